What follows belongs to an exercise in optimizing a design on an open flow for small area and a short achievable clock period; a production flow would make more cautious choices. Function was checked by simulation only, so behaviour that the tests miss may differ from the original. The runs stand in the order in which they began. Some may have run side by side, so a run need not build on the results above it, and the first need not be the original design. The series may have gaps, and a smaller design here may also do less where the tests do not look. No activity file was given, so power comes from the tool's default toggle rates.

## constraint.sdc

```tcl
create_clock -name core_clock -period 4.2 [get_ports {clk}]
set_input_delay 0.8400 -clock core_clock [delete_from_list [all_inputs] [get_ports {clk}]]
set_output_delay 0.8400 -clock core_clock [all_outputs]
set_load 0.01 [all_outputs]
```

## config.mk

```make
export PLATFORM = sky130hd
export DESIGN_NAME = banked_arbitrated_ram
export DESIGN_NICKNAME = banked_arbitrated_ram
export VERILOG_FILES = /design/flow/design.v
export SDC_FILE = /design/flow/constraint.sdc
export NUM_CORES = 4
export LEC_CHECK = 0
export CAP_MARGIN = 20
export CORE_MARGIN = 2
export CORE_UTILIZATION = 40
export SLEW_MARGIN = 20
```

## run.sh

```bash
#!/bin/bash
# synth_recipe.tcl (not shown) runs the flow's synth.tcl, then flattens the netlist and writes it again
# the make line also repeats each setting of config.mk as NAME=value (left out here)
make -C /OpenROAD-flow-scripts/flow DESIGN_CONFIG=/design/flow/config.mk WORK_HOME=/design/flow/orfs CLKGATE_MAP_FILE= SYNTH_SCRIPT=/design/flow/synth_recipe.tcl finish
```

## design.v

```verilog
package banked_arbitrated_ram_pkg;
  typedef enum logic {
    ST_INIT = 1'b0,
    ST_RUN  = 1'b1
  } state_e;
  function automatic int idx_w(input int n);
    if (n > 1) idx_w = $clog2(n);
    else       idx_w = 1;
  endfunction
  function automatic int bank_w(input int b);
    if (b > 1) bank_w = $clog2(b);
    else       bank_w = 1;
  endfunction
  function automatic int row_w(input int d, input int b);
    if ((d / b) > 1) row_w = $clog2(d / b);
    else             row_w = 1;
  endfunction
  function automatic bit params_ok(input int d, input int b, input int width);
    params_ok = (b >= 1) && ((d % b) == 0) && ((b & (b - 1)) == 0) && ((width % 8) == 0);
  endfunction
endpackage
module rr_arb_sync #(
  parameter int N     = 2,
  parameter int LOG_N = 1
) (
  input  logic             clk,
  input  logic             rst,
  input  logic [N-1:0]     i_req,
  output logic [N-1:0]     o_gnt,
  output logic [LOG_N-1:0] o_idx,
  output logic             o_any
);
  logic [LOG_N-1:0] r_ptr;
  always_comb begin
    o_gnt = '0;
    o_idx = '0;
    o_any = 1'b0;
    for (int k = 0; k < N; k++) begin
      if (!o_any && i_req[k] && (k >= int'(r_ptr))) begin
        o_any    = 1'b1;
        o_idx    = LOG_N'(k);
        o_gnt[k] = 1'b1;
      end
    end
    for (int k = 0; k < N; k++) begin
      if (!o_any && i_req[k] && (k < int'(r_ptr))) begin
        o_any    = 1'b1;
        o_idx    = LOG_N'(k);
        o_gnt[k] = 1'b1;
      end
    end
  end
  always_ff @(posedge clk) begin
    if (rst)        r_ptr <= '0;
    else if (o_any) r_ptr <= (o_idx == LOG_N'(N - 1)) ? '0 : o_idx + 1'b1;
  end
endmodule
import banked_arbitrated_ram_pkg::*;
module banked_arbitrated_ram #(
  parameter int W          = 2,
  parameter int R          = 2,
  parameter int D          = 64,
  parameter int B          = 4,
  parameter int WIDTH      = 32,
  parameter int RD_FWD     = 0,
  parameter int CLR_ON_RST = 1
) (
  input  logic                    clk,
  input  logic                    rst,
  input  logic [W-1:0]            we_i,
  output logic [W-1:0]            wrRdy_o,
  input  logic [W*$clog2(D)-1:0]   wadr_i,
  input  logic [W*WIDTH-1:0]      wdat_i,
  input  logic [W*(WIDTH/8)-1:0]  wbe_i,
  input  logic [R-1:0]            re_i,
  output logic [R-1:0]            rdRdy_o,
  input  logic [R*$clog2(D)-1:0]   radr_i,
  output logic [R-1:0]            rvld_o,
  output logic [R*WIDTH-1:0]      rdat_o,
  output logic                    init_done_o
);
  localparam int LOG_D   = (D > 1) ? $clog2(D) : 1;
  localparam int LOG_B   = (B > 1) ? $clog2(B) : 1;
  localparam int SH      = (B > 1) ? $clog2(B) : 0;
  localparam int ROWS    = D / B;
  localparam int LOG_ROW = ((D / B) > 1) ? $clog2(D / B) : 1;
  localparam int NBE     = WIDTH / 8;
  localparam int LOG_W   = (W > 1) ? $clog2(W) : 1;
  localparam int LOG_R   = (R > 1) ? $clog2(R) : 1;
  localparam int CNT_W   = $clog2(ROWS + 1);
  if (!((B >= 1) && ((D % B) == 0) && ((B & (B - 1)) == 0) && ((WIDTH % 8) == 0))) begin : g_param_err
    $error("banked_arbitrated_ram: illegal D/B/WIDTH combination");
  end
  banked_arbitrated_ram_pkg::state_e r_state, w_nstate;
  logic [CNT_W-1:0]              r_row, w_nrow;
  logic                          w_run, w_clr;
  logic [W-1:0][LOG_B-1:0]       w_wbank;
  logic [W-1:0][LOG_ROW-1:0]     w_wrow;
  logic [R-1:0][LOG_B-1:0]       w_rbank;
  logic [R-1:0][LOG_ROW-1:0]     w_rrow;
  logic [B-1:0][W-1:0]           w_bank_wgnt;
  logic [B-1:0][R-1:0]           w_bank_rgnt;
  logic [B-1:0][WIDTH-1:0]       w_bank_rdat;
  logic [W-1:0]                  w_wr_rdy;
  logic [R-1:0]                  w_rd_rdy;
  logic [R-1:0]                  r_rvld;
  logic [R-1:0][WIDTH-1:0]       r_rdat;
  logic [W-1:0][LOG_D-1:0]       bus_wadr;
  logic [W-1:0][WIDTH-1:0]       bus_wdat;
  logic [W-1:0][NBE-1:0]         bus_wbe;
  logic [R-1:0][LOG_D-1:0]       bus_radr;
  assign bus_wadr = wadr_i;
  assign bus_wdat = wdat_i;
  assign bus_wbe  = wbe_i;
  assign bus_radr = radr_i;
  assign w_run = (r_state == ST_RUN) && !rst;
  assign w_clr = (CLR_ON_RST != 0) && (r_state == ST_INIT) && !rst && (r_row < CNT_W'(ROWS));
  always_ff @(posedge clk) begin
    if (rst) begin
      r_state <= ST_INIT;
      r_row   <= '0;
    end else begin
      r_state <= w_nstate;
      r_row   <= w_nrow;
    end
  end
  always_comb begin
    w_nstate = r_state;
    w_nrow   = r_row;
    if (r_state == ST_INIT) begin
      if ((CLR_ON_RST == 0) || (r_row == CNT_W'(ROWS))) begin
        w_nstate = ST_RUN;
        w_nrow   = '0;
      end else begin
        w_nrow = r_row + 1'b1;
      end
    end
  end
  always_comb begin
    for (int w = 0; w < W; w++) begin
      w_wbank[w] = LOG_B'(bus_wadr[w] & LOG_D'(B - 1));
      w_wrow[w]  = LOG_ROW'(bus_wadr[w] >> SH);
    end
    for (int r = 0; r < R; r++) begin
      w_rbank[r] = LOG_B'(bus_radr[r] & LOG_D'(B - 1));
      w_rrow[r]  = LOG_ROW'(bus_radr[r] >> SH);
    end
  end
  for (genvar b = 0; b < B; b++) begin : g_bank
    logic [W-1:0]         w_wreq, w_wgnt;
    logic [LOG_W-1:0]     w_widx;
    logic                 w_wany;
    logic [R-1:0]         w_rreq, w_rgnt;
    logic [LOG_R-1:0]     w_ridx;
    logic                 w_rany;
    logic [LOG_ROW-1:0]   w_wr_row, w_rd_row;
    logic [WIDTH-1:0]     w_rdat;
    logic [WIDTH-1:0]     r_mem [ROWS];
    always_comb begin
      for (int w = 0; w < W; w++) w_wreq[w] = w_run & we_i[w] & (w_wbank[w] == LOG_B'(b));
      for (int r = 0; r < R; r++) w_rreq[r] = w_run & re_i[r] & (w_rbank[r] == LOG_B'(b));
    end
    rr_arb_sync #(.N(W), .LOG_N(LOG_W)) u_warb (
      .clk(clk), .rst(rst), .i_req(w_wreq), .o_gnt(w_wgnt), .o_idx(w_widx), .o_any(w_wany)
    );
    rr_arb_sync #(.N(R), .LOG_N(LOG_R)) u_rarb (
      .clk(clk), .rst(rst), .i_req(w_rreq), .o_gnt(w_rgnt), .o_idx(w_ridx), .o_any(w_rany)
    );
    assign w_wr_row       = w_wrow[w_widx];
    assign w_rd_row       = w_rrow[w_ridx];
    assign w_bank_wgnt[b] = w_wgnt;
    assign w_bank_rgnt[b] = w_rgnt;
    assign w_bank_rdat[b] = w_rdat;
    always_ff @(posedge clk) begin
      if (w_clr) begin
        r_mem[r_row[LOG_ROW-1:0]] <= '0;
      end else if (w_wany) begin
        for (int k = 0; k < NBE; k++)
          if (bus_wbe[w_widx][k]) r_mem[w_wr_row][8*k +: 8] <= bus_wdat[w_widx][8*k +: 8];
      end
    end
    always_comb begin
      w_rdat = r_mem[w_rd_row];
      if ((RD_FWD != 0) && w_rany && w_wany && (w_wr_row == w_rd_row)) begin
        for (int k = 0; k < NBE; k++)
          if (bus_wbe[w_widx][k]) w_rdat[8*k +: 8] = bus_wdat[w_widx][8*k +: 8];
      end
    end
  end
  always_comb begin
    w_wr_rdy = '0;
    w_rd_rdy = '0;
    for (int b = 0; b < B; b++) begin
      w_wr_rdy = w_wr_rdy | w_bank_wgnt[b];
      w_rd_rdy = w_rd_rdy | w_bank_rgnt[b];
    end
  end
  always_ff @(posedge clk) begin
    if (rst) begin
      r_rvld <= '0;
      r_rdat <= '0;
    end else begin
      for (int r = 0; r < R; r++) begin
        r_rvld[r] <= w_rd_rdy[r];
        if (w_rd_rdy[r]) r_rdat[r] <= w_bank_rdat[w_rbank[r]];
      end
    end
  end
  assign wrRdy_o     = w_wr_rdy;
  assign rdRdy_o     = w_rd_rdy;
  assign rvld_o      = r_rvld;
  assign rdat_o      = r_rdat;
  assign init_done_o = (r_state == ST_RUN);
endmodule
```

==> flow_results.xml, run 1 <==
<?xml version="1.0" encoding="UTF-8"?>
<metrics>
  <group name="yosys">
    <metric name="async_reset_ff_frac" unit="">0</metric>
    <metric name="yosys.area.top_type_share" unit="">0.705</metric>
    <metric name="post_synth_main_area_contributors" unit="">sky130_fd_sc_hd__edfxtp_1, sky130_fd_sc_hd__mux2i_1, sky130_fd_sc_hd__nand2_1</metric>
    <metric name="synth_xor_area_frac" unit="">0.000100</metric>
    <metric name="ys_ff_latch" unit="">2128</metric>
    <metric name="main_combinational_cell_family_by_area_after_synthesis" unit="">multiplexers</metric>
    <metric name="synth_ff_type" unit="">sky130_fd_sc_hd__edfxtp_1</metric>
    <metric name="muxShareOfSynthArea" unit="">0.111</metric>
    <metric name="synth_adder_area_share" unit="">0.000287</metric>
    <metric name="synth.yosys.seq_area_share" unit="">0.724</metric>
    <metric name="fraction_of_the_mapped_netlist_area_in_compound_gates" unit="">0.0892</metric>
    <metric name="synth.avg_cell_area" unit="sq um">15.1</metric>
    <metric name="netlist_instances" unit="">5773</metric>
    <metric name="yosysWarnings" unit="">2</metric>
    <metric name="synthesized_area" unit="sq um">87200</metric>
    <metric name="yosys.area_share.simple" unit="">0.0565</metric>
    <metric name="synth_largest_area_cell" unit="">sky130_fd_sc_hd__edfxtp_1</metric>
    <metric name="number_of_enable_flip_flop_cells_after_synthesis" unit="">2048</metric>
    <metric name="ys_types" unit="">70</metric>
  </group>
  <group name="timing">
    <metric name="timing_hold_violations_final" unit="">0</metric>
    <metric name="report.final.slew_viol_count" unit="">0</metric>
    <metric name="tns" unit="ps">0</metric>
    <metric name="worst_pin_slew" unit="ps">1100</metric>
    <metric name="period_share" unit="">1.00</metric>
    <metric name="final-setup-viol-count" unit="">0</metric>
    <metric name="unrepaired_setup_endpoints_after_global_routing" unit="">no</metric>
    <metric name="fin_worst_skew" unit="ps">86.4</metric>
    <metric name="max_slew_margin" unit="">0.269</metric>
    <metric name="clock.fmax" unit="GHz">0.238</metric>
    <metric name="hold_worst_slack" unit="ps">509</metric>
    <metric name="post-route-worst-setup-slack" unit="ps">1.23</metric>
    <metric name="finalCriticalPeriod" unit="ps">4200</metric>
  </group>
  <group name="clock_network">
    <metric name="clock_latency" unit="ps">900</metric>
    <metric name="worst_setup_hold_path_clk_slew" unit="ps">60</metric>
    <metric name="cts-hold-fix-buffers" unit="">0</metric>
    <metric name="clock_tree_from_tritoncts" unit="">done</metric>
    <metric name="clk_path_buf_depth" unit="">3</metric>
    <metric name="cts_root_buffer" unit="">sky130_fd_sc_hd__clkbuf_16</metric>
    <metric name="numClockSinks" unit="">2128</metric>
    <metric name="numCtsBuffers" unit="">215</metric>
    <metric name="ctsHtreeMaxLevel" unit="">4</metric>
  </group>
  <group name="floorplan">
    <metric name="floorplan.die_area" unit="sq um">222000</metric>
    <metric name="die_w" unit="microns">471</metric>
    <metric name="core" unit="sq um">217000</metric>
    <metric name="die_h" unit="microns">471</metric>
    <metric name="ios" unit="">173</metric>
    <metric name="num_rows" unit="">171</metric>
    <metric name="floorplan.initialDensity" unit="">0.402</metric>
  </group>
  <group name="setup_path">
    <metric name="path_cells" unit="">buf_4 -&gt; nand3b_1 -&gt; o311ai_4 -&gt; buf_12 -&gt; mux2i_4 -&gt; buf_12 -&gt; buf_12 -&gt; mux2i_1 -&gt; o22ai_1 -&gt; nor4_1 -&gt; buf_4 -&gt; o22a_1 -&gt; a41oi_1</metric>
    <metric name="timing.critical_path.slowest_cell_delay" unit="ps">860</metric>
    <metric name="worstSetupEndpointType" unit="">flip-flop</metric>
    <metric name="worst_path_max_delay_cell" unit="">sky130_fd_sc_hd__nor4_1</metric>
    <metric name="cpMostUsedCell" unit="">sky130_fd_sc_hd__buf_12</metric>
    <metric name="crit_path_max_fanout" unit="">17</metric>
    <metric name="start_kind" unit="">flip-flop</metric>
    <metric name="required" unit="ps">4920</metric>
    <metric name="arrival_time_at_the_worst_endpoint" unit="ps">4920</metric>
    <metric name="timing.setup.critical_path_class" unit="">reg -&gt; reg</metric>
    <metric name="r2r_setup_slack" unit="ps">1</metric>
  </group>
  <group name="cells_and_area">
    <metric name="design.final.nets" unit="">6846</metric>
    <metric name="post-route-cell-area" unit="sq um">107000</metric>
    <metric name="final_cell_count_without_fillers" unit="">9779</metric>
    <metric name="num-fill-cells" unit="">18342</metric>
    <metric name="layout_commonest_cell" unit="">sky130_fd_sc_hd__edfxtp_1</metric>
    <metric name="fraction_of_layout_cells_with_a_size_suffix_above_1" unit="">0.216</metric>
    <metric name="mostFrequentLayoutCells" unit="">sky130_fd_sc_hd__edfxtp_1, sky130_fd_sc_hd__buf_4, sky130_fd_sc_hd__mux2i_1</metric>
    <metric name="syn_to_final_growth" unit="%">23.0</metric>
    <metric name="post-route-util" unit="">0.494</metric>
  </group>
  <group name="global_routing">
    <metric name="maximum_number_of_pins_on_one_net_before_global_route_repair" unit="">53</metric>
    <metric name="grt.total_usage" unit="">0.249</metric>
    <metric name="via_count_of_the_first_global_routing_pass" unit="">54320</metric>
    <metric name="grt_first_pass_wirelength" unit="microns">397000</metric>
    <metric name="antenna_found_initial" unit="">12</metric>
    <metric name="grt_overflow" unit="">0</metric>
  </group>
  <group name="power_and_ir_drop">
    <metric name="pwr-share-seq" unit="">0.510</metric>
    <metric name="p_int" unit="mW">35.4</metric>
    <metric name="pwr_total" unit="mW">45.6</metric>
    <metric name="leakagePower" unit="nW">41.1</metric>
    <metric name="netSwitchingFraction" unit="">0.223</metric>
    <metric name="max-vdd-ir-drop" unit="uV">385</metric>
    <metric name="clockPowerShare" unit="">0.426</metric>
    <metric name="power.density" unit="nW/um^2">425</metric>
    <metric name="comb_power_share" unit="">0.065</metric>
    <metric name="switchingPower" unit="mW">10.2</metric>
  </group>
  <group name="drt">
    <metric name="route.detailed.drc" unit="">0</metric>
    <metric name="routed_via_density" unit="">5.71</metric>
    <metric name="detail_route.wl_per_cell" unit="microns">28.9</metric>
    <metric name="first_iter_violations" unit="">6172</metric>
    <metric name="route.antenna.remaining_nets" unit="">0</metric>
    <metric name="postRouteWirelength" unit="microns">282000</metric>
    <metric name="dr_total_vias" unit="">55856</metric>
    <metric name="firstDrtPassIters" unit="">5</metric>
  </group>
  <group name="placement">
    <metric name="port_buffers" unit="">172</metric>
    <metric name="worst_setup_slack_before_clock_tree_synthesis" unit="ps">-726</metric>
    <metric name="placement.cell_area" unit="sq um">99900</metric>
    <metric name="hpwlAfterDp" unit="microns">207000</metric>
    <metric name="post_placement_cell_count" unit="">9375</metric>
    <metric name="gp_routability_congestion" unit="">0.966</metric>
  </group>
  <group name="worst_hold_path">
    <metric name="timing.hold.worst.class" unit="">reg -&gt; reg</metric>
  </group>
  <group name="run_status">
    <metric name="run_status" unit="">no timing/DRC/antenna violations</metric>
  </group>
  <group name="flow_run">
    <metric name="drv_cap" unit="">0</metric>
  </group>
</metrics>
## final timing paths
kind	start	to	depth (start not counted)
worst max-delay path	r_state	r_rdat[63]	13
worst min-delay path	g_bank[2].u_rarb.r_ptr	g_bank[2].u_rarb.r_ptr	2
worst min register to register	g_bank[2].u_rarb.r_ptr	g_bank[2].u_rarb.r_ptr	2
worst max register to register	r_state	r_rdat[63]	13
## layer usage
| metal | vias to the layer above | share of wire | track usage | wire length (microns) |
|---|---|---|---|---|
| li1 | 24539 | - | - | - |
| met1 | 28259 | 0.38 | 0.312 | 108000 |
| met2 | 2472 | 0.47 | 0.405 | 134000 |
| met3 | 584 | 0.078 | 0.0485 | 21900 |
| met4 | 2 | 0.063 | 0.139 | 17800 |
| met5 | - | 0.000046 | 0 | 13 |
## power groups by stage
stage / clock (mW) / combinational (mW) / sequential (mW)
4_1_cts: 19.7 / 2.92 / 23.2
2_1_floorplan: 0 / 1.31 / 23.6
3_3_place_gp: 0 / 2.89 / 23.7
5_1_grt: 20.5 / 3.05 / 23.2
6_report: 19.4 / 2.95 / 23.2
3_5_place_dp: 0 / 2.90 / 23.7
## cells in the mapped netlist, drive strengths merged (3+ instances only)
cell type and number:
o31a 3, a221oi 63, o311a 5, a41oi 61, dfxtp 80, mux2 115
or2 6, nand2 644, a21oi 233, o21bai 60, o22a 62, nand3 12
buf 138, and2 35, a211oi 64, a22oi 78, o311ai 5, mux2i 840
a311oi 36, edfxtp 2048, o21a 4, nand2b 10, a32o 63, nor3 5
clkbuf 247, and4 3, inv 8, nor2b 45, nor2 330, nand4 3
o22ai 290, o21ai 73, nor4 65
## critical path, delay by kind of cell (launching register included)
kind / cells / cell delay [ps]
buffers and inverters: 5 / 1090
and+or+nand+nor: 2 / 1080
DFF: 1 / 440
AOI/OAI and AO/OA: 4 / 830
muxes: 2 / 570
## area by class of cell
type | instances | area [sq um] | share of cell area
multi-input combinational | 3251 | 23000 | 0.214
antenna | 4 | 10.0 | 0.0000933
sequential | 2128 | 63100 | 0.588
timing repair buffer | 1137 | 10300 | 0.0963
clock buffer | 260 | 5610 | 0.0523
tap | 2854 | 3570 | 0.0333
inverter | 9 | 33.8 | 0.000315
clock inverter | 136 | 1590 | 0.0149
## registers in the layout, indices dropped and copies added (netlist names)
name,cells
r_state,1
r_rvld,2
g_bank.u_rarb.r_ptr,4
r_row,5
g_bank.u_warb.r_ptr,4
r_rdat,64
g_bank.r_mem,2048
## logic make-up after synthesis
| family | after synthesis |
|---|---|
| XOR/XNOR | 1 |
| adder cells (fa/ha/maj) | 2 |
| AND/OR/NAND/NOR | 1173 |
| buffers and inverters | 394 |
| flip-flops | 2128 |
| multiplexers | 955 |
| AO/OA/AOI/OAI | 1120 |
## timing repair
action,in CTS,in global routing
setup endpoints to repair,23,3
setup buffers,1,0
gates resized for setup,6,2
==> run 2: changes to the inputs <==
==> design.v (replaced) <==
package banked_arbitrated_ram_pkg;
  typedef enum logic {
    ST_INIT = 1'b0,
    ST_RUN  = 1'b1
  } state_e;
  function automatic int idx_w(input int n);
    if (n > 1) idx_w = $clog2(n);
    else       idx_w = 1;
  endfunction
  function automatic int bank_w(input int b);
    if (b > 1) bank_w = $clog2(b);
    else       bank_w = 1;
  endfunction
  function automatic int row_w(input int d, input int b);
    if ((d / b) > 1) row_w = $clog2(d / b);
    else             row_w = 1;
  endfunction
  function automatic bit params_ok(input int d, input int b, input int width);
    params_ok = (b >= 1) && ((d % b) == 0) && ((b & (b - 1)) == 0) && ((width % 8) == 0);
  endfunction
endpackage
module rr_arb_sync (
  input  logic       clk,
  input  logic       rst,
  input  logic [1:0] i_req,
  output logic [1:0] o_gnt,
  output logic       o_idx,
  output logic       o_any,
  output logic       o_ptr
);
  logic r_ptr;
  assign o_idx    = i_req[1] & (~i_req[0] | r_ptr);
  assign o_any    = i_req[0] | i_req[1];
  assign o_gnt[0] = i_req[0] & ~o_idx;
  assign o_gnt[1] = o_idx;
  assign o_ptr    = r_ptr;
  always_ff @(posedge clk) begin
    if (rst)        r_ptr <= 1'b0;
    else if (o_any) r_ptr <= ~o_idx;
  end
endmodule
import banked_arbitrated_ram_pkg::*;
module banked_arbitrated_ram (
  input  logic        clk,
  input  logic        rst,
  input  logic [1:0]  we_i,
  output logic [1:0]  wrRdy_o,
  input  logic [11:0] wadr_i,
  input  logic [63:0] wdat_i,
  input  logic [7:0]  wbe_i,
  input  logic [1:0]  re_i,
  output logic [1:0]  rdRdy_o,
  input  logic [11:0] radr_i,
  output logic [1:0]  rvld_o,
  output logic [63:0] rdat_o,
  output logic        init_done_o
);
  banked_arbitrated_ram_pkg::state_e r_state, w_nstate;
  logic [4:0]  r_row;
  logic        w_run, w_init;
  assign w_nstate = rst ? ST_INIT : ((r_state == ST_RUN) | r_row[4]) ? ST_RUN : ST_INIT;
  always_ff @(posedge clk) begin
    r_state <= w_nstate;
    if (rst)                    r_row <= '0;
    else if (r_state == ST_RUN) r_row <= '0;
    else if (r_row[4])          r_row <= '0;
    else                        r_row <= r_row + 1'b1;
  end
  assign w_run  = (r_state == ST_RUN) & ~rst;
  assign w_init = (r_state == ST_INIT) & ~rst;
  logic [15:0] w_clr_row;
  always_comb
    for (int j = 0; j < 16; j++)
      w_clr_row[j] = w_init & ~r_row[4] & (r_row[3:0] == 4'(j));
  logic [1:0][1:0]  w_wbank, w_rbank;
  logic [1:0][3:0]  w_wbank_oh, w_rbank_oh;
  logic [1:0][15:0] w_wrow_oh, w_rrow_oh;
  always_comb
    for (int p = 0; p < 2; p++) begin
      w_wbank[p] = wadr_i[6*p +: 2];
      w_rbank[p] = radr_i[6*p +: 2];
      for (int b = 0; b < 4; b++) begin
        w_wbank_oh[p][b] = (wadr_i[6*p +: 2] == 2'(b));
        w_rbank_oh[p][b] = (radr_i[6*p +: 2] == 2'(b));
      end
      for (int j = 0; j < 16; j++) begin
        w_wrow_oh[p][j] = (wadr_i[6*p+2 +: 4] == 4'(j));
        w_rrow_oh[p][j] = (radr_i[6*p+2 +: 4] == 4'(j));
      end
    end
  logic [3:0][31:0] w_bank_rdat;
  logic [3:0]       w_wptr, w_rptr;
  logic [3:0][1:0]  w_nwptr, w_nrptr;
  for (genvar b = 0; b < 4; b++) begin : g_bank
    logic [1:0]  w_wreq, w_wgnt, w_rreq, w_rgnt;
    logic        w_widx, w_wany, w_ridx, w_rany;
    logic        w_rsel1;
    logic [15:0] w_rd_oh;
    logic [31:0] w_wd;
    logic [31:0] r_mem [16];
    always_comb
      for (int p = 0; p < 2; p++) begin
        w_wreq[p] = w_run & we_i[p] & w_wbank_oh[p][b];
        w_rreq[p] = w_run & re_i[p] & w_rbank_oh[p][b];
      end
    rr_arb_sync u_warb (
      .clk(clk), .rst(rst), .i_req(w_wreq), .o_gnt(w_wgnt), .o_idx(w_widx), .o_any(w_wany),
      .o_ptr(w_wptr[b])
    );
    rr_arb_sync u_rarb (
      .clk(clk), .rst(rst), .i_req(w_rreq), .o_gnt(w_rgnt), .o_idx(w_ridx), .o_any(w_rany),
      .o_ptr(w_rptr[b])
    );
    assign w_nwptr[b] = rst ? 2'b00 : w_wany ? {1'b0, ~w_widx} : {1'b0, w_wptr[b]};
    assign w_nrptr[b] = rst ? 2'b00 : w_rany ? {1'b0, ~w_ridx} : {1'b0, w_rptr[b]};
    assign w_wd = (w_widx ? wdat_i[63:32] : wdat_i[31:0]) & {32{~w_init}};
    for (genvar j = 0; j < 16; j++) begin : g_row
      for (genvar k = 0; k < 4; k++) begin : g_byte
        logic w_en;
        assign w_en = w_clr_row[j]
                    | (w_wgnt[0] & w_wrow_oh[0][j] & wbe_i[k])
                    | (w_wgnt[1] & w_wrow_oh[1][j] & wbe_i[4+k]);
        always_ff @(posedge clk)
          if (w_en) r_mem[j][8*k +: 8] <= w_wd[8*k +: 8];
      end
    end
    assign w_rsel1 = re_i[1] & w_rbank_oh[1][b] & ~(re_i[0] & w_rbank_oh[0][b] & ~w_rptr[b]);
    assign w_rd_oh = w_rsel1 ? w_rrow_oh[1] : w_rrow_oh[0];
    always_comb begin
      w_bank_rdat[b] = '0;
      for (int j = 0; j < 16; j++)
        w_bank_rdat[b] = w_bank_rdat[b] | (r_mem[j] & {32{w_rd_oh[j]}});
    end
  end
  logic [3:0] r_wq0, r_wq1, r_rq0, r_rq1;
  always_ff @(posedge clk)
    for (int b = 0; b < 4; b++) begin
      r_wq0[b] <= (w_nstate == ST_RUN) & ~w_nwptr[b][0];
      r_wq1[b] <= (w_nstate == ST_RUN) &  w_nwptr[b][0];
      r_rq0[b] <= (w_nstate == ST_RUN) & ~w_nrptr[b][0];
      r_rq1[b] <= (w_nstate == ST_RUN) &  w_nrptr[b][0];
    end
  logic       w_wconf, w_rconf;
  logic [1:0] w_wr_rdy, w_rd_rdy;
  assign w_wconf = we_i[0] & we_i[1] & (w_wbank[0] == w_wbank[1]);
  assign w_rconf = re_i[0] & re_i[1] & (w_rbank[0] == w_rbank[1]);
  always_comb begin
    w_wr_rdy[0] = ~rst & we_i[0] & ((~w_wconf & (r_state == ST_RUN)) | (w_wconf & |(w_wbank_oh[0] & r_wq0)));
    w_wr_rdy[1] = ~rst & we_i[1] & ((~w_wconf & (r_state == ST_RUN)) | (w_wconf & |(w_wbank_oh[1] & r_wq1)));
    w_rd_rdy[0] = ~rst & re_i[0] & ((~w_rconf & (r_state == ST_RUN)) | (w_rconf & |(w_rbank_oh[0] & r_rq0)));
    w_rd_rdy[1] = ~rst & re_i[1] & ((~w_rconf & (r_state == ST_RUN)) | (w_rconf & |(w_rbank_oh[1] & r_rq1)));
  end
  logic [1:0]       r_rvld;
  logic [1:0][31:0] r_rdat;
  always_ff @(posedge clk) begin
    if (rst) begin
      r_rvld <= '0;
      r_rdat <= '0;
    end else begin
      for (int r = 0; r < 2; r++) begin
        r_rvld[r] <= w_rd_rdy[r];
        if (w_rd_rdy[r]) r_rdat[r] <= w_bank_rdat[w_rbank[r]];
      end
    end
  end
  assign wrRdy_o     = w_wr_rdy;
  assign rdRdy_o     = w_rd_rdy;
  assign rvld_o      = r_rvld;
  assign rdat_o      = r_rdat;
  assign init_done_o = (r_state == ST_RUN);
endmodule
--- a/config.mk
+++ b/config.mk
@@ -9,3 +9,6 @@
 export CORE_MARGIN = 2
-export CORE_UTILIZATION = 40
+export CORE_UTILIZATION = 55
+export GPL_TIMING_DRIVEN = 0
+export SETUP_SLACK_MARGIN = 1.3
 export SLEW_MARGIN = 20
+export TNS_END_PERCENT = 10
==> flow_results.xml, run 2 <==
<?xml version="1.0" encoding="UTF-8"?>
<metrics>
  <group name="setup_path">
    <metric name="start_kind" unit="">input port</metric>
    <metric name="crit_path_max_fanout" unit="">10</metric>
    <metric name="cp_top_family" unit="">buffers and inverters</metric>
    <metric name="worstSetupEndpointType" unit="">flip-flop</metric>
    <metric name="regToRegStartpoint" unit="">g_bank[0].u_rarb.r_ptr</metric>
    <metric name="reg2regPathDepth" unit="">13</metric>
    <metric name="path_cells" unit="">clkdlybuf4s15_2 -&gt; buf_6 -&gt; buf_4 -&gt; nand2b_1 -&gt; clkbuf_4 -&gt; buf_12 -&gt; buf_6 -&gt; a21oi_1 -&gt; nor4_1 -&gt; o2bb2ai_2 -&gt; nor4_2 -&gt; buf_4 -&gt; nor2_4 -&gt; nor2_4 -&gt; a21oi_2</metric>
    <metric name="worst_r2r_endpoint" unit="">r_rdat[52]</metric>
    <metric name="crit_buf_inv" unit="">7</metric>
    <metric name="timing.critical_path.slowest_cell_delay" unit="ps">590</metric>
    <metric name="required" unit="ps">5020</metric>
    <metric name="worst_path_max_delay_cell" unit="">sky130_fd_sc_hd__nor4_1</metric>
    <metric name="r2r_setup_slack" unit="ps">940</metric>
    <metric name="arrival_time_at_the_worst_endpoint" unit="ps">4220</metric>
    <metric name="timing.setup.critical_path_class" unit="">in -&gt; reg</metric>
  </group>
  <group name="timing">
    <metric name="period_share" unit="">0.808</metric>
    <metric name="report.final.slew_viol_count" unit="">0</metric>
    <metric name="post-route-worst-setup-slack" unit="ps">806</metric>
    <metric name="timing_hold_violations_final" unit="">0</metric>
    <metric name="unrepaired_setup_endpoints_after_global_routing" unit="">yes</metric>
    <metric name="finalCriticalPeriod" unit="ps">3390</metric>
    <metric name="hold_worst_slack" unit="ps">458</metric>
    <metric name="final-setup-viol-count" unit="">0</metric>
    <metric name="fin_worst_skew" unit="ps">66.5</metric>
    <metric name="worst_pin_slew" unit="ps">1430</metric>
    <metric name="clock.fmax" unit="GHz">0.295</metric>
    <metric name="max_slew_margin" unit="">0.0419</metric>
  </group>
  <group name="cells_and_area">
    <metric name="design.final.nets" unit="">8761</metric>
    <metric name="storage_element_area" unit="sq um">63400</metric>
    <metric name="reg.largest.list" unit="">g_bank.r_mem: 2048 flops, r_rdat: 64 flops, r_row: 5 flops</metric>
    <metric name="num-fill-cells" unit="">11373</metric>
    <metric name="multiInputGateArea" unit="sq um">38500</metric>
    <metric name="mostFrequentLayoutCells" unit="">sky130_fd_sc_hd__edfxtp_1, sky130_fd_sc_hd__nand2_1, sky130_fd_sc_hd__a22oi_1</metric>
    <metric name="final_cell_count_without_fillers" unit="">11226</metric>
    <metric name="syn_to_final_growth" unit="%">29.5</metric>
    <metric name="fraction_of_layout_cells_with_a_size_suffix_above_1" unit="">0.265</metric>
    <metric name="registers.top_by_ff_count" unit="">g_bank.r_mem</metric>
    <metric name="post-route-cell-area" unit="sq um">125000</metric>
    <metric name="largest_register_ff_count" unit="">2048</metric>
    <metric name="layout_commonest_cell" unit="">sky130_fd_sc_hd__edfxtp_1</metric>
  </group>
  <group name="global_routing">
    <metric name="maximum_number_of_pins_on_one_net_before_global_route_repair" unit="">18</metric>
    <metric name="grt_first_pass_wirelength" unit="microns">620000</metric>
    <metric name="via_count_of_the_first_global_routing_pass" unit="">76880</metric>
    <metric name="grt.total_usage" unit="">0.507</metric>
    <metric name="grt_overflow" unit="">0</metric>
    <metric name="antenna_found_initial" unit="">44</metric>
  </group>
  <group name="clock_network">
    <metric name="cts_root_buffer" unit="">sky130_fd_sc_hd__clkbuf_16</metric>
    <metric name="clock_tree_from_tritoncts" unit="">done</metric>
    <metric name="clock_latency" unit="ps">950</metric>
    <metric name="worst_setup_hold_path_clk_slew" unit="ps">60</metric>
    <metric name="numClockSinks" unit="">2144</metric>
    <metric name="ctsHtreeMaxLevel" unit="">4</metric>
    <metric name="clk_path_buf_depth" unit="">3</metric>
    <metric name="numCtsBuffers" unit="">211</metric>
  </group>
  <group name="worst_hold_path">
    <metric name="endpoint_with_the_worst_hold_slack" unit="">r_wq1[1]</metric>
    <metric name="hold_path_startpoint" unit="">wadr_i[0]</metric>
    <metric name="whs_path_depth" unit="">3</metric>
    <metric name="timing.hold.worst.class" unit="">in -&gt; reg</metric>
  </group>
  <group name="floorplan">
    <metric name="core" unit="sq um">174000</metric>
    <metric name="floorplan.initialDensity" unit="">0.555</metric>
    <metric name="die_w" unit="microns">423</metric>
    <metric name="floorplan.die_area" unit="sq um">179000</metric>
    <metric name="ios" unit="">173</metric>
    <metric name="num_rows" unit="">153</metric>
    <metric name="die_h" unit="microns">423</metric>
  </group>
  <group name="power_and_ir_drop">
    <metric name="power.density" unit="nW/um^2">387</metric>
    <metric name="max-vdd-ir-drop" unit="uV">546</metric>
    <metric name="leakagePower" unit="nW">40.2</metric>
  </group>
  <group name="yosys">
    <metric name="netlist_instances" unit="">7739</metric>
    <metric name="number_of_enable_flip_flop_cells_after_synthesis" unit="">2048</metric>
    <metric name="yosys.area.top_type_share" unit="">0.636</metric>
    <metric name="ys_ff_latch" unit="">2144</metric>
    <metric name="synth_top_cells_by_count" unit="">sky130_fd_sc_hd__edfxtp_1, sky130_fd_sc_hd__nand2_1, sky130_fd_sc_hd__a21oi_1, sky130_fd_sc_hd__clkbuf_1, sky130_fd_sc_hd__a22oi_1</metric>
    <metric name="synth_ff_type" unit="">sky130_fd_sc_hd__edfxtp_1</metric>
    <metric name="ys_types" unit="">79</metric>
    <metric name="synth.yosys.seq_area_share" unit="">0.656</metric>
    <metric name="yosysWarnings" unit="">6</metric>
    <metric name="async_reset_ff_frac" unit="">0</metric>
    <metric name="synth_largest_area_cell" unit="">sky130_fd_sc_hd__edfxtp_1</metric>
    <metric name="synthesized_area" unit="sq um">96700</metric>
    <metric name="synth_most_common_cell" unit="">sky130_fd_sc_hd__edfxtp_1</metric>
    <metric name="synth.avg_cell_area" unit="sq um">12.5</metric>
    <metric name="post_synth_main_area_contributors" unit="">sky130_fd_sc_hd__edfxtp_1, sky130_fd_sc_hd__a22oi_1, sky130_fd_sc_hd__a21oi_1</metric>
  </group>
  <group name="placement">
    <metric name="post_placement_cell_count" unit="">10500</metric>
    <metric name="hpwlAfterDp" unit="microns">343000</metric>
    <metric name="worst_setup_slack_before_clock_tree_synthesis" unit="ps">-2490</metric>
    <metric name="gp_routability_congestion" unit="">1.17</metric>
    <metric name="placement.cell_area" unit="sq um">108000</metric>
    <metric name="port_buffers" unit="">160</metric>
  </group>
  <group name="flow_run">
    <metric name="drv_cap" unit="">0</metric>
  </group>
  <group name="drt">
    <metric name="route.antenna.remaining_nets" unit="">0</metric>
    <metric name="routed_via_density" unit="">7.44</metric>
    <metric name="first_iter_violations" unit="">14947</metric>
    <metric name="detail_route.wl_per_cell" unit="microns">41.8</metric>
    <metric name="route.detailed.drc" unit="">0</metric>
    <metric name="firstDrtPassIters" unit="">14</metric>
    <metric name="postRouteWirelength" unit="microns">470000</metric>
    <metric name="dr_total_vias" unit="">83520</metric>
  </group>
  <group name="run_status">
    <metric name="run_status" unit="">no timing/DRC/antenna violations</metric>
  </group>
</metrics>
==> run 2: per-layer routing <==
metal  track usage  up-vias  part of all wire
met5       0.00296        -           0.00096
met4         0.444       22              0.11
met3         0.224     1968              0.16
met2         0.696     7825              0.41
met1         0.604    40872              0.32
li1              -    32833                 -
==> run 2: power by group <==
group | total, mW | internal (mW) | switching, mW
logic | 5.49 | 1.71 | 3.78
registers | 23.8 | 23.7 | 0.106
clock network | 19.2 | 10.5 | 8.69
total | 48.5 | 35.9 | 12.6
==> run 2: worst max-delay path by stage <==
stage | startpoint | endpoint | depth (start not counted)
5_1_grt | radr_i[8] | r_rdat[52] | 15
3_3_place_gp | rst | g_bank[3].r_mem[1][14] | 7
3_5_place_dp | radr_i[3] | r_rdat[54] | 14
6_report | radr_i[8] | r_rdat[52] | 15
4_1_cts | r_state | g_bank[3].r_mem[11][22] | 8
2_1_floorplan | wadr_i[0] | g_bank[3].r_mem[0][0] | 6
==> run 2: worst min-delay path: cells and delay by family <==
family / cells / cell delay (ps)
AND/OR/NAND/NOR: 1 / 60
buffers and inverters: 1 / 180
AO/OA/AOI/OAI: 1 / 230
==> run 2: kinds of logic (layout without fill, tap and decap cells) <==
| kind of cell | Yosys count | after routing | synth area share |
|---|---|---|---|
| buffers and inverters | 724 | 1825 | 0.0288 |
| muxes | 91 | 91 | 0.00995 |
| AOI/OAI and AO/OA | 2519 | 2519 | 0.176 |
| adders and majority gates | 4 | 4 | 0.000518 |
| other | 0 | 61 | 0 |
| xor gates and xnor gates | 6 | 6 | 0.000544 |
| DFF | 2144 | 2144 | 0.656 |
| and+or+nand+nor | 2251 | 2251 | 0.128 |
==> run 2: area by class of cell <==
type | count | area share
inverters | 11 | 0.000330
clock buffers | 244 | 0.0432
repair buffers | 703 | 0.0709
flip-flops and latches | 2144 | 0.507
multi-input cells | 4871 | 0.308
plain buffers | 713 | 0.0348
diodes | 61 | 0.00122
well taps | 2325 | 0.0232
clock inverters | 154 | 0.0122
==> run 2: through the flow <==
stage | util | power, mW | TNS, ps
after floorplan | - | 26.1 | 0
after global placement | 0.587 | 28.1 | -6012940
after detailed placement | 0.623 | 28.5 | -2900130
after CTS | 0.693 | 47.5 | 0
after global routing | 0.718 | 49.1 | 0
final | 0.719 | 48.5 | 0
==> run 2: what timing repair did <==
| item | 4_1_cts | 5_1_grt |
|---|---|---|
| cloned | 5 | 4 |
| hold buffers | 0 | 0 |
| gates resized for setup | 898 | 940 |
| endpoints found under the setup margin | 4171 | 4127 |
| pin swaps | 140 | 199 |
| setup buffers | 124 | 132 |
==> run 3: changes to the inputs <==
--- a/design.v
+++ b/design.v
@@ -90,3 +90,4 @@
     end
-  logic [3:0][31:0] w_bank_rdat;
+  logic [3:0][15:0][31:0] w_mem_flat;
+  logic [3:0] r_wq0, r_wq1, r_rq0, r_rq1;
   logic [3:0]       w_wptr, w_rptr;
@@ -96,4 +97,2 @@
     logic        w_widx, w_wany, w_ridx, w_rany;
-    logic        w_rsel1;
-    logic [15:0] w_rd_oh;
     logic [31:0] w_wd;
@@ -116,2 +115,10 @@
     assign w_wd = (w_widx ? wdat_i[63:32] : wdat_i[31:0]) & {32{~w_init}};
+    logic [1:0]       w_wok;
+    logic [15:0]      w_wgo0, w_wgo1;
+    assign w_wok[0] = (we_i[1] & w_wbank_oh[1][b]) ? r_wq0[b] : (r_state == ST_RUN);
+    assign w_wok[1] = (we_i[0] & w_wbank_oh[0][b]) ? r_wq1[b] : (r_state == ST_RUN);
+    for (genvar j = 0; j < 16; j++) begin : g_wrow
+      assign w_wgo0[j] = w_wok[0] & (~rst & we_i[0] & w_wbank_oh[0][b] & w_wrow_oh[0][j]);
+      assign w_wgo1[j] = w_wok[1] & (~rst & we_i[1] & w_wbank_oh[1][b] & w_wrow_oh[1][j]);
+    end
     for (genvar j = 0; j < 16; j++) begin : g_row
@@ -119,5 +126,3 @@
         logic w_en;
-        assign w_en = w_clr_row[j]
-                    | (w_wgnt[0] & w_wrow_oh[0][j] & wbe_i[k])
-                    | (w_wgnt[1] & w_wrow_oh[1][j] & wbe_i[4+k]);
+        assign w_en = w_clr_row[j] | (w_wgo0[j] & wbe_i[k]) | (w_wgo1[j] & wbe_i[4+k]);
         always_ff @(posedge clk)
@@ -126,11 +131,14 @@
     end
-    assign w_rsel1 = re_i[1] & w_rbank_oh[1][b] & ~(re_i[0] & w_rbank_oh[0][b] & ~w_rptr[b]);
-    assign w_rd_oh = w_rsel1 ? w_rrow_oh[1] : w_rrow_oh[0];
-    always_comb begin
-      w_bank_rdat[b] = '0;
-      for (int j = 0; j < 16; j++)
-        w_bank_rdat[b] = w_bank_rdat[b] | (r_mem[j] & {32{w_rd_oh[j]}});
+    for (genvar j = 0; j < 16; j++) begin : g_rrow
+      assign w_mem_flat[b][j] = r_mem[j];
     end
   end
-  logic [3:0] r_wq0, r_wq1, r_rq0, r_rq1;
+  logic [1:0][31:0] w_rword;
+  always_comb
+    for (int r = 0; r < 2; r++) begin
+      w_rword[r] = '0;
+      for (int b = 0; b < 4; b++)
+        for (int j = 0; j < 16; j++)
+          w_rword[r] = w_rword[r] | (w_mem_flat[b][j] & {32{w_rbank_oh[r][b] & w_rrow_oh[r][j]}});
+    end
   always_ff @(posedge clk)
@@ -161,3 +169,3 @@
         r_rvld[r] <= w_rd_rdy[r];
-        if (w_rd_rdy[r]) r_rdat[r] <= w_bank_rdat[w_rbank[r]];
+        if (w_rd_rdy[r]) r_rdat[r] <= w_rword[r];
       end
==> flow/run.sh (new file) <==
#!/bin/bash
# Layout flow: the standard ORFS flow, unchanged except that the input and
# output ports are buffered with a plain buffer cell instead of the delay
# buffer buffer_ports picks by default. Each tool's output goes to orfs/logs
# (ORFS's own per-step logs) and to make.log in the work folder.
set -euo pipefail
export BUFFER_PORTS_ARGS="-buffer_cell sky130_fd_sc_hd__buf_4"
bash standard.sh synth > make_synth.log 2>&1
bash standard.sh finish > make_finish.log 2>&1
==> standard.sh (new file) <==
#!/bin/bash
# synth_recipe.tcl (not shown) runs the flow's synth.tcl, then flattens the netlist and writes it again
# the make line also repeats each setting of config.mk as NAME=value (left out here)
make -C /OpenROAD-flow-scripts/flow DESIGN_CONFIG=/design/flow/config.mk WORK_HOME=/design/flow/orfs CLKGATE_MAP_FILE= SYNTH_SCRIPT=/design/flow/synth_recipe.tcl "${@:-finish}"
--- a/config.mk
+++ b/config.mk
@@ -7,8 +7,10 @@
 export LEC_CHECK = 0
-export CAP_MARGIN = 20
+export CAP_MARGIN = 10
 export CORE_MARGIN = 2
-export CORE_UTILIZATION = 55
+export CORE_UTILIZATION = 45
+export CTS_CLUSTER_DIAMETER = 100
+export CTS_CLUSTER_SIZE = 30
 export GPL_TIMING_DRIVEN = 0
-export SETUP_SLACK_MARGIN = 1.3
-export SLEW_MARGIN = 20
-export TNS_END_PERCENT = 10
+export SETUP_SLACK_MARGIN = 1.5
+export SLEW_MARGIN = 10
+export TNS_END_PERCENT = 5
removed: run.sh
==> flow_results.xml, run 3 <==
<?xml version="1.0" encoding="UTF-8"?>
<metrics>
  <group name="yosys">
    <metric name="fraction_of_the_mapped_netlist_area_in_compound_gates" unit="">0.203</metric>
    <metric name="synth.avg_cell_area" unit="sq um">13.6</metric>
    <metric name="number_of_enable_flip_flop_cells_after_synthesis" unit="">2048</metric>
    <metric name="netlist_instances" unit="">7013</metric>
    <metric name="yosysWarnings" unit="">6</metric>
    <metric name="synth_top_cells_by_count" unit="">sky130_fd_sc_hd__edfxtp_1, sky130_fd_sc_hd__a22oi_1, sky130_fd_sc_hd__nand2_1, sky130_fd_sc_hd__clkbuf_1, sky130_fd_sc_hd__nand4_1</metric>
    <metric name="ys_types" unit="">79</metric>
    <metric name="yosys.area.top_type_share" unit="">0.646</metric>
    <metric name="post_synth_main_area_contributors" unit="">sky130_fd_sc_hd__edfxtp_1, sky130_fd_sc_hd__a22oi_1, sky130_fd_sc_hd__o221ai_1</metric>
    <metric name="ys_ff_latch" unit="">2144</metric>
    <metric name="synthesized_area" unit="sq um">95100</metric>
    <metric name="synth_xor_area_frac" unit="">0.000552</metric>
    <metric name="async_reset_ff_frac" unit="">0</metric>
    <metric name="synth_ff_type" unit="">sky130_fd_sc_hd__edfxtp_1</metric>
    <metric name="main_combinational_cell_family_by_area_after_synthesis" unit="">compound AO/OA/AOI/OAI gates</metric>
    <metric name="synth_adder_area_share" unit="">0.000526</metric>
    <metric name="synth_largest_area_cell" unit="">sky130_fd_sc_hd__edfxtp_1</metric>
    <metric name="synth.yosys.seq_area_share" unit="">0.667</metric>
    <metric name="yosys.area_share.simple" unit="">0.0839</metric>
    <metric name="muxShareOfSynthArea" unit="">0.0174</metric>
    <metric name="synth_most_common_cell" unit="">sky130_fd_sc_hd__edfxtp_1</metric>
  </group>
  <group name="global_routing">
    <metric name="grt_first_pass_wirelength" unit="microns">1440000</metric>
    <metric name="maximum_number_of_pins_on_one_net_before_global_route_repair" unit="">32</metric>
    <metric name="grt_overflow" unit="">11010</metric>
    <metric name="grt.total_usage" unit="">1.01</metric>
    <metric name="via_count_of_the_first_global_routing_pass" unit="">117128</metric>
  </group>
  <group name="floorplan">
    <metric name="ios" unit="">173</metric>
    <metric name="floorplan.initialDensity" unit="">0.453</metric>
    <metric name="die_w" unit="microns">464</metric>
    <metric name="num_rows" unit="">168</metric>
    <metric name="die_h" unit="microns">464</metric>
  </group>
  <group name="clock_network">
    <metric name="numClockSinks" unit="">2144</metric>
    <metric name="numCtsBuffers" unit="">91</metric>
    <metric name="cts-hold-fix-buffers" unit="">0</metric>
    <metric name="clk_path_buf_depth" unit="">3</metric>
    <metric name="cts_root_buffer" unit="">sky130_fd_sc_hd__clkbuf_16</metric>
    <metric name="ctsHtreeMaxLevel" unit="">3</metric>
  </group>
  <group name="run_status">
    <metric name="stop_stage" unit="">global routing (5_1_grt)</metric>
    <metric name="first-error" unit="">[ERROR GRT-0116] Global routing finished with congestion. Check the congestion regions in the DRC Viewer.</metric>
    <metric name="run_status" unit="">aborted with a tool error</metric>
  </group>
  <group name="placement">
    <metric name="post_placement_cell_count" unit="">10519</metric>
    <metric name="gp_routability_congestion" unit="">1.61</metric>
    <metric name="hpwlAfterDp" unit="microns">715000</metric>
    <metric name="port_buffers" unit="">161</metric>
  </group>
</metrics>
==> run 3: cell types whose count changed after synthesis, sizes merged, moves of 92 or more <==
cell    delta
a22oi    +732
clkbuf   -316
o21ai    -449
nand2    -195
buf      +188
o221ai   +221
a21oi    -346
a32oi     +92
nand3b   -243
o311ai   -254
or3b     -122
a221oi   +239
==> run 3: power groups by stage <==
stage | clock network [mW] | logic [mW] | registers [mW]
3_3_place_gp | 0 | 3.31 | 24.4
3_5_place_dp | 0 | 3.96 | 24.4
4_1_cts | 11.7 | 4.25 | 23.9
2_1_floorplan | 0 | 1.13 | 24.3
==> run 3: per-layer routing <==
metal  GRT overflow  global-route usage
met2           5011                1.07
met1           1889               0.991
met3           1749               0.984
met5            202               0.894
met4           2159               0.993
==> run 3: cell families after synthesis <==
family          count (synthesis)
xor+xnor                        6
fa+ha+maj                       4
compound gates               2522
flops                        2144
buf+inv                       596
mux                           151
simple gates                 1590
==> run 3: what timing repair did <==
| action | in CTS |
|---|---|
| resized for setup | 853 |
| cloned | 1 |
| setup buffers | 207 |
| pin swaps | 139 |
| setup endpoints to repair | 4173 |
==> run 3: worst min-delay path by stage <==
| stage | start | endpoint | slack (ps) | cells after the start |
|---|---|---|---|---|
| floorplan | r_row[0] | r_row[0] | 440 | 1 |
| CTS | wdat_i[38] | g_bank[3].r_mem[3][6] | 400 | 3 |
| detailed placement | r_rdat[23] | r_rdat[23] | 460 | 2 |
| global placement | r_rdat[30] | r_rdat[30] | 450 | 2 |
==> run 3: stage by stage <==
stage	hold WS [ps]	area, sq um	worst slack [ps]	power, mW
floorplan	445	95300	1220	25.4
global placement	453	100000	-4360	27.7
detailed placement	460	116000	-2280	28.3
CTS	398	125000	702	39.8
==> run 4: changes to the inputs <==
--- a/design.v
+++ b/design.v
@@ -90,3 +90,3 @@
     end
-  logic [3:0][15:0][31:0] w_mem_flat;
+  logic [3:0][31:0] w_bank_rdat;
   logic [3:0] r_wq0, r_wq1, r_rq0, r_rq1;
@@ -131,4 +131,10 @@
     end
-    for (genvar j = 0; j < 16; j++) begin : g_rrow
-      assign w_mem_flat[b][j] = r_mem[j];
+    logic        w_rsel1;
+    logic [15:0] w_rd_oh;
+    assign w_rsel1 = re_i[1] & w_rbank_oh[1][b] & ~(re_i[0] & w_rbank_oh[0][b] & ~w_rptr[b]);
+    assign w_rd_oh = w_rsel1 ? w_rrow_oh[1] : w_rrow_oh[0];
+    always_comb begin
+      w_bank_rdat[b] = '0;
+      for (int j = 0; j < 16; j++)
+        w_bank_rdat[b] = w_bank_rdat[b] | (r_mem[j] & {32{w_rd_oh[j]}});
     end
@@ -140,4 +146,3 @@
       for (int b = 0; b < 4; b++)
-        for (int j = 0; j < 16; j++)
-          w_rword[r] = w_rword[r] | (w_mem_flat[b][j] & {32{w_rbank_oh[r][b] & w_rrow_oh[r][j]}});
+        w_rword[r] = w_rword[r] | (w_bank_rdat[b] & {32{w_rbank_oh[r][b]}});
     end
==> flow/run.sh (replaced) <==
#!/bin/bash
# Layout flow: the standard ORFS flow with two changes to how the layout
# is made: the input and output ports are buffered with a plain buffer cell
# instead of the delay buffer buffer_ports picks by default, and the buffers
# ABC inserts during synthesis are removed at floorplan so that placement-time
# repair rebuilds the fanout trees from the real placement. Synthesis is the
# standard one. Each tool's output goes to ORFS's per-step logs under orfs/logs
# and to the make_*.log files in the work folder.
set -euo pipefail
export BUFFER_PORTS_ARGS="-buffer_cell sky130_fd_sc_hd__buf_4"
export REMOVE_ABC_BUFFERS=1
bash standard.sh synth > make_synth.log 2>&1
bash standard.sh finish > make_finish.log 2>&1
--- a/config.mk
+++ b/config.mk
@@ -9,7 +9,5 @@
 export CORE_MARGIN = 2
-export CORE_UTILIZATION = 45
-export CTS_CLUSTER_DIAMETER = 100
-export CTS_CLUSTER_SIZE = 30
-export GPL_TIMING_DRIVEN = 0
-export SETUP_SLACK_MARGIN = 1.5
+export CORE_UTILIZATION = 50
+export GPL_TIMING_DRIVEN = 1
+export SETUP_SLACK_MARGIN = 1.9
 export SLEW_MARGIN = 10
==> flow_results.xml, run 4 <==
<?xml version="1.0" encoding="UTF-8"?>
<metrics>
  <group name="run_status">
    <metric name="run_status" unit="">no timing/DRC/antenna violations</metric>
  </group>
  <group name="clock_network">
    <metric name="numCtsBuffers" unit="">215</metric>
    <metric name="clk_path_buf_depth" unit="">3</metric>
    <metric name="clock_latency" unit="ps">910</metric>
    <metric name="worst_setup_hold_path_clk_slew" unit="ps">60</metric>
    <metric name="ctsHtreeMaxLevel" unit="">4</metric>
    <metric name="numClockSinks" unit="">2144</metric>
    <metric name="clock_tree_from_tritoncts" unit="">done</metric>
    <metric name="cts-hold-fix-buffers" unit="">0</metric>
    <metric name="cts_root_buffer" unit="">sky130_fd_sc_hd__clkbuf_16</metric>
  </group>
  <group name="floorplan">
    <metric name="die_w" unit="microns">435</metric>
    <metric name="floorplan.die_area" unit="sq um">189000</metric>
    <metric name="die_h" unit="microns">435</metric>
    <metric name="core" unit="sq um">185000</metric>
    <metric name="ios" unit="">173</metric>
    <metric name="num_rows" unit="">158</metric>
    <metric name="floorplan.initialDensity" unit="">0.502</metric>
  </group>
  <group name="timing">
    <metric name="finalCriticalPeriod" unit="ps">3130</metric>
    <metric name="worst_pin_slew" unit="ps">1320</metric>
    <metric name="period_share" unit="">0.746</metric>
    <metric name="tns" unit="ps">0</metric>
    <metric name="max_slew_margin" unit="">0.123</metric>
    <metric name="timing_hold_violations_final" unit="">0</metric>
    <metric name="hold_worst_slack" unit="ps">377</metric>
    <metric name="fin_worst_skew" unit="ps">53.9</metric>
    <metric name="final-setup-viol-count" unit="">0</metric>
    <metric name="post-route-worst-setup-slack" unit="ps">1070</metric>
    <metric name="report.final.slew_viol_count" unit="">0</metric>
    <metric name="clock.fmax" unit="GHz">0.319</metric>
    <metric name="unrepaired_setup_endpoints_after_global_routing" unit="">yes</metric>
  </group>
  <group name="cells_and_area">
    <metric name="post-route-util" unit="">0.620</metric>
    <metric name="final_cell_count_without_fillers" unit="">10321</metric>
    <metric name="post-route-cell-area" unit="sq um">115000</metric>
    <metric name="fraction_of_layout_cells_with_a_size_suffix_above_1" unit="">0.254</metric>
    <metric name="mostFrequentLayoutCells" unit="">sky130_fd_sc_hd__edfxtp_1, sky130_fd_sc_hd__buf_4, sky130_fd_sc_hd__a22oi_1</metric>
    <metric name="design.final.nets" unit="">7707</metric>
    <metric name="largest_register_ff_count" unit="">2048</metric>
    <metric name="layout_commonest_cell" unit="">sky130_fd_sc_hd__edfxtp_1</metric>
    <metric name="syn_to_final_growth" unit="%">23.5</metric>
    <metric name="reg.largest.list" unit="">g_bank.r_mem: 2048 flops, r_rdat: 64 flops, r_row: 5 flops</metric>
    <metric name="registers.top_by_ff_count" unit="">g_bank.r_mem</metric>
  </group>
  <group name="drt">
    <metric name="routed_length_on_met2" unit="microns">180000</metric>
    <metric name="topRoutingLayerUsed" unit="">met5</metric>
    <metric name="firstDrtPassIters" unit="">10</metric>
    <metric name="dr_total_vias" unit="">75969</metric>
    <metric name="routedLengthMet1" unit="microns">155000</metric>
    <metric name="routed_via_density" unit="">7.36</metric>
    <metric name="postRouteWirelength" unit="microns">428000</metric>
    <metric name="route.detailed.drc" unit="">0</metric>
    <metric name="detail_route.wl_per_cell" unit="microns">41.5</metric>
    <metric name="first_iter_violations" unit="">14107</metric>
    <metric name="route.antenna.remaining_nets" unit="">0</metric>
    <metric name="routed-wl-met3" unit="microns">63600</metric>
  </group>
  <group name="setup_path">
    <metric name="required" unit="ps">3360</metric>
    <metric name="worstSetupEndpointType" unit="">output pin</metric>
    <metric name="start_kind" unit="">flip-flop</metric>
    <metric name="timing.setup.critical_path_class" unit="">reg -&gt; out</metric>
    <metric name="reg2regPathDepth" unit="">13</metric>
    <metric name="regToRegStartpoint" unit="">g_bank[0].u_rarb.r_ptr</metric>
    <metric name="arrival_time_at_the_worst_endpoint" unit="ps">2290</metric>
    <metric name="r2r_setup_slack" unit="ps">1170</metric>
    <metric name="worst_r2r_endpoint" unit="">r_rdat[61]</metric>
    <metric name="crit_path_max_fanout" unit="">2</metric>
  </group>
  <group name="worst_hold_path">
    <metric name="hold_path_startpoint" unit="">rst</metric>
    <metric name="endpoint_with_the_worst_hold_slack" unit="">g_bank[3].u_warb.r_ptr</metric>
    <metric name="whs_path_depth" unit="">2</metric>
    <metric name="timing.hold.worst.class" unit="">in -&gt; reg</metric>
  </group>
  <group name="yosys">
    <metric name="synth_largest_area_cell" unit="">sky130_fd_sc_hd__edfxtp_1</metric>
    <metric name="yosys.area.top_type_share" unit="">0.662</metric>
    <metric name="post_synth_main_area_contributors" unit="">sky130_fd_sc_hd__edfxtp_1, sky130_fd_sc_hd__a22oi_1, sky130_fd_sc_hd__o221ai_1</metric>
    <metric name="ys_ff_latch" unit="">2144</metric>
    <metric name="ys_types" unit="">72</metric>
    <metric name="async_reset_ff_frac" unit="">0</metric>
    <metric name="synth_top_cells_by_count" unit="">sky130_fd_sc_hd__edfxtp_1, sky130_fd_sc_hd__a22oi_1, sky130_fd_sc_hd__nand2_1, sky130_fd_sc_hd__o21ai_0, sky130_fd_sc_hd__clkbuf_1</metric>
    <metric name="synthesized_area" unit="sq um">92900</metric>
    <metric name="yosysWarnings" unit="">6</metric>
    <metric name="synth_most_common_cell" unit="">sky130_fd_sc_hd__edfxtp_1</metric>
    <metric name="synth.avg_cell_area" unit="sq um">13.5</metric>
    <metric name="synth.yosys.seq_area_share" unit="">0.683</metric>
    <metric name="synth_ff_type" unit="">sky130_fd_sc_hd__edfxtp_1</metric>
    <metric name="number_of_enable_flip_flop_cells_after_synthesis" unit="">2048</metric>
    <metric name="netlist_instances" unit="">6874</metric>
  </group>
  <group name="placement">
    <metric name="gp_routability_congestion" unit="">1.04</metric>
    <metric name="worst_setup_slack_before_clock_tree_synthesis" unit="ps">-78.4</metric>
    <metric name="port_buffers" unit="">172</metric>
    <metric name="placement.cell_area" unit="sq um">102000</metric>
    <metric name="post_placement_cell_count" unit="">9628</metric>
    <metric name="hpwlAfterDp" unit="microns">286000</metric>
  </group>
  <group name="global_routing">
    <metric name="grt.total_usage" unit="">0.438</metric>
    <metric name="maximum_number_of_pins_on_one_net_before_global_route_repair" unit="">86</metric>
    <metric name="via_count_of_the_first_global_routing_pass" unit="">69989</metric>
    <metric name="grt_first_pass_wirelength" unit="microns">576000</metric>
    <metric name="antenna_found_initial" unit="">45</metric>
    <metric name="grt_overflow" unit="">0</metric>
  </group>
  <group name="power_and_ir_drop">
    <metric name="max-vdd-ir-drop" unit="uV">364</metric>
    <metric name="pwr_total" unit="mW">47.3</metric>
    <metric name="leakagePower" unit="nW">37.6</metric>
    <metric name="power.density" unit="nW/um^2">413</metric>
  </group>
  <group name="flow_run">
    <metric name="drv_cap" unit="">0</metric>
  </group>
</metrics>
-- run 4: changes by cell type after synthesis, moves of 93 or more --
cell	change
sky130_fd_sc_hd__a32oi_1	-93
sky130_fd_sc_hd__a22oi_1	-461
sky130_fd_sc_hd__nor4_1	-105
sky130_fd_sc_hd__a222oi_1	+110
sky130_fd_sc_hd__buf_2	-143
sky130_fd_sc_hd__clkbuf_1	+218
sky130_fd_sc_hd__o221ai_1	+158
sky130_fd_sc_hd__a221oi_1	-234
sky130_fd_sc_hd__nor2_1	-99
sky130_fd_sc_hd__a22o_1	-231
sky130_fd_sc_hd__o21ai_0	+521
-- run 4: layer usage --
layer,track usage,vias to the layer above
met3,0.146,1214
met2,0.621,6532
li1,-,30009
met1,0.594,38194
met4,0.240,20
met5,0,-
-- run 4: repair_timing --
action,CTS,global route
endpoints found under the setup margin,4228,3929
gates cloned,38,6
gates resized for setup,495,144
setup buffers,166,26
endpoints found under the hold margin,0,0
pin swaps,218,110
-- run 4: worst max path at each step --
stage,start,end,slack [ps],depth (start not counted)
floorplan,radr_i[7],r_rdat[30],-3470,7
global placement,radr_i[8],r_rdat[17],-450,10
detailed placement,radr_i[7],r_rdat[3],-80,11
CTS,r_rq0[3],rdRdy_o[0],1040,5
global route,r_rq0[3],rdRdy_o[0],1010,5
finish,r_rq0[3],rdRdy_o[0],1070,5
-- run 4: logic make-up after synthesis --
kind of cell / after synthesis / share of synthesized area
compound gates: 2493 / 0.191
xor+xnor: 6 / 0.000566
fa+ha+maj: 4 / 0.000539
buf+inv: 666 / 0.0291
flops: 2144 / 0.683
mux: 149 / 0.0179
simple gates: 1412 / 0.0778
-- run 4: area by class of cell --
cell class	count	area (sq um)
Fill cell	14084	70300
Sequential cell	2144	63400
Multi-Input combinational cell	4074	29900
Timing Repair Buffer	1158	11300
Clock buffer	264	5580
Tap cell	2480	3100
Clock inverter	143	1310
Antenna cell	50	125
Inverter	8	33.8
-- run 4: worst max-delay path, stage by stage (launching register included) --
cell and delay, ps:
sky130_fd_sc_hd__dfxtp_1 300, sky130_fd_sc_hd__mux4_2 470, sky130_fd_sc_hd__mux2i_2 210, sky130_fd_sc_hd__nor3b_2 80, sky130_fd_sc_hd__buf_4 170, sky130_fd_sc_hd__buf_12 150
-- run 4: report_power, final --
group | leakage [nW] | internal (mW) | switching [mW]
clock network | 3.33 | 10.5 | 8.49
registers | 19.6 | 23.7 | 0.0806
logic | 14.7 | 1.43 | 3.15
==> run 5: changes to the inputs <==
--- a/config.mk
+++ b/config.mk
@@ -10,2 +10,4 @@
 export CORE_UTILIZATION = 50
+export CTS_CLUSTER_DIAMETER = 70
+export CTS_CLUSTER_SIZE = 22
 export GPL_TIMING_DRIVEN = 1
==> flow_results.xml, run 5 <==
<?xml version="1.0" encoding="UTF-8"?>
<metrics>
  <group name="timing">
    <metric name="report.final.slew_viol_count" unit="">0</metric>
    <metric name="worst_pin_slew" unit="ps">1470</metric>
    <metric name="final-setup-viol-count" unit="">0</metric>
    <metric name="fin_worst_skew" unit="ps">38.8</metric>
    <metric name="unrepaired_setup_endpoints_after_global_routing" unit="">yes</metric>
    <metric name="finalCriticalPeriod" unit="ps">3080</metric>
    <metric name="max_slew_margin" unit="">0.0216</metric>
    <metric name="post-route-worst-setup-slack" unit="ps">1120</metric>
    <metric name="period_share" unit="">0.732</metric>
    <metric name="clock.fmax" unit="GHz">0.325</metric>
    <metric name="timing_hold_violations_final" unit="">0</metric>
    <metric name="hold_worst_slack" unit="ps">419</metric>
  </group>
  <group name="cells_and_area">
    <metric name="num-fill-cells" unit="">14329</metric>
    <metric name="syn_to_final_growth" unit="%">21.1</metric>
    <metric name="mostFrequentLayoutCells" unit="">sky130_fd_sc_hd__edfxtp_1, sky130_fd_sc_hd__buf_4, sky130_fd_sc_hd__a22oi_1</metric>
    <metric name="design.final.nets" unit="">7636</metric>
    <metric name="fraction_of_layout_cells_with_a_size_suffix_above_1" unit="">0.250</metric>
    <metric name="reg.largest.list" unit="">g_bank.r_mem: 2048 flops, r_rdat: 64 flops, r_row: 5 flops</metric>
    <metric name="registers.top_by_ff_count" unit="">g_bank.r_mem</metric>
    <metric name="layout_commonest_cell" unit="">sky130_fd_sc_hd__edfxtp_1</metric>
    <metric name="post-route-util" unit="">0.608</metric>
    <metric name="largest_register_ff_count" unit="">2048</metric>
  </group>
  <group name="setup_path">
    <metric name="crit_path_max_fanout" unit="">8</metric>
    <metric name="reg2regPathDepth" unit="">12</metric>
    <metric name="arrival_time_at_the_worst_endpoint" unit="ps">2240</metric>
    <metric name="worstSetupEndpointType" unit="">output pin</metric>
    <metric name="start_kind" unit="">input port</metric>
    <metric name="timing.setup.critical_path_class" unit="">in -&gt; out</metric>
    <metric name="required" unit="ps">3360</metric>
    <metric name="critical_path_startpoint" unit="">radr_i[6]</metric>
    <metric name="r2r_setup_slack" unit="ps">1200</metric>
    <metric name="regToRegStartpoint" unit="">g_bank[0].u_rarb.r_ptr</metric>
    <metric name="worst_r2r_endpoint" unit="">r_rdat[42]</metric>
    <metric name="worstSetupEndpoint" unit="">rdRdy_o[0]</metric>
  </group>
  <group name="flow_run">
    <metric name="drv_cap" unit="">0</metric>
  </group>
  <group name="global_routing">
    <metric name="antenna_found_initial" unit="">45</metric>
    <metric name="maximum_number_of_pins_on_one_net_before_global_route_repair" unit="">86</metric>
    <metric name="grt_overflow" unit="">0</metric>
    <metric name="grt.total_usage" unit="">0.436</metric>
    <metric name="via_count_of_the_first_global_routing_pass" unit="">68870</metric>
    <metric name="grt_first_pass_wirelength" unit="microns">571000</metric>
  </group>
  <group name="power_and_ir_drop">
    <metric name="switchingPower" unit="mW">10.8</metric>
    <metric name="netSwitchingFraction" unit="">0.254</metric>
    <metric name="comb_power_share" unit="">0.107</metric>
    <metric name="max-vdd-ir-drop" unit="uV">456</metric>
    <metric name="leakagePower" unit="nW">36.5</metric>
    <metric name="pwr-share-seq" unit="">0.557</metric>
    <metric name="p_int" unit="mW">31.9</metric>
    <metric name="clockPowerShare" unit="">0.337</metric>
    <metric name="power.density" unit="nW/um^2">380</metric>
  </group>
  <group name="floorplan">
    <metric name="floorplan.initialDensity" unit="">0.502</metric>
    <metric name="core" unit="sq um">185000</metric>
    <metric name="num_rows" unit="">158</metric>
    <metric name="ios" unit="">173</metric>
    <metric name="die_h" unit="microns">435</metric>
    <metric name="floorplan.die_area" unit="sq um">189000</metric>
    <metric name="die_w" unit="microns">435</metric>
  </group>
  <group name="worst_hold_path">
    <metric name="timing.hold.worst.class" unit="">in -&gt; reg</metric>
  </group>
  <group name="yosys">
    <metric name="post_synth_main_area_contributors" unit="">sky130_fd_sc_hd__edfxtp_1, sky130_fd_sc_hd__a22oi_1, sky130_fd_sc_hd__o221ai_1</metric>
    <metric name="yosys.area.top_type_share" unit="">0.662</metric>
    <metric name="synth_largest_area_cell" unit="">sky130_fd_sc_hd__edfxtp_1</metric>
    <metric name="yosysWarnings" unit="">6</metric>
    <metric name="ys_ff_latch" unit="">2144</metric>
    <metric name="synth_top_cells_by_count" unit="">sky130_fd_sc_hd__edfxtp_1, sky130_fd_sc_hd__a22oi_1, sky130_fd_sc_hd__nand2_1, sky130_fd_sc_hd__o21ai_0, sky130_fd_sc_hd__clkbuf_1</metric>
    <metric name="netlist_instances" unit="">6874</metric>
    <metric name="number_of_enable_flip_flop_cells_after_synthesis" unit="">2048</metric>
    <metric name="synth_most_common_cell" unit="">sky130_fd_sc_hd__edfxtp_1</metric>
    <metric name="synth.avg_cell_area" unit="sq um">13.5</metric>
    <metric name="synth_ff_type" unit="">sky130_fd_sc_hd__edfxtp_1</metric>
    <metric name="ys_types" unit="">72</metric>
    <metric name="synth.yosys.seq_area_share" unit="">0.683</metric>
    <metric name="synthesized_area" unit="sq um">92900</metric>
    <metric name="async_reset_ff_frac" unit="">0</metric>
  </group>
  <group name="drt">
    <metric name="route.detailed.drc" unit="">0</metric>
    <metric name="route.antenna.remaining_nets" unit="">0</metric>
    <metric name="routed_via_density" unit="">7.44</metric>
    <metric name="dr_total_vias" unit="">75475</metric>
    <metric name="first_iter_violations" unit="">13805</metric>
    <metric name="firstDrtPassIters" unit="">10</metric>
    <metric name="postRouteWirelength" unit="microns">426000</metric>
    <metric name="detail_route.wl_per_cell" unit="microns">42.0</metric>
  </group>
  <group name="placement">
    <metric name="port_buffers" unit="">172</metric>
    <metric name="gp_routability_congestion" unit="">1.04</metric>
    <metric name="worst_setup_slack_before_clock_tree_synthesis" unit="ps">-78.4</metric>
    <metric name="hpwlAfterDp" unit="microns">286000</metric>
  </group>
  <group name="run_status">
    <metric name="run_status" unit="">no timing/DRC/antenna violations</metric>
  </group>
  <group name="clock_network">
    <metric name="cts_root_buffer" unit="">sky130_fd_sc_hd__clkbuf_16</metric>
    <metric name="ctsHtreeMaxLevel" unit="">4</metric>
    <metric name="numCtsBuffers" unit="">134</metric>
    <metric name="cts-hold-fix-buffers" unit="">0</metric>
    <metric name="clock_tree_from_tritoncts" unit="">done</metric>
    <metric name="clock_latency" unit="ps">860</metric>
    <metric name="worst_setup_hold_path_clk_slew" unit="ps">70</metric>
    <metric name="clk_path_buf_depth" unit="">3</metric>
    <metric name="numClockSinks" unit="">2144</metric>
  </group>
</metrics>
-- run 5: final cells by class --
cell class	count	area, sq um	share of cell area
sequential	2144	63400	0.564
multi-input combinational	4076	30100	0.268
timing repair buffer	1166	11300	0.101
clock buffer	162	3590	0.0319
tap	2480	3100	0.0276
clock inverter	66	790	0.00702
antenna	47	118	0.00105
inverter	8	33.8	0.000300
-- run 5: metrics by stage --
step                instances  TNS (ps)  cell area [sq um]  total power [mW]
floorplan                6216  -4349750              90200              25.7
global placement         9627    -19810             102000              27.9
detailed placement       9628      -315             102000              28.0
CTS                     10061         0             111000              42.4
global route            10128         0             112000              43.5
finish                  10149         0             113000              42.7
-- run 5: power by group through the flow --
| stage | Combinational, mW | Sequential, mW | Clock [mW] |
|---|---|---|---|
| after CTS | 4.21 | 23.8 | 14.4 |
| final | 4.55 | 23.8 | 14.4 |
| after detailed placement | 3.70 | 24.3 | 0 |
| after global routing | 4.58 | 23.8 | 15.1 |
| after global placement | 3.67 | 24.2 | 0 |
| after floorplan | 1.43 | 24.3 | 0 |
-- run 5: what timing repair did --
| item | CTS | global route |
|---|---|---|
| setup buffers | 167 | 36 |
| gates resized for setup | 497 | 181 |
| pin swaps | 187 | 127 |
| cloned | 38 | 4 |
| setup endpoints to repair | 4221 | 4049 |
-- run 5: cells by family after synthesis --
logic type,count (synthesis),share of synthesized area
AOI/OAI and AO/OA,2493,0.191
DFF,2144,0.683
and+or+nand+nor,1412,0.0778
buffers and inverters,666,0.0291
muxes,149,0.0179
xor gates and xnor gates,6,0.000566
adders and majority gates,4,0.000539
-- run 5: worst min-delay path by stage --
stage	startpoint	endpoint	slack, ps	cells past startpoint
2_1_floorplan	r_row[0]	r_row[0]	440	1
3_3_place_gp	r_row[0]	r_row[0]	470	1
3_5_place_dp	r_row[0]	r_row[0]	480	1
4_1_cts	rst	g_bank[2].u_warb.r_ptr	350	2
5_1_grt	rst	g_bank[2].u_warb.r_ptr	410	2
6_report	rst	g_bank[2].u_warb.r_ptr	420	2
-- run 5: worst max-delay path, cell delays in order --
cell                      delay [ps]
sky130_fd_sc_hd__buf_6           130
sky130_fd_sc_hd__buf_6           130
sky130_fd_sc_hd__xor2_2          160
sky130_fd_sc_hd__nor3_2          150
sky130_fd_sc_hd__buf_4           160
sky130_fd_sc_hd__mux2i_2         250
sky130_fd_sc_hd__nor3b_2          80
sky130_fd_sc_hd__buf_4           170
sky130_fd_sc_hd__buf_12          150
-- run 5: per-layer routing --
layer | global-route usage | part of all wire | vias up | wire length [microns]
met1 | 0.589 | 0.36 | 38047 | 155000
met2 | 0.611 | 0.42 | 6402 | 178000
met4 | 0.252 | 0.070 | 24 | 29800
met3 | 0.150 | 0.15 | 1221 | 63300
met5 | 0 | 0.00040 | - | 169
li1 | - | - | 29781 | -
==> run 6: changes to the inputs <==
--- a/config.mk
+++ b/config.mk
@@ -9,3 +9,3 @@
 export CORE_MARGIN = 2
-export CORE_UTILIZATION = 50
+export CORE_UTILIZATION = 58
 export CTS_CLUSTER_DIAMETER = 70
==> flow_results.xml, run 6 <==
<?xml version="1.0" encoding="UTF-8"?>
<metrics>
  <group name="drt">
    <metric name="detail_route.wl_per_cell" unit="microns">42.8</metric>
    <metric name="route.antenna.remaining_nets" unit="">0</metric>
    <metric name="postRouteWirelength" unit="microns">414000</metric>
    <metric name="firstDrtPassIters" unit="">13</metric>
    <metric name="route.detailed.drc" unit="">0</metric>
    <metric name="dr_total_vias" unit="">76286</metric>
    <metric name="first_iter_violations" unit="">15522</metric>
    <metric name="routed_via_density" unit="">7.89</metric>
  </group>
  <group name="yosys">
    <metric name="ys_types" unit="">72</metric>
    <metric name="synth_top_cells_by_count" unit="">sky130_fd_sc_hd__edfxtp_1, sky130_fd_sc_hd__a22oi_1, sky130_fd_sc_hd__nand2_1, sky130_fd_sc_hd__o21ai_0, sky130_fd_sc_hd__clkbuf_1</metric>
    <metric name="synth_ff_type" unit="">sky130_fd_sc_hd__edfxtp_1</metric>
    <metric name="synth_most_common_cell" unit="">sky130_fd_sc_hd__edfxtp_1</metric>
    <metric name="synth.avg_cell_area" unit="sq um">13.5</metric>
    <metric name="muxShareOfSynthArea" unit="">0.0179</metric>
    <metric name="yosys.area_share.simple" unit="">0.0778</metric>
    <metric name="ys_ff_latch" unit="">2144</metric>
    <metric name="synthesized_area" unit="sq um">92900</metric>
    <metric name="synth.yosys.seq_area_share" unit="">0.683</metric>
    <metric name="synth_adder_area_share" unit="">0.000539</metric>
    <metric name="async_reset_ff_frac" unit="">0</metric>
    <metric name="number_of_enable_flip_flop_cells_after_synthesis" unit="">2048</metric>
    <metric name="post_synth_main_area_contributors" unit="">sky130_fd_sc_hd__edfxtp_1, sky130_fd_sc_hd__a22oi_1, sky130_fd_sc_hd__o221ai_1</metric>
    <metric name="synth_largest_area_cell" unit="">sky130_fd_sc_hd__edfxtp_1</metric>
    <metric name="fraction_of_the_mapped_netlist_area_in_compound_gates" unit="">0.191</metric>
    <metric name="yosysWarnings" unit="">6</metric>
    <metric name="main_combinational_cell_family_by_area_after_synthesis" unit="">compound AO/OA/AOI/OAI gates</metric>
    <metric name="synth_xor_area_frac" unit="">0.000566</metric>
    <metric name="yosys.area.top_type_share" unit="">0.662</metric>
    <metric name="netlist_instances" unit="">6874</metric>
  </group>
  <group name="global_routing">
    <metric name="met2_capacity_usage_during_global_routing" unit="">0.664</metric>
    <metric name="grt.busiest_layer" unit="">met2</metric>
    <metric name="antenna_found_initial" unit="">30</metric>
    <metric name="global_route.usage.met1" unit="">0.635</metric>
    <metric name="grt.total_usage" unit="">0.485</metric>
    <metric name="grt_first_pass_wirelength" unit="microns">546000</metric>
    <metric name="maximum_number_of_pins_on_one_net_before_global_route_repair" unit="">88</metric>
    <metric name="via_count_of_the_first_global_routing_pass" unit="">69179</metric>
    <metric name="grt_overflow" unit="">0</metric>
    <metric name="groute.layer.met3.usage" unit="">0.224</metric>
  </group>
  <group name="setup_path">
    <metric name="start_kind" unit="">input port</metric>
    <metric name="required" unit="ps">4880</metric>
    <metric name="timing.critical_path.slowest_cell_delay" unit="ps">480</metric>
    <metric name="cp_top_family" unit="">buffers and inverters</metric>
    <metric name="cpMostUsedCell" unit="">sky130_fd_sc_hd__buf_4</metric>
    <metric name="crit_buf_inv" unit="">5</metric>
    <metric name="crit_path_max_fanout" unit="">18</metric>
    <metric name="timing.setup.critical_path_class" unit="">in -&gt; reg</metric>
    <metric name="critical_path_startpoint" unit="">radr_i[0]</metric>
    <metric name="worstSetupEndpointType" unit="">flip-flop</metric>
    <metric name="regToRegStartpoint" unit="">g_bank[0].u_rarb.r_ptr</metric>
    <metric name="arrival_time_at_the_worst_endpoint" unit="ps">3720</metric>
    <metric name="worst_path_max_delay_cell" unit="">sky130_fd_sc_hd__a222oi_1</metric>
    <metric name="path_cells" unit="">buf_12 -&gt; buf_8 -&gt; nand4b_1 -&gt; buf_4 -&gt; nand3_1 -&gt; o21ai_4 -&gt; buf_4 -&gt; buf_4 -&gt; a222oi_1 -&gt; nand3_2 -&gt; o21ai_4 -&gt; nand4_1</metric>
  </group>
  <group name="timing">
    <metric name="finalCriticalPeriod" unit="ps">3030</metric>
    <metric name="max_slew_margin" unit="">0.169</metric>
    <metric name="worst_pin_slew" unit="ps">1240</metric>
    <metric name="clock.fmax" unit="GHz">0.330</metric>
    <metric name="unrepaired_setup_endpoints_after_global_routing" unit="">yes</metric>
    <metric name="period_share" unit="">0.722</metric>
    <metric name="final-setup-viol-count" unit="">0</metric>
    <metric name="timing_hold_violations_final" unit="">0</metric>
    <metric name="tns" unit="ps">0</metric>
    <metric name="post-route-worst-setup-slack" unit="ps">1170</metric>
    <metric name="report.final.slew_viol_count" unit="">0</metric>
    <metric name="fin_worst_skew" unit="ps">39.3</metric>
  </group>
  <group name="floorplan">
    <metric name="num_rows" unit="">146</metric>
    <metric name="core" unit="sq um">159000</metric>
    <metric name="ios" unit="">173</metric>
    <metric name="die_h" unit="microns">404</metric>
    <metric name="die_w" unit="microns">404</metric>
    <metric name="floorplan.die_area" unit="sq um">163000</metric>
    <metric name="floorplan.initialDensity" unit="">0.585</metric>
  </group>
  <group name="placement">
    <metric name="worst_setup_slack_before_clock_tree_synthesis" unit="ps">-387</metric>
    <metric name="gp_routability_congestion" unit="">1.12</metric>
    <metric name="post_placement_cell_count" unit="">9248</metric>
    <metric name="hpwlAfterDp" unit="microns">280000</metric>
    <metric name="port_buffers" unit="">172</metric>
    <metric name="placement.cell_area" unit="sq um">102000</metric>
  </group>
  <group name="worst_hold_path">
    <metric name="hold_path_startpoint" unit="">re_i[1]</metric>
    <metric name="timing.hold.worst.class" unit="">in -&gt; reg</metric>
  </group>
  <group name="clock_network">
    <metric name="numClockSinks" unit="">2144</metric>
    <metric name="cts-hold-fix-buffers" unit="">0</metric>
    <metric name="clock_latency" unit="ps">840</metric>
    <metric name="ctsHtreeMaxLevel" unit="">4</metric>
    <metric name="cts_root_buffer" unit="">sky130_fd_sc_hd__clkbuf_16</metric>
    <metric name="clock_tree_from_tritoncts" unit="">done</metric>
    <metric name="numCtsBuffers" unit="">132</metric>
    <metric name="clk_path_buf_depth" unit="">3</metric>
    <metric name="worst_setup_hold_path_clk_slew" unit="ps">90</metric>
  </group>
  <group name="power_and_ir_drop">
    <metric name="switchingPower" unit="mW">10.6</metric>
    <metric name="pwr-share-seq" unit="">0.563</metric>
    <metric name="pwr_total" unit="mW">42.2</metric>
    <metric name="clockPowerShare" unit="">0.330</metric>
    <metric name="leakagePower" unit="nW">36.2</metric>
    <metric name="power.density" unit="nW/um^2">378</metric>
    <metric name="comb_power_share" unit="">0.107</metric>
    <metric name="netSwitchingFraction" unit="">0.252</metric>
    <metric name="max-vdd-ir-drop" unit="uV">460</metric>
    <metric name="p_int" unit="mW">31.6</metric>
  </group>
  <group name="cells_and_area">
    <metric name="fraction_of_layout_cells_with_a_size_suffix_above_1" unit="">0.242</metric>
    <metric name="largest_register_ff_count" unit="">2048</metric>
    <metric name="syn_to_final_growth" unit="%">20.1</metric>
    <metric name="mostFrequentLayoutCells" unit="">sky130_fd_sc_hd__edfxtp_1, sky130_fd_sc_hd__buf_4, sky130_fd_sc_hd__a22oi_1</metric>
    <metric name="final_cell_count_without_fillers" unit="">9664</metric>
    <metric name="storage_element_area" unit="sq um">63400</metric>
    <metric name="registers.top_by_ff_count" unit="">g_bank.r_mem</metric>
    <metric name="reg.largest.list" unit="">g_bank.r_mem: 2048 flops, r_rdat: 64 flops, r_row: 5 flops</metric>
    <metric name="layout_commonest_cell" unit="">sky130_fd_sc_hd__edfxtp_1</metric>
    <metric name="design.final.nets" unit="">7591</metric>
    <metric name="multiInputGateArea" unit="sq um">30200</metric>
    <metric name="post-route-cell-area" unit="sq um">112000</metric>
    <metric name="num-fill-cells" unit="">10735</metric>
  </group>
  <group name="flow_run">
    <metric name="drv_cap" unit="">0</metric>
  </group>
  <group name="run_status">
    <metric name="run_status" unit="">no timing/DRC/antenna violations</metric>
  </group>
</metrics>
-- run 6: cell counts after synthesis --
No cell type changed its count.
-- run 6: logic make-up after synthesis --
group / after synthesis
AOI/OAI and AO/OA: 2493
xor gates and xnor gates: 6
adders and majority gates: 4
buffers and inverters: 666
DFF: 2144
muxes: 149
and+or+nand+nor: 1412
-- run 6: final timing paths --
kind	to	slack, ps	cells after the start
worst max register to register	r_rdat[3]	1180	10
worst min-delay path	r_rvld[1]	330	2
worst min register to register	r_rdat[16]	480	2
worst max-delay path	r_rdat[5]	1170	12
-- run 6: repair_timing --
item	CTS	global route
gates resized for setup	304	353
gates cloned	15	19
setup buffers	71	69
pin swaps	78	109
setup endpoints to repair	4195	4160
-- run 6: power by group through the flow --
stage | clock network (mW) | logic, mW | registers, mW
finish | 13.9 | 4.50 | 23.8
global route | 14.6 | 4.49 | 23.8
CTS | 13.9 | 3.98 | 23.8
detailed placement | 0 | 3.68 | 24.3
global placement | 0 | 3.63 | 24.2
floorplan | 0 | 1.43 | 24.3
-- run 6: layer usage --
| layer | vias up | wire [microns] |
|---|---|---|
| li1 | 29617 | - |
| met1 | 37588 | 137000 |
| met2 | 7594 | 167000 |
| met3 | 1467 | 76300 |
| met4 | 20 | 32100 |
| met5 | - | 244 |
-- run 6: cell type report --
type,count,area share
clock buffer,161,0.0316
clock inverter,59,0.00607
antenna,21,0.000471
tap,2072,0.0232
sequential,2144,0.568
timing repair buffer,1131,0.0991
inverter,8,0.000269
multi-input combinational,4068,0.271
-- run 6: stage by stage --
stage | util | hold slack, ps
floorplan | - | 445
global placement | 0.641 | 461
detailed placement | 0.641 | 461
CTS | 0.685 | 349
global route | 0.703 | 333
finish | 0.703 | 333
==> run 7: changes to the inputs <==
--- a/config.mk
+++ b/config.mk
@@ -9,5 +9,5 @@
 export CORE_MARGIN = 2
-export CORE_UTILIZATION = 58
-export CTS_CLUSTER_DIAMETER = 70
-export CTS_CLUSTER_SIZE = 22
+export CORE_UTILIZATION = 50
+export CTS_CLUSTER_DIAMETER = 80
+export CTS_CLUSTER_SIZE = 25
 export GPL_TIMING_DRIVEN = 1
==> flow_results.xml, run 7 <==
<?xml version="1.0" encoding="UTF-8"?>
<metrics>
  <group name="run_status">
    <metric name="run_status" unit="">finished with violations</metric>
    <metric name="violations" unit="">max-capacitance violations, max-slew violations</metric>
  </group>
  <group name="global_routing">
    <metric name="grt_first_pass_wirelength" unit="microns">574000</metric>
    <metric name="groute.layer.met3.usage" unit="">0.149</metric>
    <metric name="grt.total_usage" unit="">0.437</metric>
    <metric name="grt_overflow" unit="">0</metric>
    <metric name="via_count_of_the_first_global_routing_pass" unit="">68976</metric>
    <metric name="grt.busiest_layer" unit="">met2</metric>
    <metric name="met2_capacity_usage_during_global_routing" unit="">0.617</metric>
    <metric name="maximum_number_of_pins_on_one_net_before_global_route_repair" unit="">65</metric>
    <metric name="global_route.usage.met1" unit="">0.593</metric>
    <metric name="antenna_found_initial" unit="">45</metric>
  </group>
  <group name="clock_network">
    <metric name="clk_path_buf_depth" unit="">3</metric>
    <metric name="numCtsBuffers" unit="">111</metric>
    <metric name="cts_root_buffer" unit="">sky130_fd_sc_hd__clkbuf_16</metric>
    <metric name="clock_tree_from_tritoncts" unit="">done</metric>
    <metric name="worst_setup_hold_path_clk_slew" unit="ps">90</metric>
    <metric name="ctsHtreeMaxLevel" unit="">3</metric>
    <metric name="cts-hold-fix-buffers" unit="">0</metric>
    <metric name="clock_latency" unit="ps">840</metric>
    <metric name="numClockSinks" unit="">2144</metric>
  </group>
  <group name="yosys">
    <metric name="post_synth_main_area_contributors" unit="">sky130_fd_sc_hd__edfxtp_1, sky130_fd_sc_hd__a22oi_1, sky130_fd_sc_hd__o221ai_1</metric>
    <metric name="yosysWarnings" unit="">6</metric>
    <metric name="netlist_instances" unit="">6874</metric>
    <metric name="synth_largest_area_cell" unit="">sky130_fd_sc_hd__edfxtp_1</metric>
    <metric name="ys_ff_latch" unit="">2144</metric>
    <metric name="synth.avg_cell_area" unit="sq um">13.5</metric>
    <metric name="async_reset_ff_frac" unit="">0</metric>
    <metric name="synth_most_common_cell" unit="">sky130_fd_sc_hd__edfxtp_1</metric>
    <metric name="ys_types" unit="">72</metric>
    <metric name="synth_top_cells_by_count" unit="">sky130_fd_sc_hd__edfxtp_1, sky130_fd_sc_hd__a22oi_1, sky130_fd_sc_hd__nand2_1, sky130_fd_sc_hd__o21ai_0, sky130_fd_sc_hd__clkbuf_1</metric>
    <metric name="yosys.area.top_type_share" unit="">0.662</metric>
    <metric name="synth.yosys.seq_area_share" unit="">0.683</metric>
    <metric name="synth_ff_type" unit="">sky130_fd_sc_hd__edfxtp_1</metric>
    <metric name="number_of_enable_flip_flop_cells_after_synthesis" unit="">2048</metric>
    <metric name="synthesized_area" unit="sq um">92900</metric>
  </group>
  <group name="cells_and_area">
    <metric name="fraction_of_layout_cells_with_a_size_suffix_above_1" unit="">0.249</metric>
    <metric name="post-route-util" unit="">0.605</metric>
    <metric name="largest_register_ff_count" unit="">2048</metric>
    <metric name="reg.largest.list" unit="">g_bank.r_mem: 2048 flops, r_rdat: 64 flops, r_row: 5 flops</metric>
    <metric name="syn_to_final_growth" unit="%">20.6</metric>
    <metric name="design.final.nets" unit="">7632</metric>
    <metric name="storage_element_area" unit="sq um">63400</metric>
    <metric name="multiInputGateArea" unit="sq um">30100</metric>
    <metric name="final_cell_count_without_fillers" unit="">10134</metric>
    <metric name="registers.top_by_ff_count" unit="">g_bank.r_mem</metric>
    <metric name="layout_commonest_cell" unit="">sky130_fd_sc_hd__edfxtp_1</metric>
    <metric name="num-fill-cells" unit="">14314</metric>
    <metric name="mostFrequentLayoutCells" unit="">sky130_fd_sc_hd__edfxtp_1, sky130_fd_sc_hd__buf_4, sky130_fd_sc_hd__a22oi_1</metric>
    <metric name="post-route-cell-area" unit="sq um">112000</metric>
  </group>
  <group name="power_and_ir_drop">
    <metric name="leakagePower" unit="nW">36.2</metric>
    <metric name="max-vdd-ir-drop" unit="uV">533</metric>
    <metric name="power.density" unit="nW/um^2">369</metric>
    <metric name="pwr_total" unit="mW">41.3</metric>
  </group>
  <group name="timing">
    <metric name="finalCriticalPeriod" unit="ps">3090</metric>
    <metric name="final-setup-viol-count" unit="">0</metric>
    <metric name="period_share" unit="">0.735</metric>
    <metric name="hold_worst_slack" unit="ps">457</metric>
    <metric name="max_slew_margin" unit="">-0.104</metric>
    <metric name="worst_pin_slew" unit="ps">1660</metric>
    <metric name="unrepaired_setup_endpoints_after_global_routing" unit="">yes</metric>
    <metric name="fin_worst_skew" unit="ps">33.0</metric>
    <metric name="clock.fmax" unit="GHz">0.324</metric>
    <metric name="report.final.slew_viol_count" unit="">15</metric>
    <metric name="tns" unit="ps">0</metric>
    <metric name="post-route-worst-setup-slack" unit="ps">1110</metric>
    <metric name="timing_hold_violations_final" unit="">0</metric>
  </group>
  <group name="drt">
    <metric name="route.antenna.remaining_nets" unit="">0</metric>
    <metric name="routed_via_density" unit="">7.47</metric>
    <metric name="postRouteWirelength" unit="microns">429000</metric>
    <metric name="detail_route.wl_per_cell" unit="microns">42.3</metric>
    <metric name="first_iter_violations" unit="">14181</metric>
    <metric name="firstDrtPassIters" unit="">9</metric>
    <metric name="route.detailed.drc" unit="">0</metric>
    <metric name="dr_total_vias" unit="">75680</metric>
  </group>
  <group name="floorplan">
    <metric name="num_rows" unit="">158</metric>
    <metric name="floorplan.die_area" unit="sq um">189000</metric>
    <metric name="die_w" unit="microns">435</metric>
    <metric name="floorplan.initialDensity" unit="">0.502</metric>
    <metric name="die_h" unit="microns">435</metric>
    <metric name="core" unit="sq um">185000</metric>
    <metric name="ios" unit="">173</metric>
  </group>
  <group name="placement">
    <metric name="worst_setup_slack_before_clock_tree_synthesis" unit="ps">-78.4</metric>
    <metric name="hpwlAfterDp" unit="microns">286000</metric>
    <metric name="port_buffers" unit="">172</metric>
    <metric name="placement.cell_area" unit="sq um">102000</metric>
    <metric name="gp_routability_congestion" unit="">1.04</metric>
    <metric name="post_placement_cell_count" unit="">9628</metric>
  </group>
  <group name="setup_path">
    <metric name="worstSetupEndpointType" unit="">output pin</metric>
    <metric name="timing.setup.critical_path_class" unit="">in -&gt; out</metric>
    <metric name="arrival_time_at_the_worst_endpoint" unit="ps">2250</metric>
    <metric name="crit_path_max_fanout" unit="">8</metric>
    <metric name="start_kind" unit="">input port</metric>
    <metric name="reg2regPathDepth" unit="">13</metric>
    <metric name="required" unit="ps">3360</metric>
  </group>
  <group name="worst_hold_path">
    <metric name="whs_path_depth" unit="">2</metric>
    <metric name="timing.hold.worst.class" unit="">in -&gt; reg</metric>
  </group>
  <group name="flow_run">
    <metric name="drv_cap" unit="">1</metric>
  </group>
</metrics>
## run 7: changes by cell type in the layout (fill, tap and decap cells not counted), sizes merged, moves of 2 or more
cell | previous run | this run
a21oi | 240 | 238
and3b | 9 | 11
buf | 1113 | 1168
bufbuf | 4 | 7
bufinv | 5 | 7
clkbuf | 175 | 138
diode | 21 | 54
inv | 31 | 27
o21ai | 583 | 591
## run 7: final timing paths
kind         slack (ps)                    from                endpoint
min                 460                     rst  g_bank[3].u_warb.r_ptr
max                1110               radr_i[6]              rdRdy_o[0]
min reg2reg         490                r_row[0]                r_row[0]
max reg2reg        1260  g_bank[0].u_rarb.r_ptr              r_rdat[47]
## run 7: logic make-up after synthesis
| kind of cell | Yosys count | share of synthesized area |
|---|---|---|
| compound gates | 2493 | 0.191 |
| flops | 2144 | 0.683 |
| simple gates | 1412 | 0.0778 |
| buf+inv | 666 | 0.0291 |
| mux | 149 | 0.0179 |
| xor+xnor | 6 | 0.000566 |
| fa+ha+maj | 4 | 0.000539 |
## run 7: power by group
part           total (mW)  switching [mW]  internal (mW)
Sequential           23.8          0.0800           23.7
Combinational        4.61            3.17           1.43
Clock                12.9            7.31           5.60
Total                41.3            10.6           30.7
## run 7: repair_timing
item | 4_1_cts | 5_1_grt
cloned | 38 | 9
setup endpoints to repair | 4217 | 4107
setup buffers | 179 | 39
pin swaps | 226 | 112
hold endpoints to repair | 0 | 0
gates resized for setup | 520 | 187
## run 7: per-layer routing
layer | share of wire | routed length (microns)
met3 | 0.15 | 64600
met2 | 0.42 | 180000
met1 | 0.36 | 155000
met5 | 0.00022 | 93
met4 | 0.068 | 29100
## run 7: layout make-up
class / instances / area share
repair buffers: 1184 / 0.103
flip-flops and latches: 2144 / 0.566
clock buffers: 129 / 0.0261
multi-input cells: 4077 / 0.269
diodes: 54 / 0.00121
well taps: 2480 / 0.0277
inverters: 8 / 0.000302
clock inverters: 58 / 0.00641
## run 7: worst max-delay path, stage by stage
cell	delay [ps]
sky130_fd_sc_hd__buf_12	130
sky130_fd_sc_hd__buf_6	130
sky130_fd_sc_hd__xor2_2	170
sky130_fd_sc_hd__nor3_2	150
sky130_fd_sc_hd__buf_4	160
sky130_fd_sc_hd__mux2i_2	260
sky130_fd_sc_hd__nor3b_2	80
sky130_fd_sc_hd__buf_4	170
sky130_fd_sc_hd__buf_12	150

-- separate check: timing with driven ports --
The flow's constraints put no driver on any port. The routed layouts listed below were extracted and timed again, unchanged, in two steps. Step 1 sets driving cells, clkbuf_16 on the clock port and buf_2 on the other inputs (assumed; they add their load-dependent delay and slew). Step 2 moves the port delays by t, midway between the first and last clock arrival at a register: inputs arrive t later, outputs are due t later. That takes back most of the time a late clock gives input paths. Three values: ideal, step 1, step 2; two values: the first two.
run | t (ns) | setup slack, ns | hold slack, ns | worst setup path after step 2 | worst data-port slew with drivers (ns)
run 1 | 0.957 | 0.001 / -0.020 / -0.720 | 0.509 / 0.509 / 0.509 | input to register | 0.20
run 2 | 1.010 | 0.806 / 0.728 / -0.146 | 0.458 / 0.430 / 0.519 | input to register | 0.38
run 4 | 0.979 | 1.066 / 0.851 / 0.128 | 0.377 / 0.310 / 0.499 | input to register | 0.24
run 5 | 0.940 | 1.124 / 0.959 / 0.120 | 0.419 / 0.350 / 0.493 | input to register | 0.29
run 6 | 0.911 | 1.168 / 1.097 / 0.253 | 0.333 / 0.278 / 0.482 | input to register | 0.24
run 7 | 0.912 | 1.115 / 0.943 / 0.232 | 0.457 / 0.391 / 0.494 | input to register | 0.31
Met with ideal ports but missed after step 2: setup timing in run 1 and run 2. For run 5, which loses most, drivers alone change the setup slack by -0.165 ns; drivers and shift together by -1.004 ns.
